This design comes from an exercise in tuning for small area, a short achievable clock period and few clock cycles per item on the open sky130 flow, not from production work.
In this exercise RTL edits were held to simulation tests only and were not proved equivalent to the original.
Runs are listed by start time; runs that overlapped did not see each other's results, and the first one shown may already differ from the original design.
Not every run is shown, and edits may drop behaviour that the tests do not exercise.
Power is estimated from default activity; no workload was simulated.

## flow/config.mk

```make
export PLATFORM = sky130hd
export DESIGN_NAME = roulette_select_crossover_unit
export DESIGN_NICKNAME = roulette_select_crossover_unit
export VERILOG_FILES = /design/flow/design.v
export SDC_FILE = /design/flow/constraint.sdc
export NUM_CORES = 4
export LEC_CHECK = 0
export CAP_MARGIN = 20
export CORE_MARGIN = 2
export CORE_UTILIZATION = 40
export SLEW_MARGIN = 20
```

## flow/constraint.sdc

```tcl
create_clock -name core_clock -period 10.0 [get_ports {clk}]
set_input_delay 2.0000 -clock core_clock [delete_from_list [all_inputs] [get_ports {clk}]]
set_output_delay 2.0000 -clock core_clock [all_outputs]
set_load 0.01 [all_outputs]
```

## flow/design.v

```verilog
package rscu_pkg;
  localparam int MAX_POP    = 64;
  localparam int SLOT_W     = $clog2(MAX_POP);
  localparam int GENOME_W   = 36;
  localparam int FIT_W      = 17;
  localparam int DRAW_W     = 16;
  localparam int TOTAL_W    = FIT_W + SLOT_W;
  localparam int POP_W      = 7;
  localparam int RATE_W     = 17;
  localparam int CFG_IDX_W  = 1;
  localparam int CFG_DATA_W = 17;
  localparam int POINT_W    = $clog2(GENOME_W);
  localparam logic [FIT_W-1:0]  FIX_ONE    = FIT_W'(65536);
  localparam logic [POP_W-1:0]  POP_RESET  = POP_W'(32);
  localparam logic [POP_W-1:0]  POP_MAX    = POP_W'(MAX_POP);
  localparam logic [RATE_W-1:0] RATE_RESET = RATE_W'(45875);
  localparam logic CMD_WRITE = 1'b0;
  localparam logic CMD_BREED = 1'b1;
  localparam logic [CFG_IDX_W-1:0] CFG_POP  = 1'b0;
  localparam logic [CFG_IDX_W-1:0] CFG_RATE = 1'b1;
  typedef enum logic [9:0] {
    ST_IDLE     = 10'b00_0000_0001,
    ST_WR_RD    = 10'b00_0000_0010,
    ST_WR_UPD   = 10'b00_0000_0100,
    ST_SLICE    = 10'b00_0000_1000,
    ST_WALK_RD  = 10'b00_0001_0000,
    ST_WALK_CMP = 10'b00_0010_0000,
    ST_GA_RD    = 10'b00_0100_0000,
    ST_GB_RD    = 10'b00_1000_0000,
    ST_CROSS    = 10'b01_0000_0000,
    ST_OUTPUT   = 10'b10_0000_0000
  } state_t;
  typedef struct packed {
    logic load;         
    logic wr_rd;        
    logic wr_commit;    
    logic slice_load;   
    logic walk_rd;      
    logic walk_cmp;     
    logic ga_rd;        
    logic gb_rd;        
    logic xover;        
    logic out_load;     
    logic second;       
  } ctrl_t;
  typedef struct packed {
    logic pick_done;    
  } status_t;
endpackage
module rscu_ctrl (
  input  logic             clk,
  input  logic             rst_n,
  input  logic             in_valid,
  input  logic             in_cmd,
  output logic             in_stall,
  output logic             out_valid,
  input  logic             out_stall,
  input  rscu_pkg::status_t st,
  output rscu_pkg::ctrl_t   ctl
);
  rscu_pkg::state_t state_r, state_nxt;
  logic             second_r, second_nxt;
  logic             out_valid_r, out_valid_nxt;
  always_comb begin
    state_nxt     = state_r;
    second_nxt    = second_r;
    out_valid_nxt = out_valid_r;
    ctl           = '0;
    ctl.second    = second_r;
    if (out_valid_r && !out_stall) begin
      out_valid_nxt = 1'b0;
    end
    case (state_r)
      rscu_pkg::ST_IDLE: begin
        if (in_valid) begin
          ctl.load   = 1'b1;
          second_nxt = 1'b0;
          state_nxt  = (in_cmd == rscu_pkg::CMD_BREED) ? rscu_pkg::ST_SLICE
                                                       : rscu_pkg::ST_WR_RD;
        end
      end
      rscu_pkg::ST_WR_RD: begin
        ctl.wr_rd = 1'b1;
        state_nxt = rscu_pkg::ST_WR_UPD;
      end
      rscu_pkg::ST_WR_UPD: begin
        ctl.wr_commit = 1'b1;
        state_nxt     = rscu_pkg::ST_OUTPUT;
      end
      rscu_pkg::ST_SLICE: begin
        ctl.slice_load = 1'b1;
        state_nxt      = rscu_pkg::ST_WALK_RD;
      end
      rscu_pkg::ST_WALK_RD: begin
        ctl.walk_rd = 1'b1;
        state_nxt   = rscu_pkg::ST_WALK_CMP;
      end
      rscu_pkg::ST_WALK_CMP: begin
        ctl.walk_cmp = 1'b1;
        if (st.pick_done) begin
          if (second_r) begin
            state_nxt = rscu_pkg::ST_GA_RD;
          end else begin
            second_nxt = 1'b1;
            state_nxt  = rscu_pkg::ST_SLICE;
          end
        end else begin
          state_nxt = rscu_pkg::ST_WALK_RD;
        end
      end
      rscu_pkg::ST_GA_RD: begin
        ctl.ga_rd = 1'b1;
        state_nxt = rscu_pkg::ST_GB_RD;
      end
      rscu_pkg::ST_GB_RD: begin
        ctl.gb_rd = 1'b1;
        state_nxt = rscu_pkg::ST_CROSS;
      end
      rscu_pkg::ST_CROSS: begin
        ctl.xover = 1'b1;
        state_nxt = rscu_pkg::ST_OUTPUT;
      end
      rscu_pkg::ST_OUTPUT: begin
        if (!out_valid_r || !out_stall) begin
          ctl.out_load  = 1'b1;
          out_valid_nxt = 1'b1;
          state_nxt     = rscu_pkg::ST_IDLE;
        end
      end
      default: begin
        state_nxt = rscu_pkg::ST_IDLE;
      end
    endcase
  end
  always_ff @(posedge clk) begin
    if (!rst_n) begin
      state_r     <= rscu_pkg::ST_IDLE;
      second_r    <= 1'b0;
      out_valid_r <= 1'b0;
    end else begin
      state_r     <= state_nxt;
      second_r    <= second_nxt;
      out_valid_r <= out_valid_nxt;
    end
  end
  assign in_stall  = (state_r != rscu_pkg::ST_IDLE);
  assign out_valid = out_valid_r;
endmodule
module rscu_datapath (
  input  logic                                clk,
  input  logic                                rst_n,
  input  logic                                cfg_we,
  input  logic [rscu_pkg::CFG_IDX_W-1:0]      cfg_index,
  input  logic [rscu_pkg::CFG_DATA_W-1:0]     cfg_wdata,
  input  logic                                in_cmd,
  input  logic [rscu_pkg::SLOT_W-1:0]         in_slot,
  input  logic [rscu_pkg::GENOME_W-1:0]       in_genome,
  input  logic [rscu_pkg::FIT_W-1:0]          in_fitness_value,
  input  logic [rscu_pkg::DRAW_W-1:0]         in_draw_first,
  input  logic [rscu_pkg::DRAW_W-1:0]         in_draw_second,
  input  logic [rscu_pkg::DRAW_W-1:0]         in_draw_cross,
  input  logic [rscu_pkg::DRAW_W-1:0]         in_draw_point,
  output logic [rscu_pkg::GENOME_W-1:0]       out_child_first,
  output logic [rscu_pkg::GENOME_W-1:0]       out_child_second,
  output logic [rscu_pkg::SLOT_W-1:0]         out_parent_first,
  output logic [rscu_pkg::SLOT_W-1:0]         out_parent_second,
  input  rscu_pkg::ctrl_t                     ctl,
  output rscu_pkg::status_t                   st
);
  localparam int PTPROD_W = rscu_pkg::DRAW_W + rscu_pkg::POINT_W + 1;
  localparam int SLPROD_W = rscu_pkg::DRAW_W + rscu_pkg::TOTAL_W;
  localparam logic [rscu_pkg::GENOME_W-1:0] GMASK = '1;
  logic [rscu_pkg::POP_W-1:0]  pop_r;
  logic [rscu_pkg::RATE_W-1:0] rate_r;
  logic                           cmd_r;
  logic [rscu_pkg::SLOT_W-1:0]    slot_r;
  logic [rscu_pkg::GENOME_W-1:0]  genome_r;
  logic [rscu_pkg::FIT_W-1:0]     fit_r;
  logic [rscu_pkg::DRAW_W-1:0]    draw1_r;
  logic [rscu_pkg::DRAW_W-1:0]    draw2_r;
  logic [rscu_pkg::POINT_W-1:0]   point_r;
  logic                           cross_r;
  logic [rscu_pkg::FIT_W-1:0]     fit_mem [rscu_pkg::MAX_POP];
  logic [rscu_pkg::GENOME_W-1:0]  gen_mem [rscu_pkg::MAX_POP];
  logic [rscu_pkg::MAX_POP-1:0]   vld_r;
  logic [rscu_pkg::SLOT_W-1:0]    rd_addr;
  logic [rscu_pkg::FIT_W-1:0]     fit_q_r;
  logic [rscu_pkg::GENOME_W-1:0]  gen_q_r;
  logic                           vld_q_r;
  logic [rscu_pkg::FIT_W-1:0]     fit_eff;
  logic [rscu_pkg::GENOME_W-1:0]  gen_eff;
  logic [rscu_pkg::TOTAL_W-1:0]   total_r;
  logic [rscu_pkg::TOTAL_W-1:0]   slice_r;
  logic [rscu_pkg::TOTAL_W-1:0]   sum_r;
  logic [rscu_pkg::TOTAL_W-1:0]   sum_add;
  logic [rscu_pkg::SLOT_W-1:0]    idx_r;
  logic [rscu_pkg::SLOT_W-1:0]    last_idx;
  logic [rscu_pkg::POP_W-1:0]     pop_m1;
  logic [rscu_pkg::SLOT_W-1:0]    pa_r;
  logic [rscu_pkg::SLOT_W-1:0]    pb_r;
  logic [rscu_pkg::GENOME_W-1:0]  ga_r;
  logic [rscu_pkg::GENOME_W-1:0]  ca_r;
  logic [rscu_pkg::GENOME_W-1:0]  cb_r;
  logic [rscu_pkg::GENOME_W-1:0]  tail_mask;
  logic [rscu_pkg::GENOME_W-1:0]  head_mask;
  logic [rscu_pkg::FIT_W-1:0]     fit_sat;
  logic [PTPROD_W-1:0]            point_prod;
  logic [SLPROD_W-1:0]            slice_prod;
  logic [rscu_pkg::DRAW_W-1:0]    draw_sel;
  logic                           hit;
  logic [rscu_pkg::GENOME_W-1:0]  out_cf_r, out_cs_r;
  logic [rscu_pkg::SLOT_W-1:0]    out_pf_r, out_ps_r;
  always_ff @(posedge clk) begin
    if (!rst_n) begin
      pop_r  <= rscu_pkg::POP_RESET;
      rate_r <= rscu_pkg::RATE_RESET;
    end else if (cfg_we) begin
      case (cfg_index)
        rscu_pkg::CFG_POP:  pop_r  <= cfg_wdata[rscu_pkg::POP_W-1:0];
        rscu_pkg::CFG_RATE: rate_r <= cfg_wdata[rscu_pkg::RATE_W-1:0];
        default: ;
      endcase
    end
  end
  assign pop_m1 = pop_r - rscu_pkg::POP_W'(1);
  always_comb begin
    if (pop_r == '0) begin
      last_idx = '0;
    end else if (pop_r > rscu_pkg::POP_MAX) begin
      last_idx = rscu_pkg::SLOT_W'(rscu_pkg::MAX_POP - 1);
    end else begin
      last_idx = pop_m1[rscu_pkg::SLOT_W-1:0];
    end
  end
  assign fit_sat    = (in_fitness_value > rscu_pkg::FIX_ONE) ? rscu_pkg::FIX_ONE
                                                             : in_fitness_value;
  assign point_prod = PTPROD_W'(in_draw_point) * PTPROD_W'(rscu_pkg::GENOME_W);
  always_ff @(posedge clk) begin
    if (ctl.load) begin
      cmd_r    <= in_cmd;
      slot_r   <= in_slot;
      genome_r <= in_genome;
      fit_r    <= fit_sat;
      draw1_r  <= in_draw_first;
      draw2_r  <= in_draw_second;
      point_r  <= point_prod[rscu_pkg::DRAW_W +: rscu_pkg::POINT_W];
      cross_r  <= (rscu_pkg::RATE_W'(in_draw_cross) < rate_r);
    end
  end
  always_comb begin
    if (ctl.wr_rd) begin
      rd_addr = slot_r;
    end else if (ctl.ga_rd) begin
      rd_addr = pa_r;
    end else if (ctl.gb_rd) begin
      rd_addr = pb_r;
    end else begin
      rd_addr = idx_r;
    end
  end
  always_ff @(posedge clk) begin
    if (ctl.wr_commit) begin
      fit_mem[slot_r] <= fit_r;
      gen_mem[slot_r] <= genome_r;
    end
    fit_q_r <= fit_mem[rd_addr];
    gen_q_r <= gen_mem[rd_addr];
    vld_q_r <= vld_r[rd_addr];
  end
  always_ff @(posedge clk) begin
    if (!rst_n) begin
      vld_r <= '0;
    end else if (ctl.wr_commit) begin
      vld_r[slot_r] <= 1'b1;
    end
  end
  assign fit_eff = vld_q_r ? fit_q_r : '0;
  assign gen_eff = vld_q_r ? gen_q_r : '0;
  always_ff @(posedge clk) begin
    if (!rst_n) begin
      total_r <= '0;
    end else if (ctl.wr_commit) begin
      total_r <= total_r - rscu_pkg::TOTAL_W'(fit_eff) + rscu_pkg::TOTAL_W'(fit_r);
    end
  end
  assign draw_sel   = ctl.second ? draw2_r : draw1_r;
  assign slice_prod = SLPROD_W'(draw_sel) * SLPROD_W'(total_r);
  assign sum_add      = sum_r + rscu_pkg::TOTAL_W'(fit_eff);
  assign hit          = (sum_add >= slice_r) || (idx_r == last_idx);
  assign st.pick_done = hit;
  always_ff @(posedge clk) begin
    if (ctl.slice_load) begin
      slice_r <= slice_prod[rscu_pkg::DRAW_W +: rscu_pkg::TOTAL_W];
      sum_r   <= '0;
      idx_r   <= '0;
    end else if (ctl.walk_cmp) begin
      if (hit) begin
        if (ctl.second) begin
          pb_r <= idx_r;
        end else begin
          pa_r <= idx_r;
        end
      end else begin
        sum_r <= sum_add;
        idx_r <= idx_r + rscu_pkg::SLOT_W'(1);
      end
    end
  end
  assign tail_mask = GMASK >> point_r;
  assign head_mask = ~tail_mask;
  always_ff @(posedge clk) begin
    if (ctl.gb_rd) begin
      ga_r <= gen_eff;
    end
    if (ctl.xover) begin
      if (cross_r) begin
        ca_r <= (ga_r & head_mask) | (gen_eff & tail_mask);
        cb_r <= (gen_eff & head_mask) | (ga_r & tail_mask);
      end else begin
        ca_r <= ga_r;
        cb_r <= gen_eff;
      end
    end
  end
  always_ff @(posedge clk) begin
    if (ctl.out_load) begin
      if (cmd_r == rscu_pkg::CMD_WRITE) begin
        out_cf_r <= '0;
        out_cs_r <= '0;
        out_pf_r <= '0;
        out_ps_r <= '0;
      end else begin
        out_cf_r <= ca_r;
        out_cs_r <= cb_r;
        out_pf_r <= pa_r;
        out_ps_r <= pb_r;
      end
    end
  end
  assign out_child_first   = out_cf_r;
  assign out_child_second  = out_cs_r;
  assign out_parent_first  = out_pf_r;
  assign out_parent_second = out_ps_r;
endmodule
module roulette_select_crossover_unit (
  input  logic                                clk,
  input  logic                                rst_n,
  input  logic                                cfg_we,
  input  logic [rscu_pkg::CFG_IDX_W-1:0]      cfg_index,
  input  logic [rscu_pkg::CFG_DATA_W-1:0]     cfg_wdata,
  input  logic                                in_valid,
  output logic                                in_stall,
  input  logic                                in_cmd,
  input  logic [rscu_pkg::SLOT_W-1:0]         in_slot,
  input  logic [rscu_pkg::GENOME_W-1:0]       in_genome,
  input  logic [rscu_pkg::FIT_W-1:0]          in_fitness_value,
  input  logic [rscu_pkg::DRAW_W-1:0]         in_draw_first,
  input  logic [rscu_pkg::DRAW_W-1:0]         in_draw_second,
  input  logic [rscu_pkg::DRAW_W-1:0]         in_draw_cross,
  input  logic [rscu_pkg::DRAW_W-1:0]         in_draw_point,
  output logic                                out_valid,
  input  logic                                out_stall,
  output logic [rscu_pkg::GENOME_W-1:0]       out_child_first,
  output logic [rscu_pkg::GENOME_W-1:0]       out_child_second,
  output logic [rscu_pkg::SLOT_W-1:0]         out_parent_first,
  output logic [rscu_pkg::SLOT_W-1:0]         out_parent_second
);
  rscu_pkg::ctrl_t   ctl;
  rscu_pkg::status_t st;
  rscu_ctrl u_ctrl (
    .clk       (clk),
    .rst_n     (rst_n),
    .in_valid  (in_valid),
    .in_cmd    (in_cmd),
    .in_stall  (in_stall),
    .out_valid (out_valid),
    .out_stall (out_stall),
    .st        (st),
    .ctl       (ctl)
  );
  rscu_datapath u_dp (
    .clk               (clk),
    .rst_n             (rst_n),
    .cfg_we            (cfg_we),
    .cfg_index         (cfg_index),
    .cfg_wdata         (cfg_wdata),
    .in_cmd            (in_cmd),
    .in_slot           (in_slot),
    .in_genome         (in_genome),
    .in_fitness_value  (in_fitness_value),
    .in_draw_first     (in_draw_first),
    .in_draw_second    (in_draw_second),
    .in_draw_cross     (in_draw_cross),
    .in_draw_point     (in_draw_point),
    .out_child_first   (out_child_first),
    .out_child_second  (out_child_second),
    .out_parent_first  (out_parent_first),
    .out_parent_second (out_parent_second),
    .ctl               (ctl),
    .st                (st)
  );
endmodule
```

## flow/run.sh

```bash
#!/bin/bash
# synth_recipe.tcl (not shown) runs the flow's synth.tcl, then flattens the netlist and writes it again
# the make line also repeats each setting of config.mk as NAME=value (left out here)
make -C /OpenROAD-flow-scripts/flow DESIGN_CONFIG=/design/flow/config.mk WORK_HOME=/design/flow/orfs CLKGATE_MAP_FILE= SYNTH_SCRIPT=/design/flow/synth_recipe.tcl finish
```

==> run notes, run 1 <==
WL final=518,000 µm; post-synthesis compound-gate area fraction=5.24%; clk_skew=66.4 ps; wire length on met3=51,600 µm; commonest non-fill, non-tap cell in the layout=edfxtp_1; syn_area_per_cell=14.5 µm²; crit path DAT=9400 ps; share of layout cells above drive strength 1=11.6%; Max Cap Viol=0; worst min path class=register to register; initial antenna violation count=28; synthesis-to-layout area growth=13.3%; DR iter-0 viols=13,100; Clock Path Buffers=4; CTS Sinks=3,924; Routed Antenna Nets=0; most frequent cells in the layout=edfxtp_1 (3,718), nand2_1 (2,402), nand3_1 (762), inv_1 (461), clkbuf_16 (406); Vias/cell=5.84; Worst setup EP type=register; xor/xnor share of the synthesized area=0.390%; All-Layer GR Usage=24.1%; pin count of the biggest net entering global routing=148; CTS buffer count=399; die height=648 µm; main combinational cell family by area after synthesis=simple AND/OR/NAND/NOR gates; # rows=236; Fin. Hold Viols=0; Net Switching=7.90 mW; Cell Area, Placed=0.175 mm²; mux cell area share after synthesis=5.47%; Leakage=64.4 nW; H-tree lvl count=5; Sw Share=22.6%; CTS resizes=0; clk slew on worst S/H paths=60 ps; critical path peak fanout=23; crit start category=register; kind of critical path=register to register; routability cong.=0.845; Top FF cell, synth=edfxtp_1; simple-gate area share of the yosys netlist=10.8%; IO Port Bufs=232; DRC Markers=0; IR Drop Worst-Case VDD=0.156 mV; Pwr per Cell Area=186 mW/mm²; Fin Setup TNS=0 ps; Horiz. Die Dim=648 µm; Synth Register Bits=3,924; Syn Nets=12,200; synthesized area=0.166 mm²; core region area=0.413 mm²; Top Ports=233; via count=103,000; final setup vio count=0; global-route wire length before repair=731,000 µm; Root Driver=clkbuf_16; EDFF count, synth=3,718; DIE AREA=0.421 mm²; Initial Utilization=40.2%; Post-CTS Hold Fix Bufs=0; vias in the first global route=100,000; max-slew violation count=0; DP HPWL=291,000 µm; RSZ-0062 raised after global routing=no; routed wl met2=244,000 µm; setup bufs post-CTS=0; worst path required time=10,790 ps; total gr overflow=0; sequential area share after synthesis=69.7%; WL met1=204,000 µm; design area=0.188 mm²; clock latency (worst-skew pair)=1010 ps; CTS tree=built; post-DR wirelength/cell=29.4 µm; status=no timing/DRC/antenna violations; # fillers=35,700; Netlist cell types=89; Worst-Margin Slew=1220 ps; Seq pwr share=52.8%; synth warn=2; Async S/R FF share, synth=0%; DRT Pass-1 Iters=8; adder and majority gate portion of the synthesized area=5.36%; Final nets=12,400; Worst slew margin=18.9%; internal power=27.0 mW; min Tclk post-route=8610 ps; highest clock rate=0.116 GHz; post-synthesis instance total=11,500; Final Cycle Share=86.1%; Logic pwr share=5.3%; Clk pwr share=42.0%; Highest Signal Layer=met5
==> synth_stat cells, types with 206 or more instances <==
master	count	area, µm²
edfxtp_1	3718	112000
nand2_1	2402	9020
nand3_1	762	3810
inv_1	463	1740
a21oi_1	401	2010
mux4_2	328	7390
nor2_1	310	1160
fa_1	309	6190
clkbuf_1	286	1070
a32oi_1	285	2500
buf_2	256	1280
and2_1	218	1360
ha_1	217	2720
dfxtp_1	206	4120
==> final timing paths <==
path	start	to	slack (ps)	depth (start not counted)
worst max-delay path	u_ctrl.second_r$_SDFFE_PN0P_	u_dp.slice_r[19]$_DFFE_PP_	1390	25
worst min-delay path	u_dp.sum_r[12]$_SDFFE_PP0P_	u_dp.sum_r[12]$_SDFFE_PP0P_	460	2
worst max register to register	u_ctrl.second_r$_SDFFE_PN0P_	u_dp.slice_r[19]$_DFFE_PP_	1390	25
worst min register to register	u_dp.sum_r[12]$_SDFFE_PP0P_	u_dp.sum_r[12]$_SDFFE_PP0P_	460	2
==> cell type report <==
class	count	area (µm²)	area share [%]
clock inverter	245	2180	1.16
multi-input combinational	6428	45900	24.4
antenna	12	30.0	0.0159
clock buffer	494	10600	5.62
inverter	468	1760	0.936
timing repair buffer	539	5160	2.74
sequential	3924	116000	61.5
tap	5474	6850	3.64
==> critical path: stages (launching register included) <==
cell and delay, ps:
dfxtp_1 620, buf_4 420, mux2_2 640, nand2_1 170
fa_1 560, inv_1 60, fa_1 530, inv_1 60
fa_1 500, inv_1 60, fa_1 490, fa_1 500
inv_1 50, fa_1 490, inv_1 60, ha_1 330
and4_1 210, o21ai_0 80, a211oi_1 350, o221ai_1 360
a211oi_1 660, o22a_1 360, a21oi_1 180, a21boi_0 270
o21ai_0 120, a211oi_1 230
==> routing by layer <==
metal	track usage, %	up-vias
li1	-	43100
met1	32.7	53200
met2	39.4	5539
met3	4.77	974
met4	7.41	14
met5	0	-
==> power groups by stage <==
stage               combinational [mW]  sequential [mW]  clock (mW)
floorplan                        0.898             18.9           0
global placement                  1.77             18.8           0
detailed placement                1.84             18.8           0
CTS                               1.84             18.4        14.9
global route                      2.00             18.4        15.5
finish                            1.84             18.4        14.7
==> through the flow <==
stage / power, mW / setup WS [ps] / hold WS [ps] / std cells / utilization, %
after floorplan: 19.8 / 2590 / 424 / 11500 / -
after global placement: 20.6 / 1290 / 440 / 16800 / 42.4
after detailed placement: 20.6 / 1320 / 448 / 16800 / 42.4
after CTS: 35.1 / 1290 / 457 / 17600 / 45.5
after global routing: 35.9 / 930 / 471 / 17600 / 45.5
final: 34.9 / 1390 / 457 / 17600 / 45.5
==> flip-flops by register name (all words and copies together) (netlist names), 17 cells and up <==
signal,cells
u_dp.fit_r,17
u_dp.out_cf_r,36
u_dp.rate_r,17
u_dp.ca_r,36
u_dp.fit_mem,1088
u_dp.fit_q_r,17
u_dp.gen_q_r,36
u_dp.genome_r,36
u_dp.vld_r,64
u_dp.cb_r,36
u_dp.out_cs_r,36
u_dp.gen_mem,2304
u_dp.slice_r,23
u_dp.ga_r,36
u_dp.sum_r,23
u_dp.total_r,23
==> cells by family after synthesis <==
family                     count (synthesis)
buffers and inverters                   1131
adders and majority gates                526
muxes                                    487
AOI/OAI and AO/OA                       1252
and+or+nand+nor                         4089
xor gates and xnor gates                  74
DFF                                     3924
Testbench counts, summed over its fixed seeds: cycles 71,640, items 1,952.
==> run 2: changes to the inputs <==
==> flow/design.v (replaced) <==
package rscu_pkg;
  localparam int MAX_POP  = 64;
  localparam int SLOT_W   = 6;
  localparam int GENOME_W = 36;
  localparam int FIT_W    = 17;
  localparam int DRAW_W   = 16;
  localparam int TOTAL_W  = 23;
endpackage
module roulette_select_crossover_unit (
  input  logic        clk,
  input  logic        rst_n,
  input  logic        cfg_we,
  input  logic [0:0]  cfg_index,
  input  logic [16:0] cfg_wdata,
  input  logic        in_valid,
  output logic        in_stall,
  input  logic        in_cmd,
  input  logic [5:0]  in_slot,
  input  logic [35:0] in_genome,
  input  logic [16:0] in_fitness_value,
  input  logic [15:0] in_draw_first,
  input  logic [15:0] in_draw_second,
  input  logic [15:0] in_draw_cross,
  input  logic [15:0] in_draw_point,
  output logic        out_valid,
  input  logic        out_stall,
  output logic [35:0] out_child_first,
  output logic [35:0] out_child_second,
  output logic [5:0]  out_parent_first,
  output logic [5:0]  out_parent_second
);
  logic [5:0]  last_r;    
  logic [16:0] rate_r;
  always_ff @(posedge clk) begin
    if (!rst_n) begin
      last_r <= 6'd31;
      rate_r <= 17'd45875;
    end else if (cfg_we) begin
      if (cfg_index == 1'b0) begin
        if (cfg_wdata[6:0] == 7'd0)      last_r <= 6'd0;
        else if (cfg_wdata[6] )          last_r <= 6'd63;
        else                             last_r <= cfg_wdata[5:0] - 6'd1;
      end else begin
        rate_r <= cfg_wdata[16:0];
      end
    end
  end
  logic frz;    
  logic adv;
  assign adv = !frz;
  logic        q0_v, q1_v, q0_c, q1_c, phase_r;
  logic [63:0] q0_p, q1_p;
  logic [63:0] in_p;
  logic        pop1, pop2, acc;
  assign in_p = in_cmd ? {in_draw_first, in_draw_second, in_draw_cross, in_draw_point}
                       : {5'd0, in_slot, in_genome, in_fitness_value};
  assign pop1     = adv & q0_v & (!q0_c | phase_r);
  assign pop2     = pop1 & q0_c & q1_v & !q1_c;
  assign in_stall = q1_v & !pop1;
  assign acc      = in_valid & !in_stall;
  always_ff @(posedge clk) begin
    if (!rst_n) begin
      q0_v    <= 1'b0;
      q1_v    <= 1'b0;
      phase_r <= 1'b0;
    end else begin
      if (pop2) begin
        q0_v <= acc;
        q1_v <= 1'b0;
      end else if (pop1) begin
        q0_v <= q1_v | acc;
        q1_v <= q1_v & acc;
      end else if (q0_v) begin
        q1_v <= q1_v | acc;
      end else begin
        q0_v <= acc;
      end
      if (adv & q0_v & q0_c) phase_r <= !phase_r;
    end
  end
  always_ff @(posedge clk) begin
    if (pop2 || (pop1 && !q1_v) || !q0_v) begin
      q0_c <= in_cmd;
      q0_p <= in_p;
    end else if (pop1) begin
      q0_c <= q1_c;
      q0_p <= q1_p;
    end
    if ((pop1 && !pop2 && q1_v) || (!pop1 && q0_v && !q1_v)) begin
      q1_c <= in_cmd;
      q1_p <= in_p;
    end
  end
  logic        is_wv, is_bv;
  logic [58:0] is_w;
  logic [15:0] is_draw;
  logic        is_cross;
  logic [5:0]  is_point;
  logic [21:0] pt_prod;
  assign is_wv    = q0_v & (!q0_c | (phase_r & q1_v & !q1_c));
  assign is_w     = q0_c ? q1_p[58:0] : q0_p[58:0];
  assign is_bv    = q0_v & q0_c;
  assign is_draw  = phase_r ? q0_p[47:32] : q0_p[63:48];
  assign is_cross = ({1'b0, q0_p[31:16]} < rate_r);
  assign pt_prod  = {1'b0, q0_p[15:0], 5'd0} + {4'd0, q0_p[15:0], 2'd0};
  assign is_point = pt_prod[21:16];
  logic [16:0] fit_mem [64];
  logic [35:0] gen_mem [64];
  logic [63:0] vf_r, vg_r;
  logic [22:0] tot_r;
  logic [22:0] gp_r [7];
  logic        u1_wv, u1_bv, u1_sec, u1_cross;
  logic [5:0]  u1_slot, u1_point;
  logic [35:0] u1_gen;
  logic [16:0] u1_fit;
  logic [15:0] u1_draw;
  always_ff @(posedge clk) begin
    if (!rst_n) begin
      u1_wv <= 1'b0;
      u1_bv <= 1'b0;
    end else if (adv) begin
      u1_wv <= is_wv;
      u1_bv <= is_bv;
    end
  end
  always_ff @(posedge clk) begin
    if (adv) begin
      u1_slot  <= is_w[58:53];
      u1_gen   <= is_w[52:17];
      u1_fit   <= {is_w[16], is_w[16] ? 16'd0 : is_w[15:0]};
      u1_sec   <= phase_r;
      u1_draw  <= is_draw;
      u1_cross <= is_cross;
      u1_point <= is_point;
    end
  end
  logic        u2_wv, u3_wv, u4_wv;
  logic [5:0]  u2_slot, u3_slot, u4_slot;
  logic [16:0] u2_fit, u3_fit, u4_fit;
  logic [16:0] old_fit;
  always_comb begin
    if (u2_wv && u2_slot == u1_slot)      old_fit = u2_fit;
    else if (u3_wv && u3_slot == u1_slot) old_fit = u3_fit;
    else if (u4_wv && u4_slot == u1_slot) old_fit = u4_fit;
    else if (vf_r[u1_slot])               old_fit = fit_mem[u1_slot];
    else                                  old_fit = 17'd0;
  end
  logic [17:0] u1_delta;
  assign u1_delta = {1'b0, u1_fit} - {1'b0, old_fit};
  logic        u2_bv, u2_sec, u2_cross;
  logic [5:0]  u2_point;
  logic [35:0] u2_gen;
  logic [17:0] u2_delta;
  logic [15:0] u2_draw;
  always_ff @(posedge clk) begin
    if (!rst_n) begin
      u2_wv <= 1'b0;
      u2_bv <= 1'b0;
    end else if (adv) begin
      u2_wv <= u1_wv;
      u2_bv <= u1_bv;
    end
  end
  always_ff @(posedge clk) begin
    if (adv) begin
      u2_slot  <= u1_slot;
      u2_gen   <= u1_gen;
      u2_fit   <= u1_fit;
      u2_delta <= u1_delta;
      u2_sec   <= u1_sec;
      u2_draw  <= u1_draw;
      u2_cross <= u1_cross;
      u2_point <= u1_point;
    end
  end
  always_ff @(posedge clk) begin
    if (!rst_n) begin
      tot_r <= 23'd0;
    end else if (adv && u2_wv) begin
      tot_r <= tot_r + {{5{u2_delta[17]}}, u2_delta};
    end
  end
  logic [38:0] sl_prod;
  assign sl_prod = u2_draw * tot_r;
  logic        u3_bv, u3_sec, u3_cross;
  logic [5:0]  u3_point;
  logic [35:0] u3_gen;
  logic [17:0] u3_delta;
  logic [22:0] u3_slice;
  always_ff @(posedge clk) begin
    if (!rst_n) begin
      u3_wv <= 1'b0;
      u3_bv <= 1'b0;
    end else if (adv) begin
      u3_wv <= u2_wv;
      u3_bv <= u2_bv;
    end
  end
  always_ff @(posedge clk) begin
    if (adv) begin
      u3_slot  <= u2_slot;
      u3_gen   <= u2_gen;
      u3_fit   <= u2_fit;
      u3_delta <= u2_delta;
      u3_sec   <= u2_sec;
      u3_slice <= sl_prod[38:16];
      u3_cross <= u2_cross;
      u3_point <= u2_point;
    end
  end
  always_ff @(posedge clk) begin
    if (!rst_n) begin
      for (int h = 0; h < 7; h++) gp_r[h] <= 23'd0;
    end else if (adv && u3_wv) begin
      for (int h = 0; h < 7; h++)
        if (3'(h) >= u3_slot[5:3]) gp_r[h] <= gp_r[h] + {{5{u3_delta[17]}}, u3_delta};
    end
  end
  logic [7:0]  ge;
  logic [7:0]  goh;
  logic [22:0] gbase;
  always_comb begin
    for (int h = 0; h < 7; h++) ge[h] = (gp_r[h] >= u3_slice);
    ge[7] = 1'b1;
    goh[0] = ge[0];
    for (int h = 1; h < 8; h++) goh[h] = ge[h] & !ge[h-1];
    gbase = 23'd0;
    for (int h = 1; h < 8; h++) if (goh[h]) gbase = gbase | gp_r[h-1];
  end
  logic        u4_bv, u4_sec, u4_cross;
  logic [5:0]  u4_point;
  logic [35:0] u4_gen;
  logic [7:0]  u4_goh;
  logic [22:0] u4_slice, u4_base;
  always_ff @(posedge clk) begin
    if (!rst_n) begin
      u4_wv <= 1'b0;
      u4_bv <= 1'b0;
    end else if (adv) begin
      u4_wv <= u3_wv;
      u4_bv <= u3_bv;
    end
  end
  always_ff @(posedge clk) begin
    if (adv) begin
      u4_slot  <= u3_slot;
      u4_gen   <= u3_gen;
      u4_fit   <= u3_fit;
      u4_sec   <= u3_sec;
      u4_goh   <= goh;
      u4_slice <= u3_slice;
      u4_base  <= gbase;
      u4_cross <= u3_cross;
      u4_point <= u3_point;
    end
  end
  always_ff @(posedge clk) begin
    if (adv && u4_wv) fit_mem[u4_slot] <= u4_fit;
  end
  always_ff @(posedge clk) begin
    if (!rst_n) vf_r <= 64'd0;
    else if (adv && u4_wv) vf_r[u4_slot] <= 1'b1;
  end
  logic [16:0] gf [8];
  always_comb begin
    for (int k = 0; k < 8; k++) begin
      gf[k] = 17'd0;
      for (int h = 0; h < 8; h++)
        if (u4_goh[h] && vf_r[8*h+k]) gf[k] = gf[k] | fit_mem[8*h+k];
    end
  end
  logic [2:0] u4_g;
  always_comb begin
    u4_g = 3'd0;
    for (int h = 0; h < 8; h++) if (u4_goh[h]) u4_g = u4_g | 3'(h);
  end
  logic [19:0] rem4;
  logic [22:0] rem4_full;
  assign rem4_full = u4_slice - u4_base;
  assign rem4 = rem4_full[19:0];
  logic [17:0] s01, s23, s45, s67;
  logic [18:0] s012, s0123, s456;
  assign s01   = {1'b0, gf[0]} + {1'b0, gf[1]};
  assign s23   = {1'b0, gf[2]} + {1'b0, gf[3]};
  assign s45   = {1'b0, gf[4]} + {1'b0, gf[5]};
  assign s67   = {1'b0, gf[6]} + {1'b0, gf[7]};
  assign s012  = {1'b0, s01} + {2'b0, gf[2]};
  assign s0123 = {1'b0, s01} + {1'b0, s23};
  assign s456  = {1'b0, s45} + {2'b0, gf[6]};
  logic        u5_wv, u5_bv, u5_sec, u5_cross;
  logic [5:0]  u5_slot, u5_point;
  logic [35:0] u5_gen;
  logic [2:0]  u5_g;
  logic [19:0] u5_rem;
  logic [16:0] u5_l0, u5_f4;
  logic [17:0] u5_l1, u5_s45;
  logic [18:0] u5_l2, u5_l3, u5_s456;
  always_ff @(posedge clk) begin
    if (!rst_n) begin
      u5_wv <= 1'b0;
      u5_bv <= 1'b0;
    end else if (adv) begin
      u5_wv <= u4_wv;
      u5_bv <= u4_bv;
    end
  end
  always_ff @(posedge clk) begin
    if (adv) begin
      u5_slot  <= u4_slot;
      u5_gen   <= u4_gen;
      u5_sec   <= u4_sec;
      u5_g     <= u4_g;
      u5_rem   <= rem4;
      u5_l0    <= gf[0];
      u5_l1    <= s01;
      u5_l2    <= s012;
      u5_l3    <= s0123;
      u5_f4    <= gf[4];
      u5_s45   <= s45;
      u5_s456  <= s456;
      u5_cross <= u4_cross;
      u5_point <= u4_point;
    end
  end
  logic [19:0] l4, l5, l6;
  assign l4 = {1'b0, u5_l3} + {3'b0, u5_f4};
  assign l5 = {1'b0, u5_l3} + {2'b0, u5_s45};
  assign l6 = {1'b0, u5_l3} + {1'b0, u5_s456};
  logic [6:0] hit;
  assign hit[0] = ({3'b0, u5_l0} >= u5_rem);
  assign hit[1] = ({2'b0, u5_l1} >= u5_rem);
  assign hit[2] = ({1'b0, u5_l2} >= u5_rem);
  assign hit[3] = ({1'b0, u5_l3} >= u5_rem);
  assign hit[4] = (l4 >= u5_rem);
  assign hit[5] = (l5 >= u5_rem);
  assign hit[6] = (l6 >= u5_rem);
  logic [2:0] jsel;
  always_comb begin
    jsel = 3'd7;
    for (int j = 6; j >= 0; j--) if (hit[j]) jsel = 3'(j);
  end
  logic [5:0] pick, parent;
  assign pick   = {u5_g, jsel};
  assign parent = (pick > last_r) ? last_r : pick;
  logic        u6_wv, u6_bv, u6_sec, u6_cross;
  logic [5:0]  u6_slot, u6_point, u6_par;
  logic [35:0] u6_gen;
  always_ff @(posedge clk) begin
    if (!rst_n) begin
      u6_wv <= 1'b0;
      u6_bv <= 1'b0;
    end else if (adv) begin
      u6_wv <= u5_wv;
      u6_bv <= u5_bv;
    end
  end
  always_ff @(posedge clk) begin
    if (adv) begin
      u6_slot  <= u5_slot;
      u6_gen   <= u5_gen;
      u6_sec   <= u5_sec;
      u6_par   <= parent;
      u6_cross <= u5_cross;
      u6_point <= u5_point;
    end
  end
  always_ff @(posedge clk) begin
    if (adv && u6_wv) gen_mem[u6_slot] <= u6_gen;
  end
  always_ff @(posedge clk) begin
    if (!rst_n) vg_r <= 64'd0;
    else if (adv && u6_wv) vg_r[u6_slot] <= 1'b1;
  end
  logic [35:0] gsel;
  assign gsel = vg_r[u6_par] ? gen_mem[u6_par] : 36'd0;
  logic [35:0] ga_r;
  logic [5:0]  pa_r;
  always_ff @(posedge clk) begin
    if (adv && u6_bv && !u6_sec) begin
      ga_r <= gsel;
      pa_r <= u6_par;
    end
  end
  logic [35:0] tail;
  logic [35:0] cf, cs;
  assign tail = 36'hF_FFFF_FFFF >> u6_point;
  always_comb begin
    if (u6_cross) begin
      cf = (ga_r & ~tail) | (gsel & tail);
      cs = (gsel & ~tail) | (ga_r & tail);
    end else begin
      cf = ga_r;
      cs = gsel;
    end
  end
  logic zd_r;
  always_ff @(posedge clk) begin
    if (!rst_n) zd_r <= 1'b0;
    else if (adv) zd_r <= u6_wv;
  end
  logic        item_v;
  logic [83:0] item_d;
  assign item_v = zd_r | (u6_bv & u6_sec);
  assign item_d = zd_r ? 84'd0 : {cf, cs, pa_r, u6_par};
  logic        o_v, r_v, o_free;
  logic [83:0] o_d, r_d;
  assign frz    = r_v;
  assign o_free = !o_v | !out_stall;
  always_ff @(posedge clk) begin
    if (!rst_n) begin
      o_v <= 1'b0;
      r_v <= 1'b0;
    end else if (r_v) begin
      if (o_free) begin
        o_v <= 1'b1;
        r_v <= 1'b0;
      end
    end else if (o_free) begin
      o_v <= item_v;
    end else if (item_v) begin
      r_v <= 1'b1;
    end
  end
  always_ff @(posedge clk) begin
    if (o_free) o_d <= r_v ? r_d : item_d;
    if (!r_v && !o_free) r_d <= item_d;
  end
  assign out_valid         = o_v;
  assign out_child_first   = o_d[83:48];
  assign out_child_second  = o_d[47:12];
  assign out_parent_first  = o_d[11:6];
  assign out_parent_second = o_d[5:0];
endmodule
==> run 2 against run 1 <==
  * Sequential power is 38% higher
  * Routed wire length is 37% higher
  * Critical path depth is 4 lower
  * Combinational power grew to 7.7 times the previous value
  * Largest power group unchanged
  * Still clean
  * Power is 68% higher
  * Non-clock buffer count is 33 higher
  * Sequential share of layout area is 5.4 points lower
  * Critical path type unchanged
  * Critical endpoint is now u3_slice[22]$_DFFE_PN_
  * Via count is 27% higher
==> run notes, run 2 <==
status=no timing/DRC/antenna violations; crit start category=register; worst path required time=10,810 ps; vias in the first global route=127,000; # rows=271; worst min path class=register to register; Max Cap Viol=0; Finished Layout Cells=21,800; max-slew violation count=0; DRT Pass-1 Iters=9; clock latency (worst-skew pair)=1090 ps; synthesis-to-layout area growth=13.5%; Root Driver=clkbuf_16; Pwr Total=58.6 mW; Place WS=2020 ps; worst-path cell chain=nand2_1, fa_1, inv_1, fa_1, inv_1, fa_1, fa_1, fa_1, inv_1, fa_1, ha_1, a21oi_1, o21ai_0, a2111oi_0, o211ai_1, a21oi_1, o21ai_0, o41ai_1, o2111ai_1, a21oi_1, xnor2_1; All-Layer GR Usage=25.2%; CTS buffer count=525; hold path depth=0; sequential area share after synthesis=63.7%; most frequent CP cell=fa_1; Crit. path cell count=21; Horiz. Die Dim=744 µm; global-route wire length before repair=984,000 µm; syn_area_per_cell=16.0 µm²; design area=0.248 mm²; Vias/cell=5.99; Final nets=15,400; Worst-Margin Slew=1250 ps; share of layout cells above drive strength 1=18.2%; DRC Markers=0; critical path peak fanout=23; mux cell area share after synthesis=13.5%; DIE AREA=0.553 mm²; Fin. Hold Viols=0; most frequent cells in the layout=edfxtp_1 (4,395), mux4_2 (1,154), nand2_1 (828), ha_1 (795), nor2_1 (721); clk_skew=57.1 ps; xor/xnor share of the synthesized area=1.23%; crit path DAT=8720 ps; core region area=0.545 mm²; setup bufs post-CTS=0; RSZ-0062 raised after global routing=no; highest clock rate=0.126 GHz; cell taking the most area after synthesis=edfxtp_1; Cell Area, Placed=0.231 mm²; Worst slew margin=16.5%; synth warn=3; adder and majority gate portion of the synthesized area=7.53%; final worst setup slack=2090 ps; EDFF count, synth=4,395; WL final=708,000 µm; post-placement cell count=20,800; Clock Path Buffers=4; Initial Utilization=40.2%; Synth Register Bits=4,760; IR Drop Worst-Case VDD=0.230 mV; kind of critical path=register to register; Reg with most FFs=gen_mem; initial antenna violation count=35; Top FF cell, synth=edfxtp_1; worst r2r path cells=21; crit path buf inv count=3; Largest register FFs=2,304; Synth top area share=60.3%; CTS tree=built; Async S/R FF share, synth=0%; pin count of the biggest net entering global routing=131; via count=131,000; die height=744 µm; DP HPWL=449,000 µm; Worst path slowest cell=edfxtp_1; simple-gate area share of the yosys netlist=5.72%; Routed Antenna Nets=0; min Tclk post-route=7910 ps; most common cell in the netlist=edfxtp_1; Fin Setup TNS=0 ps; CTS resizes=0; post-synthesis compound-gate area fraction=6.03%; IO Port Bufs=232; final setup vio count=0; post-synthesis instance total=13,700; post-DR wirelength/cell=32.5 µm; Syn Nets=14,900; commonest non-fill, non-tap cell in the layout=edfxtp_1; synth cell count leaders=edfxtp_1 (4,395), mux4_2 (1,154), nor2_1 (852); total gr overflow=0; CTS Sinks=4,760; slowest cell delay on critical path=990 ps; Leakage=86.3 nW; Post-CTS Hold Fix Bufs=0; Top delay family on crit path=adder cells; main combinational cell family by area after synthesis=multiplexers; synthesized area=0.219 mm²; Netlist cell types=77; H-tree lvl count=6; DR iter-0 viols=17,200; Final Cycle Share=79.1%; routability cong.=0.959; clk slew on worst S/H paths=60 ps; top cells by area, synth=edfxtp_1 (60%), mux4_2 (12%), ha_1 (4.5%); Top Ports=233; Worst setup EP type=register; Pwr per Cell Area=236 mW/mm²; largest registers=gen_mem (2304), fit_mem (1088), gp_r (161)
run 2: cell types whose count changed after synthesis, sizes merged, moves of 159 or more:
cell and change:
nand2 -1576, mux4 +826, edfxtp +677, nand3 -654
ha +578, nor2 +541, a22oi +324, a32oi -286
buf -238, clkbuf +228, xnor2 +197, inv +195
dfxtp +159
run 2: logic make-up after synthesis:
group / after synthesis
AO/OA/AOI/OAI: 1979
XOR/XNOR: 308
adder cells (fa/ha/maj): 1121
buffers and inverters: 1312
flip-flops: 4760
multiplexers: 1486
AND/OR/NAND/NOR: 2695
run 2: worst paths after layout:
| check | slack [ps] | start | to |
|---|---|---|---|
| max reg2reg | 2090 | u2_draw[4]$_DFFE_PN_ | u3_slice[22]$_DFFE_PN_ |
| min | 400 | u5_gen[12]$_DFFE_PN_ | u6_gen[12]$_DFFE_PN_ |
| min reg2reg | 400 | u5_gen[12]$_DFFE_PN_ | u6_gen[12]$_DFFE_PN_ |
| max | 2090 | u2_draw[4]$_DFFE_PN_ | u3_slice[22]$_DFFE_PN_ |
run 2: power by group:
group	internal, mW	switching (mW)
registers	24.0	1.33
clock network	10.9	8.21
logic	5.89	8.30
run 2: metal layers:
layer	vias up	track usage (%)	routed length, µm
met5	-	0	7
met4	2	12.1	40400
met3	1579	6.03	72600
met2	7126	39.4	324000
met1	67500	33.2	271000
li1	54400	-	-
run 2: cell type report:
type	count	area (µm²)
antenna	43	108
clock buffer	659	14000
clock inverter	266	2790
fill	46800	296000
inverter	659	2490
multi-input combinational	7589	75500
sequential	4760	139000
tap	7234	9050
timing repair buffer	572	5170
run 2: worst reg2reg max path, delay by kind of cell (launching register included):
family,cells,cell delay (ps)
buffers and inverters,3,160
xor gates and xnor gates,1,80
DFF,1,990
AOI/OAI and AO/OA,9,2880
and+or+nand+nor,1,200
adders and majority gates,7,3350
run 2: stage by stage:
step	hold WS (ps)	utilization (%)
floorplan	400	-
global placement	400	42.4
detailed placement	405	42.5
CTS	399	45.6
global route	410	45.6
finish	399	45.6
Testbench counts for the RTL of run 2, summed over its fixed seeds: cycles 2,024, items 1,952.
==> run 3: changes to the inputs <==
==> flow/design.v (replaced) <==
package rscu_pkg;
  localparam int MAX_POP  = 64;
  localparam int SLOT_W   = 6;
  localparam int GENOME_W = 36;
  localparam int FIT_W    = 17;
  localparam int DRAW_W   = 16;
  localparam int TOTAL_W  = 23;
endpackage
module roulette_select_crossover_unit (
  input  logic        clk,
  input  logic        rst_n,
  input  logic        cfg_we,
  input  logic [0:0]  cfg_index,
  input  logic [16:0] cfg_wdata,
  input  logic        in_valid,
  output logic        in_stall,
  input  logic        in_cmd,
  input  logic [5:0]  in_slot,
  input  logic [35:0] in_genome,
  input  logic [16:0] in_fitness_value,
  input  logic [15:0] in_draw_first,
  input  logic [15:0] in_draw_second,
  input  logic [15:0] in_draw_cross,
  input  logic [15:0] in_draw_point,
  output logic        out_valid,
  input  logic        out_stall,
  output logic [35:0] out_child_first,
  output logic [35:0] out_child_second,
  output logic [5:0]  out_parent_first,
  output logic [5:0]  out_parent_second
);
  function automatic logic [38:0] csa_s(input logic [38:0] a, input logic [38:0] b,
                                        input logic [38:0] c);
    csa_s = a ^ b ^ c;
  endfunction
  function automatic logic [38:0] csa_c(input logic [38:0] a, input logic [38:0] b,
                                        input logic [38:0] c);
    csa_c = {((a[37:0] & b[37:0]) | (a[37:0] & c[37:0]) | (b[37:0] & c[37:0])), 1'b0};
  endfunction
  function automatic logic [20:0] cs21_s(input logic [20:0] a, input logic [20:0] b,
                                         input logic [20:0] c);
    cs21_s = a ^ b ^ c;
  endfunction
  function automatic logic [20:0] cs21_c(input logic [20:0] a, input logic [20:0] b,
                                         input logic [20:0] c);
    cs21_c = {((a[19:0] & b[19:0]) | (a[19:0] & c[19:0]) | (b[19:0] & c[19:0])), 1'b0};
  endfunction
  function automatic logic gp_ge(input logic [22:0] gp, input logic [22:0] hs,
                                 input logic [22:0] hc, input logic ci);
    logic [22:0] a, b, c, s, k, u;
    a = gp;
    b = ~hs;
    c = ~hc;
    s = a ^ b ^ c;
    k = {((a[21:0] & b[21:0]) | (a[21:0] & c[21:0]) | (b[21:0] & c[21:0])), 1'b1};
    u = s + k;
    gp_ge = !(u[22] ^ (!ci & (&u[21:0])));
  endfunction
  logic [5:0]  last_r;    
  logic [16:0] rate_r;
  always_ff @(posedge clk) begin
    if (!rst_n) begin
      last_r <= 6'd31;
      rate_r <= 17'd45875;
    end else if (cfg_we) begin
      if (cfg_index == 1'b0) begin
        if (cfg_wdata[6:0] == 7'd0) last_r <= 6'd0;
        else if (cfg_wdata[6])      last_r <= 6'd63;
        else                        last_r <= cfg_wdata[5:0] - 6'd1;
      end else begin
        rate_r <= cfg_wdata[16:0];
      end
    end
  end
  logic r_v;    
  logic adv;
  assign adv = !r_v;
  logic        q0_v, q1_v, q0_c, q1_c, phase_r;
  logic [63:0] q0_p, q1_p;
  logic [63:0] in_p;
  logic        pop1, pop2, acc;
  logic        stall_r;
  assign in_p = in_cmd ? {in_draw_first, in_draw_second, in_draw_cross, in_draw_point}
                       : {5'd0, in_slot, in_genome, in_fitness_value};
  assign pop1     = adv & q0_v & (!q0_c | phase_r);
  assign pop2     = pop1 & q0_c & q1_v & !q1_c;
  assign acc      = in_valid & !stall_r;
  assign in_stall = stall_r;
  logic q0_vn, q1_vn, phase_n, q0_cn, q1_cn;
  always_comb begin
    q0_vn = q0_v;
    q1_vn = q1_v;
    if (pop2) begin
      q0_vn = acc;
      q1_vn = 1'b0;
    end else if (pop1) begin
      q0_vn = q1_v | acc;
      q1_vn = q1_v & acc;
    end else if (q0_v) begin
      q1_vn = q1_v | acc;
    end else begin
      q0_vn = acc;
    end
    phase_n = (adv & q0_v & q0_c) ? !phase_r : phase_r;
    if (pop2 || (pop1 && !q1_v) || !q0_v) q0_cn = in_cmd;
    else if (pop1)                        q0_cn = q1_c;
    else                                  q0_cn = q0_c;
    if ((pop1 && !pop2 && q1_v) || (!pop1 && q0_v && !q1_v)) q1_cn = in_cmd;
    else                                                     q1_cn = q1_c;
  end
  logic r_vn;
  logic stall_n;
  assign stall_n = q1_vn & !(!r_vn & q0_vn & (!q0_cn | phase_n));
  always_ff @(posedge clk) begin
    if (!rst_n) begin
      q0_v    <= 1'b0;
      q1_v    <= 1'b0;
      phase_r <= 1'b0;
      stall_r <= 1'b0;
    end else begin
      q0_v    <= q0_vn;
      q1_v    <= q1_vn;
      phase_r <= phase_n;
      stall_r <= stall_n;
    end
  end
  logic [63:0] q0_pn, q1_pn;
  logic [5:0]  ws_r;
  always_comb begin
    if (pop2 || (pop1 && !q1_v) || !q0_v) q0_pn = in_p;
    else if (pop1)                        q0_pn = q1_p;
    else                                  q0_pn = q0_p;
    if ((pop1 && !pop2 && q1_v) || (!pop1 && q0_v && !q1_v)) q1_pn = in_p;
    else                                                     q1_pn = q1_p;
  end
  always_ff @(posedge clk) begin
    q0_c <= q0_cn;
    q1_c <= q1_cn;
    q0_p <= q0_pn;
    q1_p <= q1_pn;
    ws_r <= q0_cn ? q1_pn[58:53] : q0_pn[58:53];
  end
  logic [16:0] fit_mem [64];
  logic [35:0] gen_mem [64];
  logic [63:0] vf_r, vg_r;
  logic [22:0] tot_r;
  logic [22:0] gp_r [7];
  function automatic logic [22:0] gp_mask(input int h);
    if (h == 0)      gp_mask = 23'h0F_FFFF;
    else if (h <= 2) gp_mask = 23'h1F_FFFF;
    else             gp_mask = 23'h3F_FFFF;
  endfunction
  logic        is_wv, is_bv;
  logic [58:0] is_w;
  logic [15:0] is_draw;
  logic        is_cross;
  logic [5:0]  is_point;
  logic [21:0] pt_prod;
  assign is_wv    = q0_v & (!q0_c | (phase_r & q1_v & !q1_c));
  assign is_w     = q0_c ? q1_p[58:0] : q0_p[58:0];
  assign is_bv    = q0_v & q0_c;
  assign is_draw  = phase_r ? q0_p[47:32] : q0_p[63:48];
  assign is_cross = ({1'b0, q0_p[31:16]} < rate_r);
  assign pt_prod  = {1'b0, q0_p[15:0], 5'd0} + {4'd0, q0_p[15:0], 2'd0};
  assign is_point = pt_prod[21:16];
  logic [17:0] is_rd;
  logic [16:0] is_old;
  always_comb begin
    is_rd = 18'd0;
    for (int i = 0; i < 64; i++)
      if (ws_r == 6'(i)) is_rd = is_rd | {vf_r[i], fit_mem[i]};
    is_old = is_rd[17] ? is_rd[16:0] : 17'd0;
  end
  logic        u1_wv, u2_wv, u3_wv, u4_wv;
  logic [5:0]  u1_slot, u2_slot, u3_slot, u4_slot;
  logic        is_m2, is_m3, is_m4;
  logic [16:0] u1_fit, u2_fit, u3_fit;
  logic [16:0] is_fwd;
  assign is_m2 = u1_wv & (u1_slot == ws_r);
  assign is_m3 = u2_wv & (u2_slot == ws_r);
  assign is_m4 = u3_wv & (u3_slot == ws_r);
  always_comb begin
    if (is_m2)      is_fwd = u1_fit;
    else if (is_m3) is_fwd = u2_fit;
    else            is_fwd = u3_fit;
  end
  logic        u1_bv, u1_sec, u1_cross, u1_fsel;
  logic [5:0]  u1_point;
  logic [35:0] u1_gen;
  logic [16:0] u1_old, u1_fwd;
  logic [15:0] u1_draw;
  always_ff @(posedge clk) begin
    if (!rst_n) begin
      u1_wv <= 1'b0;
      u1_bv <= 1'b0;
    end else if (adv) begin
      u1_wv <= is_wv;
      u1_bv <= is_bv;
    end
  end
  always_ff @(posedge clk) begin
    if (adv) begin
      u1_slot  <= is_w[58:53];
      u1_gen   <= is_w[52:17];
      u1_fit   <= {is_w[16], is_w[16] ? 16'd0 : is_w[15:0]};
      u1_old   <= is_old;
      u1_fsel  <= is_m2 | is_m3 | is_m4;
      u1_fwd   <= is_fwd;
      u1_sec   <= phase_r;
      u1_draw  <= is_draw;
      u1_cross <= is_cross;
      u1_point <= is_point;
    end
  end
  logic [16:0] old_fit;
  assign old_fit = u1_fsel ? u1_fwd : u1_old;
  logic [17:0] u1_delta;
  assign u1_delta = {1'b0, u1_fit} - {1'b0, old_fit};
  logic [22:0] tn_a, tn_b, tn_c, tn_s, tn_k;
  always_comb begin
    tn_a = tot_r;
    tn_b = {6'd0, u1_fit};
    tn_c = ~{6'd0, old_fit};
    tn_s = tn_a ^ tn_b ^ tn_c;
    tn_k = {((tn_a[21:0] & tn_b[21:0]) | (tn_a[21:0] & tn_c[21:0]) | (tn_b[21:0] & tn_c[21:0])), 1'b1};
  end
  always_ff @(posedge clk) begin
    if (!rst_n) begin
      tot_r <= 23'd0;
    end else if (adv && u1_wv) begin
      tot_r <= tn_s + tn_k;
    end
  end
  logic [38:0] m0 [16];
  logic [38:0] m1 [11];
  logic [38:0] m2 [8];
  logic [38:0] m3 [6];
  logic [38:0] m4 [4];
  logic [38:0] m5 [3];
  logic [38:0] ms, mc;
  always_comb begin
    for (int i = 0; i < 16; i++) m0[i] = u1_draw[i] ? (39'(tot_r) << i) : 39'd0;
    for (int k = 0; k < 5; k++) begin
      m1[2*k]   = csa_s(m0[3*k], m0[3*k+1], m0[3*k+2]);
      m1[2*k+1] = csa_c(m0[3*k], m0[3*k+1], m0[3*k+2]);
    end
    m1[10] = m0[15];
    for (int k = 0; k < 3; k++) begin
      m2[2*k]   = csa_s(m1[3*k], m1[3*k+1], m1[3*k+2]);
      m2[2*k+1] = csa_c(m1[3*k], m1[3*k+1], m1[3*k+2]);
    end
    m2[6] = m1[9];
    m2[7] = m1[10];
    for (int k = 0; k < 2; k++) begin
      m3[2*k]   = csa_s(m2[3*k], m2[3*k+1], m2[3*k+2]);
      m3[2*k+1] = csa_c(m2[3*k], m2[3*k+1], m2[3*k+2]);
    end
    m3[4] = m2[6];
    m3[5] = m2[7];
    for (int k = 0; k < 2; k++) begin
      m4[2*k]   = csa_s(m3[3*k], m3[3*k+1], m3[3*k+2]);
      m4[2*k+1] = csa_c(m3[3*k], m3[3*k+1], m3[3*k+2]);
    end
    m5[0] = csa_s(m4[0], m4[1], m4[2]);
    m5[1] = csa_c(m4[0], m4[1], m4[2]);
    m5[2] = m4[3];
    ms = csa_s(m5[0], m5[1], m5[2]);
    mc = csa_c(m5[0], m5[1], m5[2]);
  end
  logic        u2_bv, u2_sec, u2_cross;
  logic [5:0]  u2_point;
  logic [35:0] u2_gen;
  logic [17:0] u2_delta;
  logic [38:0] u2_ms, u2_mc;
  always_ff @(posedge clk) begin
    if (!rst_n) begin
      u2_wv <= 1'b0;
      u2_bv <= 1'b0;
    end else if (adv) begin
      u2_wv <= u1_wv;
      u2_bv <= u1_bv;
    end
  end
  always_ff @(posedge clk) begin
    if (adv) begin
      u2_slot  <= u1_slot;
      u2_gen   <= u1_gen;
      u2_fit   <= u1_fit;
      u2_delta <= u1_delta;
      u2_sec   <= u1_sec;
      u2_ms    <= ms;
      u2_mc    <= mc;
      u2_cross <= u1_cross;
      u2_point <= u1_point;
    end
  end
  always_ff @(posedge clk) begin
    if (!rst_n) begin
      for (int h = 0; h < 7; h++) gp_r[h] <= 23'd0;
    end else if (adv && u2_wv) begin
      for (int h = 0; h < 7; h++)
        if (3'(h) >= u2_slot[5:3]) gp_r[h] <= (gp_r[h] + {{5{u2_delta[17]}}, u2_delta}) & gp_mask(h);
    end
  end
  logic [16:0] lo_sum;
  logic        cin;
  assign lo_sum = {1'b0, u2_ms[15:0]} + {1'b0, u2_mc[15:0]};
  assign cin    = lo_sum[16];
  logic [7:0]  ge;
  logic [7:0]  goh;
  logic [22:0] gbase;
  always_comb begin
    for (int h = 0; h < 7; h++) ge[h] = gp_ge(gp_r[h], u2_ms[38:16], u2_mc[38:16], cin);
    ge[7] = 1'b1;
    goh[0] = ge[0];
    for (int h = 1; h < 8; h++) goh[h] = ge[h] & !ge[h-1];
    gbase = 23'd0;
    for (int h = 1; h < 8; h++) if (goh[h]) gbase = gbase | gp_r[h-1];
  end
  logic        u3_bv, u3_sec, u3_cross;
  logic [5:0]  u3_point;
  logic [35:0] u3_gen;
  logic [7:0]  u3_goh;
  logic [22:0] u3_sh, u3_ch, u3_base;
  logic        u3_cin;
  always_ff @(posedge clk) begin
    if (!rst_n) begin
      u3_wv <= 1'b0;
      u3_bv <= 1'b0;
    end else if (adv) begin
      u3_wv <= u2_wv;
      u3_bv <= u2_bv;
    end
  end
  always_ff @(posedge clk) begin
    if (adv) begin
      u3_slot  <= u2_slot;
      u3_gen   <= u2_gen;
      u3_fit   <= u2_fit;
      u3_sec   <= u2_sec;
      u3_goh   <= goh;
      u3_sh    <= u2_ms[38:16];
      u3_ch    <= u2_mc[38:16];
      u3_cin   <= cin;
      u3_base  <= gbase;
      u3_cross <= u2_cross;
      u3_point <= u2_point;
    end
  end
  always_ff @(posedge clk) begin
    if (adv && u3_wv) fit_mem[u3_slot] <= u3_fit;
  end
  always_ff @(posedge clk) begin
    if (!rst_n) vf_r <= 64'd0;
    else if (adv && u3_wv) vf_r[u3_slot] <= 1'b1;
  end
  logic [16:0] gf [8];
  always_comb begin
    for (int k = 0; k < 8; k++) begin
      gf[k] = 17'd0;
      for (int h = 0; h < 8; h++)
        if (u3_goh[h] && vf_r[8*h+k]) gf[k] = gf[k] | fit_mem[8*h+k];
    end
  end
  logic [22:0] rem3, rb_c, rb_s, rb_k;
  always_comb begin
    rb_c = ~u3_base;
    rb_s = u3_sh ^ u3_ch ^ rb_c;
    rb_k = {((u3_sh[21:0] & u3_ch[21:0]) | (u3_sh[21:0] & rb_c[21:0]) | (u3_ch[21:0] & rb_c[21:0])), 1'b1};
    rem3 = rb_s + rb_k + {22'd0, u3_cin};
  end
  logic [7:0] lg_oh, lj_oh, gohp, xtra;
  logic       force_l, cap_l;
  always_comb begin
    for (int h = 0; h < 8; h++) begin
      lg_oh[h] = (last_r[5:3] == 3'(h));
      lj_oh[h] = (last_r[2:0] == 3'(h));
    end
    force_l = 1'b0;
    for (int h = 0; h < 8; h++) if (3'(h) > last_r[5:3] && u3_goh[h]) force_l = 1'b1;
    cap_l = |(u3_goh & lg_oh);
    gohp  = force_l ? lg_oh : u3_goh;
    xtra  = (force_l | cap_l) ? lj_oh : 8'd0;
  end
  logic        u4_bv, u4_sec, u4_cross, u4_kill;
  logic [5:0]  u4_point;
  logic [35:0] u4_gen;
  logic [7:0]  u4_goh, u4_xtra;
  logic [19:0] u4_rem;
  logic [16:0] u4_f [7];
  always_ff @(posedge clk) begin
    if (!rst_n) begin
      u4_wv <= 1'b0;
      u4_bv <= 1'b0;
    end else if (adv) begin
      u4_wv <= u3_wv;
      u4_bv <= u3_bv;
    end
  end
  always_ff @(posedge clk) begin
    if (adv) begin
      u4_slot  <= u3_slot;
      u4_gen   <= u3_gen;
      u4_sec   <= u3_sec;
      u4_goh   <= gohp;
      u4_xtra  <= xtra;
      u4_kill  <= force_l;
      u4_rem   <= rem3[19:0];
      for (int k = 0; k < 7; k++) u4_f[k] <= gf[k];
      u4_cross <= u3_cross;
      u4_point <= u3_point;
    end
  end
  logic [20:0] nr, f21 [7];
  logic [20:0] c1s, c1k, c2s, c2k, c3s, c3k, c4s, c4k, c5s, c5k;
  logic [20:0] bs, bk, xs, xk, ys, yk, zs, zk, c6s, c6k;
  logic [20:0] t1, t2, t3, t4, t5, t6;
  logic [6:0]  hit;
  always_comb begin
    nr = ~{1'b0, u4_rem};
    for (int k = 0; k < 7; k++) f21[k] = {4'd0, u4_f[k]};
    c1s = cs21_s(nr, f21[0], f21[1]);
    c1k = cs21_c(nr, f21[0], f21[1]) | 21'd1;
    c2s = cs21_s(c1s, c1k, f21[2]);
    c2k = cs21_c(c1s, c1k, f21[2]);
    c3s = cs21_s(c2s, c2k, f21[3]);
    c3k = cs21_c(c2s, c2k, f21[3]);
    bs  = cs21_s(f21[2], f21[3], f21[4]);
    bk  = cs21_c(f21[2], f21[3], f21[4]);
    xs  = cs21_s(c1s, c1k, bs);
    xk  = cs21_c(c1s, c1k, bs);
    c4s = cs21_s(xs, xk, bk);
    c4k = cs21_c(xs, xk, bk);
    c5s = cs21_s(c4s, c4k, f21[5]);
    c5k = cs21_c(c4s, c4k, f21[5]);
    ys  = cs21_s(bk, f21[5], f21[6]);
    yk  = cs21_c(bk, f21[5], f21[6]);
    zs  = cs21_s(xs, xk, ys);
    zk  = cs21_c(xs, xk, ys);
    c6s = cs21_s(zs, zk, yk);
    c6k = cs21_c(zs, zk, yk);
    t1 = c1s + c1k;
    t2 = c2s + c2k;
    t3 = c3s + c3k;
    t4 = c4s + c4k;
    t5 = c5s + c5k;
    t6 = c6s + c6k;
    hit[0] = ({3'd0, u4_f[0]} >= u4_rem);
    hit[1] = !t1[20];
    hit[2] = !t2[20];
    hit[3] = !t3[20];
    hit[4] = !t4[20];
    hit[5] = !t5[20];
    hit[6] = !t6[20];
  end
  logic        u5_wv, u5_bv, u5_sec, u5_cross, u5_kill;
  logic [5:0]  u5_slot, u5_point;
  logic [35:0] u5_gen;
  logic [7:0]  u5_goh, u5_xtra;
  logic [6:0]  u5_hit;
  always_ff @(posedge clk) begin
    if (!rst_n) begin
      u5_wv <= 1'b0;
      u5_bv <= 1'b0;
    end else if (adv) begin
      u5_wv <= u4_wv;
      u5_bv <= u4_bv;
    end
  end
  always_ff @(posedge clk) begin
    if (adv) begin
      u5_slot  <= u4_slot;
      u5_gen   <= u4_gen;
      u5_sec   <= u4_sec;
      u5_goh   <= u4_goh;
      u5_xtra  <= u4_xtra;
      u5_kill  <= u4_kill;
      u5_hit   <= hit;
      u5_cross <= u4_cross;
      u5_point <= u4_point;
    end
  end
  always_ff @(posedge clk) begin
    if (adv && u5_wv) gen_mem[u5_slot] <= u5_gen;
  end
  always_ff @(posedge clk) begin
    if (!rst_n) vg_r <= 64'd0;
    else if (adv && u5_wv) vg_r[u5_slot] <= 1'b1;
  end
  logic [7:0]  hp, joh;
  logic        seen;
  logic [2:0]  g5, j5;
  logic [5:0]  par;
  always_comb begin
    for (int k = 0; k < 7; k++) hp[k] = (u5_hit[k] & !u5_kill) | u5_xtra[k];
    hp[7] = 1'b1;
    seen = 1'b0;
    for (int k = 0; k < 8; k++) begin
      joh[k] = hp[k] & !seen;
      seen   = seen | hp[k];
    end
    g5 = 3'd0;
    j5 = 3'd0;
    for (int h = 0; h < 8; h++) begin
      if (u5_goh[h]) g5 = g5 | 3'(h);
      if (joh[h])    j5 = j5 | 3'(h);
    end
    par = {g5, j5};
  end
  logic [36:0] grow [8];
  logic [36:0] gsel37;
  logic [35:0] gsel;
  always_comb begin
    for (int k = 0; k < 8; k++) begin
      grow[k] = 37'd0;
      for (int h = 0; h < 8; h++)
        if (u5_goh[h]) grow[k] = grow[k] | {vg_r[8*h+k], gen_mem[8*h+k]};
    end
    gsel37 = 37'd0;
    for (int k = 0; k < 8; k++) if (joh[k]) gsel37 = gsel37 | grow[k];
    gsel = gsel37[36] ? gsel37[35:0] : 36'd0;
  end
  logic [35:0] ga_r;
  logic [5:0]  pa_r;
  always_ff @(posedge clk) begin
    if (adv && u5_bv && !u5_sec) begin
      ga_r <= gsel;
      pa_r <= par;
    end
  end
  logic [35:0] tail;
  logic [35:0] cf, cs;
  assign tail = 36'hF_FFFF_FFFF >> u5_point;
  always_comb begin
    if (u5_cross) begin
      cf = (ga_r & ~tail) | (gsel & tail);
      cs = (gsel & ~tail) | (ga_r & tail);
    end else begin
      cf = ga_r;
      cs = gsel;
    end
  end
  logic zd_r;
  always_ff @(posedge clk) begin
    if (!rst_n) zd_r <= 1'b0;
    else if (adv) zd_r <= u5_wv;
  end
  logic        item_v;
  logic [83:0] item_d;
  assign item_v = zd_r | (u5_bv & u5_sec);
  assign item_d = zd_r ? 84'd0 : {cf, cs, pa_r, par};
  logic        o_v, o_free;
  logic [83:0] o_d, r_d;
  assign o_free = !o_v | !out_stall;
  logic o_vn;
  always_comb begin
    o_vn = o_v;
    r_vn = r_v;
    if (r_v) begin
      if (o_free) begin
        o_vn = 1'b1;
        r_vn = 1'b0;
      end
    end else if (o_free) begin
      o_vn = item_v;
    end else if (item_v) begin
      r_vn = 1'b1;
    end
  end
  always_ff @(posedge clk) begin
    if (!rst_n) begin
      o_v <= 1'b0;
      r_v <= 1'b0;
    end else begin
      o_v <= o_vn;
      r_v <= r_vn;
    end
  end
  always_ff @(posedge clk) begin
    if (o_free) o_d <= r_v ? r_d : item_d;
    if (!r_v && !o_free) r_d <= item_d;
  end
  assign out_valid         = o_v;
  assign out_child_first   = o_d[83:48];
  assign out_child_second  = o_d[47:12];
  assign out_parent_first  = o_d[11:6];
  assign out_parent_second = o_d[5:0];
endmodule
--- a/flow/config.mk
+++ b/flow/config.mk
@@ -10,2 +10,5 @@
 export CORE_UTILIZATION = 40
+export CTS_CLUSTER_DIAMETER = 80
+export CTS_CLUSTER_SIZE = 24
+export SETUP_SLACK_MARGIN = 5
 export SLEW_MARGIN = 20
==> run 3 against run 2 <==
  * Sequential cell count is 1 lower
  * Non-clock buffer count increased by 391
  * Clock skew grew 110 ps
  * First-iteration DRC count up 52%
  * Fmax grew 50%
  * Register-to-register slack better by 2700 ps
  * Combinational power increased by 45%
  * Critical endpoint is now u5_hit[5]$_DFFE_PN_
==> run notes, run 3 <==
hold path depth=0; worst path required time=10,670 ps; Clk pwr share=22.0%; kind of critical path=register to register; vias in the first global route=143,000; synth cell count leaders=edfxtp_1 (4,399), a22oi_1 (1,439), inv_1 (876); slowest cell delay on critical path=560 ps; Routed Antenna Nets=0; post-DR wirelength/cell=36.4 µm; core region area=0.541 mm²; Synth top area share=60.9%; Fin. Hold Viols=0; EDFF count, synth=4,399; Final Cycle Share=52.5%; Sw Share=37.1%; die height=740 µm; Top Ports=233; Seq pwr share=42.1%; crit start category=register; Place WS=3460 ps; CTS buffer count=272; share of layout cells above drive strength 1=12.4%; Leakage=83.2 nW; post-synthesis instance total=15,400; hold path start=u2_fit[2]$_DFFE_PN_; Pwr Total=57.3 mW; WL final=849,000 µm; FF-to-FF End=u5_hit[5]$_DFFE_PN_; Max Cap Viol=0; final worst setup slack=4750 ps; worst-path cell chain=fa_1, inv_1, fa_2, inv_2, fa_2, fa_1, ha_1, and4b_1, o21a_1, o21a_1, o21a_1, o21a_1, o21a_1, o21ai_1, nand2b_1, a21o_1, a21o_1, a21oi_2, xnor2_1; Async S/R FF share, synth=0%; Top delay family on crit path=adder cells; sequential area share after synthesis=64.2%; Netlist cell types=95; Root Driver=clkbuf_16; hold endpoint=u3_fit[2]$_DFFE_PN_; most frequent CP cell=o21a_1; syn_area_per_cell=14.1 µm²; most frequent cells in the layout=edfxtp_1 (4,399), a22oi_1 (1,435), inv_1 (825), nand2_1 (763), fa_1 (639); final setup vio count=0; IO Port Bufs=232; Fin Setup TNS=0 ps; largest registers=gen_mem (2304), fit_mem (1088), gp_r (150); DRC Markers=0; CTS Sinks=4,759; pin count of the biggest net entering global routing=166; Worst slew margin=8.59%; clock latency (worst-skew pair)=1070 ps; Worst setup EP type=register; clk_skew=167 ps; top cells by area, synth=edfxtp_1 (61%), fa_1 (6.1%), a22oi_1 (5.0%); status=no timing/DRC/antenna violations; r2r startpoint=u4_f[4][1]$_DFFE_PN_; Worst path slowest cell=edfxtp_1; multi-input logic area=0.0751 mm²; global-route wire length before repair=1,150,000 µm; min Tclk post-route=5250 ps; worst reg-to-reg setup slack=4750 ps; synth warn=12; Net Switching=21.3 mW; Initial Utilization=40.1%; routability cong.=1.01; Pwr per Cell Area=234 mW/mm²; synthesis-to-layout area growth=12.8%; critical path peak fanout=2; Clock Path Buffers=4; All-Layer GR Usage=29.9%; crit path buf inv count=2; synthesized area=0.217 mm²; total gr overflow=0; initial antenna violation count=81; internal power=36.1 mW; Horiz. Die Dim=740 µm; H-tree lvl count=5; Final nets=17,200; Logic pwr share=35.9%; clk slew on worst S/H paths=100 ps; DP HPWL=520,000 µm; Finished Layout Cells=23,300; Synth Register Bits=4,759; Post-CTS Hold Fix Bufs=0; commonest non-fill, non-tap cell in the layout=edfxtp_1; DIE AREA=0.548 mm²; DRT Pass-1 Iters=11; IR Drop Worst-Case VDD=0.209 mV; Largest register FFs=2,304; Worst-Margin Slew=1370 ps; CTS tree=built; worst r2r path cells=19; Reg with most FFs=gen_mem; most common cell in the netlist=edfxtp_1; Min Hold Slack=349 ps; Vias/cell=6.59; Top FF cell, synth=edfxtp_1; Sequential cell area=0.139 mm²; worst min path class=register to register; # rows=270; Syn Nets=16,800; # fillers=48,100; highest clock rate=0.190 GHz; via count=154,000; RSZ-0062 raised after global routing=yes; cell taking the most area after synthesis=edfxtp_1; DR iter-0 viols=26,200; max-slew violation count=0; post-placement cell count=22,600; crit path DAT=5920 ps
[run 3: kinds of logic after synthesis]
| group | share of synthesized area (%) |
|---|---|
| compound gates | 13.6 |
| xor+xnor | 0.955 |
| fa+ha+maj | 9.34 |
| buf+inv | 2.95 |
| flops | 64.2 |
| mux | 1.56 |
| simple gates | 7.37 |
[run 3: per-stage QoR]
stage                     util [%]  instance area, µm²
after floorplan                  -              217000
after global placement        42.7              231000
after detailed placement      42.7              231000
after CTS                     44.9              243000
after global routing          45.2              244000
final                         45.3              245000
[run 3: repair_timing]
action	in CTS	in global routing
gates cloned	9	4
pin swaps	73	112
endpoints found under the setup margin	159	82
resized for setup	324	199
setup buffers	160	58
[run 3: power by group through the flow]
stage | logic (mW) | clock network, mW | registers [mW]
final | 20.6 | 12.6 | 24.1
after CTS | 18.9 | 12.6 | 24.1
after floorplan | 10.2 | 0 | 24.4
after detailed placement | 17.2 | 0 | 24.5
after global routing | 21.7 | 13.3 | 24.2
after global placement | 17.1 | 0 | 24.5
[run 3: final cells by class]
type | count | share of cell area, %
Sequential cell | 4759 | 56.9
Timing Repair Buffer | 963 | 3.58
Antenna cell | 105 | 0.107
Clock buffer | 311 | 2.91
Multi-Input combinational cell | 8987 | 30.7
Tap cell | 7208 | 3.69
Clock inverter | 116 | 0.628
Inverter | 880 | 1.42
[run 3: per-layer routing]
| metal | up-vias | share of wire (%) | wire, µm | GRT usage [%] |
|---|---|---|---|---|
| li1 | 60800 | - | - | - |
| met1 | 77600 | 36 | 309000 | 38.1 |
| met2 | 12000 | 42 | 356000 | 43.2 |
| met3 | 3253 | 14 | 116000 | 11.4 |
| met4 | 94 | 7.8 | 66000 | 17.1 |
| met5 | - | 0.26 | 2210 | 2.55 |
[run 3: worst max-delay path by stage]
stage	end	depth (start not counted)	start
floorplan	u3_base[1]$_DFFE_PN_	16	u2_ms[17]$_DFFE_PN_
global placement	u3_base[8]$_DFFE_PN_	17	u2_ms[28]$_DFFE_PN_
detailed placement	u3_base[8]$_DFFE_PN_	17	u2_mc[28]$_DFFE_PN_
CTS	u5_hit[5]$_DFFE_PN_	19	u4_f[0][2]$_DFFE_PN_
global route	u5_hit[5]$_DFFE_PN_	19	u4_f[0][2]$_DFFE_PN_
finish	u5_hit[5]$_DFFE_PN_	19	u4_f[4][1]$_DFFE_PN_
Testbench counts for the RTL of run 3, summed over its fixed seeds: cycles 2,016, items 1,952.
==> run 4: changes to the inputs <==
--- a/flow/design.v
+++ b/flow/design.v
@@ -49,3 +49,3 @@
                                  input logic [22:0] hc, input logic ci);
-    logic [22:0] a, b, c, s, k, u;
+    logic [22:0] a, b, c, s, k, u;   
     a = gp;
@@ -55,4 +55,4 @@
     k = {((a[21:0] & b[21:0]) | (a[21:0] & c[21:0]) | (b[21:0] & c[21:0])), 1'b1};
-    u = s + k;
-    gp_ge = !(u[22] ^ (!ci & (&u[21:0])));
+    u = {1'b0, s[21:0]} + {1'b0, k[21:0]};
+    gp_ge = !(s[22] ^ k[22] ^ (u[22] | (!ci & (&(s[21:0] ^ k[21:0])))));
   endfunction
@@ -127,3 +127,4 @@
   logic [63:0] q0_pn, q1_pn;
-  logic [5:0]  ws_r;
+  logic [5:0]  ws_r, ws_n;
+  logic [7:0]  wsh_r, wsl_r;
   always_comb begin
@@ -135,2 +136,3 @@
   end
+  assign ws_n = q0_cn ? q1_pn[58:53] : q0_pn[58:53];
   always_ff @(posedge clk) begin
@@ -140,3 +142,7 @@
     q1_p <= q1_pn;
-    ws_r <= q0_cn ? q1_pn[58:53] : q0_pn[58:53];
+    ws_r <= ws_n;
+    for (int h = 0; h < 8; h++) begin
+      wsh_r[h] <= (ws_n[5:3] == 3'(h));
+      wsl_r[h] <= (ws_n[2:0] == 3'(h));
+    end
   end
@@ -162,2 +168,12 @@
   assign is_draw  = phase_r ? q0_p[47:32] : q0_p[63:48];
+  logic [8:0]  is_one, is_two, is_neg;
+  logic [18:0] dx3;
+  always_comb begin
+    dx3 = {2'b00, is_draw, 1'b0};
+    for (int i = 0; i < 9; i++) begin
+      is_one[i] = dx3[2*i+1] ^ dx3[2*i];
+      is_two[i] = (dx3[2*i+2] & !dx3[2*i+1] & !dx3[2*i]) | (!dx3[2*i+2] & dx3[2*i+1] & dx3[2*i]);
+      is_neg[i] = dx3[2*i+2];
+    end
+  end
   assign is_cross = ({1'b0, q0_p[31:16]} < rate_r);
@@ -170,3 +186,3 @@
     for (int i = 0; i < 64; i++)
-      if (ws_r == 6'(i)) is_rd = is_rd | {vf_r[i], fit_mem[i]};
+      if (wsh_r[i/8] && wsl_r[i%8]) is_rd = is_rd | {vf_r[i], fit_mem[i]};
     is_old = is_rd[17] ? is_rd[16:0] : 17'd0;
@@ -190,3 +206,3 @@
   logic [16:0] u1_old, u1_fwd;
-  logic [15:0] u1_draw;
+  logic [8:0]  u1_one, u1_two, u1_neg;
   always_ff @(posedge clk) begin
@@ -209,3 +225,5 @@
       u1_sec   <= phase_r;
-      u1_draw  <= is_draw;
+      u1_one   <= is_one;
+      u1_two   <= is_two;
+      u1_neg   <= is_neg;
       u1_cross <= is_cross;
@@ -233,12 +251,24 @@
   end
-  logic [38:0] m0 [16];
-  logic [38:0] m1 [11];
-  logic [38:0] m2 [8];
-  logic [38:0] m3 [6];
-  logic [38:0] m4 [4];
-  logic [38:0] m5 [3];
+  localparam logic [38:0] BOOTH_K = 39'h2A_AB00_0000;
+  logic [38:0] m0 [10];
+  logic [38:0] m1 [7];
+  logic [38:0] m2 [5];
+  logic [38:0] m3 [4];
+  logic [38:0] m4 [3];
   logic [38:0] ms, mc;
+  logic [23:0] bx [9];
+  logic [38:0] bneg;
   always_comb begin
-    for (int i = 0; i < 16; i++) m0[i] = u1_draw[i] ? (39'(tot_r) << i) : 39'd0;
-    for (int k = 0; k < 5; k++) begin
+    bneg = BOOTH_K;
+    for (int i = 0; i < 9; i++) begin
+      bx[i] = ({24{u1_one[i]}} & {1'b0, tot_r}) | ({24{u1_two[i]}} & {tot_r, 1'b0});
+      bx[i] = bx[i] ^ {24{u1_neg[i]}};
+    end
+    for (int i = 0; i < 8; i++) begin
+      m0[i] = 39'({!u1_neg[i], bx[i]}) << (2*i);
+      bneg[2*i] = u1_neg[i];
+    end
+    m0[8] = 39'(bx[8]) << 16;
+    m0[9] = bneg;
+    for (int k = 0; k < 3; k++) begin
       m1[2*k]   = csa_s(m0[3*k], m0[3*k+1], m0[3*k+2]);
@@ -246,4 +276,4 @@
     end
-    m1[10] = m0[15];
-    for (int k = 0; k < 3; k++) begin
+    m1[6] = m0[9];
+    for (int k = 0; k < 2; k++) begin
       m2[2*k]   = csa_s(m1[3*k], m1[3*k+1], m1[3*k+2]);
@@ -251,19 +281,12 @@
     end
-    m2[6] = m1[9];
-    m2[7] = m1[10];
-    for (int k = 0; k < 2; k++) begin
-      m3[2*k]   = csa_s(m2[3*k], m2[3*k+1], m2[3*k+2]);
-      m3[2*k+1] = csa_c(m2[3*k], m2[3*k+1], m2[3*k+2]);
-    end
-    m3[4] = m2[6];
-    m3[5] = m2[7];
-    for (int k = 0; k < 2; k++) begin
-      m4[2*k]   = csa_s(m3[3*k], m3[3*k+1], m3[3*k+2]);
-      m4[2*k+1] = csa_c(m3[3*k], m3[3*k+1], m3[3*k+2]);
-    end
-    m5[0] = csa_s(m4[0], m4[1], m4[2]);
-    m5[1] = csa_c(m4[0], m4[1], m4[2]);
-    m5[2] = m4[3];
-    ms = csa_s(m5[0], m5[1], m5[2]);
-    mc = csa_c(m5[0], m5[1], m5[2]);
+    m2[4] = m1[6];
+    m3[0] = csa_s(m2[0], m2[1], m2[2]);
+    m3[1] = csa_c(m2[0], m2[1], m2[2]);
+    m3[2] = m2[3];
+    m3[3] = m2[4];
+    m4[0] = csa_s(m3[0], m3[1], m3[2]);
+    m4[1] = csa_c(m3[0], m3[1], m3[2]);
+    m4[2] = m3[3];
+    ms = csa_s(m4[0], m4[1], m4[2]);
+    mc = csa_c(m4[0], m4[1], m4[2]);
   end
@@ -413,10 +436,9 @@
   end
-  logic [20:0] nr, f21 [7];
-  logic [20:0] c1s, c1k, c2s, c2k, c3s, c3k, c4s, c4k, c5s, c5k;
-  logic [20:0] bs, bk, xs, xk, ys, yk, zs, zk, c6s, c6k;
-  logic [20:0] t1, t2, t3, t4, t5, t6;
-  logic [6:0]  hit;
+  logic [20:0] nr, f21 [4];
+  logic [20:0] c1s, c1k, c2s, c2k, c3s, c3k;
+  logic [20:0] t1, t2, t3;
+  logic [3:0]  hit_lo;
   always_comb begin
     nr = ~{1'b0, u4_rem};
-    for (int k = 0; k < 7; k++) f21[k] = {4'd0, u4_f[k]};
+    for (int k = 0; k < 4; k++) f21[k] = {4'd0, u4_f[k]};
     c1s = cs21_s(nr, f21[0], f21[1]);
@@ -427,16 +449,2 @@
     c3k = cs21_c(c2s, c2k, f21[3]);
-    bs  = cs21_s(f21[2], f21[3], f21[4]);
-    bk  = cs21_c(f21[2], f21[3], f21[4]);
-    xs  = cs21_s(c1s, c1k, bs);
-    xk  = cs21_c(c1s, c1k, bs);
-    c4s = cs21_s(xs, xk, bk);
-    c4k = cs21_c(xs, xk, bk);
-    c5s = cs21_s(c4s, c4k, f21[5]);
-    c5k = cs21_c(c4s, c4k, f21[5]);
-    ys  = cs21_s(bk, f21[5], f21[6]);
-    yk  = cs21_c(bk, f21[5], f21[6]);
-    zs  = cs21_s(xs, xk, ys);
-    zk  = cs21_c(xs, xk, ys);
-    c6s = cs21_s(zs, zk, yk);
-    c6k = cs21_c(zs, zk, yk);
     t1 = c1s + c1k;
@@ -444,12 +452,6 @@
     t3 = c3s + c3k;
-    t4 = c4s + c4k;
-    t5 = c5s + c5k;
-    t6 = c6s + c6k;
-    hit[0] = ({3'd0, u4_f[0]} >= u4_rem);
-    hit[1] = !t1[20];
-    hit[2] = !t2[20];
-    hit[3] = !t3[20];
-    hit[4] = !t4[20];
-    hit[5] = !t5[20];
-    hit[6] = !t6[20];
+    hit_lo[0] = ({3'd0, u4_f[0]} >= u4_rem);
+    hit_lo[1] = !t1[20];
+    hit_lo[2] = !t2[20];
+    hit_lo[3] = !t3[20];
   end
@@ -459,3 +461,5 @@
   logic [7:0]  u5_goh, u5_xtra;
-  logic [6:0]  u5_hit;
+  logic [3:0]  u5_hit;
+  logic [20:0] u5_d3;
+  logic [16:0] u5_f4, u5_f5, u5_f6;
   always_ff @(posedge clk) begin
@@ -477,3 +481,7 @@
       u5_kill  <= u4_kill;
-      u5_hit   <= hit;
+      u5_hit   <= hit_lo;
+      u5_d3    <= t3;
+      u5_f4    <= u4_f[4];
+      u5_f5    <= u4_f[5];
+      u5_f6    <= u4_f[6];
       u5_cross <= u4_cross;
@@ -482,8 +490,17 @@
   end
-  always_ff @(posedge clk) begin
-    if (adv && u5_wv) gen_mem[u5_slot] <= u5_gen;
-  end
-  always_ff @(posedge clk) begin
-    if (!rst_n) vg_r <= 64'd0;
-    else if (adv && u5_wv) vg_r[u5_slot] <= 1'b1;
+  logic [20:0] e4, e5s, e5k, e6s, e6k, t4, t5, t6;
+  logic [6:0]  hit;
+  always_comb begin
+    e4  = {4'd0, u5_f4};
+    e5s = cs21_s(u5_d3, e4, {4'd0, u5_f5});
+    e5k = cs21_c(u5_d3, e4, {4'd0, u5_f5});
+    e6s = cs21_s(e5s, e5k, {4'd0, u5_f6});
+    e6k = cs21_c(e5s, e5k, {4'd0, u5_f6});
+    t4 = u5_d3 + e4;
+    t5 = e5s + e5k;
+    t6 = e6s + e6k;
+    hit[3:0] = u5_hit;
+    hit[4] = !t4[20];
+    hit[5] = !t5[20];
+    hit[6] = !t6[20];
   end
@@ -491,6 +508,4 @@
   logic        seen;
-  logic [2:0]  g5, j5;
-  logic [5:0]  par;
   always_comb begin
-    for (int k = 0; k < 7; k++) hp[k] = (u5_hit[k] & !u5_kill) | u5_xtra[k];
+    for (int k = 0; k < 7; k++) hp[k] = (hit[k] & !u5_kill) | u5_xtra[k];
     hp[7] = 1'b1;
@@ -501,9 +516,44 @@
     end
-    g5 = 3'd0;
-    j5 = 3'd0;
+  end
+  logic        u6_wv, u6_bv, u6_sec, u6_cross;
+  logic [5:0]  u6_slot, u6_point;
+  logic [35:0] u6_gen;
+  logic [7:0]  u6_goh, u6_joh;
+  always_ff @(posedge clk) begin
+    if (!rst_n) begin
+      u6_wv <= 1'b0;
+      u6_bv <= 1'b0;
+    end else if (adv) begin
+      u6_wv <= u5_wv;
+      u6_bv <= u5_bv;
+    end
+  end
+  always_ff @(posedge clk) begin
+    if (adv) begin
+      u6_slot  <= u5_slot;
+      u6_gen   <= u5_gen;
+      u6_sec   <= u5_sec;
+      u6_goh   <= u5_goh;
+      u6_joh   <= joh;
+      u6_cross <= u5_cross;
+      u6_point <= u5_point;
+    end
+  end
+  always_ff @(posedge clk) begin
+    if (adv && u6_wv) gen_mem[u6_slot] <= u6_gen;
+  end
+  always_ff @(posedge clk) begin
+    if (!rst_n) vg_r <= 64'd0;
+    else if (adv && u6_wv) vg_r[u6_slot] <= 1'b1;
+  end
+  logic [2:0]  g6, j6;
+  logic [5:0]  par;
+  always_comb begin
+    g6 = 3'd0;
+    j6 = 3'd0;
     for (int h = 0; h < 8; h++) begin
-      if (u5_goh[h]) g5 = g5 | 3'(h);
-      if (joh[h])    j5 = j5 | 3'(h);
+      if (u6_goh[h]) g6 = g6 | 3'(h);
+      if (u6_joh[h]) j6 = j6 | 3'(h);
     end
-    par = {g5, j5};
+    par = {g6, j6};
   end
@@ -516,6 +566,6 @@
       for (int h = 0; h < 8; h++)
-        if (u5_goh[h]) grow[k] = grow[k] | {vg_r[8*h+k], gen_mem[8*h+k]};
+        if (u6_goh[h]) grow[k] = grow[k] | {vg_r[8*h+k], gen_mem[8*h+k]};
     end
     gsel37 = 37'd0;
-    for (int k = 0; k < 8; k++) if (joh[k]) gsel37 = gsel37 | grow[k];
+    for (int k = 0; k < 8; k++) if (u6_joh[k]) gsel37 = gsel37 | grow[k];
     gsel = gsel37[36] ? gsel37[35:0] : 36'd0;
@@ -525,3 +575,3 @@
   always_ff @(posedge clk) begin
-    if (adv && u5_bv && !u5_sec) begin
+    if (adv && u6_bv && !u6_sec) begin
       ga_r <= gsel;
@@ -532,5 +582,5 @@
   logic [35:0] cf, cs;
-  assign tail = 36'hF_FFFF_FFFF >> u5_point;
+  assign tail = 36'hF_FFFF_FFFF >> u6_point;
   always_comb begin
-    if (u5_cross) begin
+    if (u6_cross) begin
       cf = (ga_r & ~tail) | (gsel & tail);
@@ -545,3 +595,3 @@
     if (!rst_n) zd_r <= 1'b0;
-    else if (adv) zd_r <= u5_wv;
+    else if (adv) zd_r <= u6_wv;
   end
@@ -549,3 +599,3 @@
   logic [83:0] item_d;
-  assign item_v = zd_r | (u5_bv & u5_sec);
+  assign item_v = zd_r | (u6_bv & u6_sec);
   assign item_d = zd_r ? 84'd0 : {cf, cs, pa_r, par};
==> flow/flow/run.sh (new file) <==
#!/bin/bash
set -euo pipefail
export SETUP_SLACK_MARGIN=7
bash standard.sh > standard_flow.log 2>&1
==> flow/standard.sh (new file) <==
#!/bin/bash
# synth_recipe.tcl (not shown) runs the flow's synth.tcl, then flattens the netlist and writes it again
# the make line also repeats each setting of config.mk as NAME=value (left out here)
make -C /OpenROAD-flow-scripts/flow DESIGN_CONFIG=/design/flow/config.mk WORK_HOME=/design/flow/orfs CLKGATE_MAP_FILE= SYNTH_SCRIPT=/design/flow/synth_recipe.tcl "${@:-finish}"
--- a/flow/config.mk
+++ b/flow/config.mk
@@ -12,3 +12,2 @@
 export CTS_CLUSTER_SIZE = 24
-export SETUP_SLACK_MARGIN = 5
 export SLEW_MARGIN = 20
removed: flow/run.sh
==> run 4 against run 3 <==
  * Still clean on timing, DRC and antenna
  * Sequential cell count is 171 higher
  * Utilization increased by 2.2 points
  * Sequential share of layout area fell by 0.20 points
  * Critical path depth down 4
  * Sequential power grew 6%
  * Die area down 1.0%
  * Largest cell class unchanged
  * Fmax increased by 18%
  * Non-clock buffer count rose by 543
  * Critical endpoint is now u5_d3[19]$_DFFE_PN_
  * Register-to-register slack improved by 790 ps
  * Synthesized area fell by 1.0%
==> run notes, run 4 <==
routability cong.=1.03; clock latency (worst-skew pair)=1100 ps; DRC Markers=0; worst min path class=register to register; Root Driver=clkbuf_16; Finished Layout Cells=22,900; CTS buffer count=279; CTS tree=built; post-placement cell count=21,600; critical path peak fanout=3; Initial Utilization=40.1%; EDFF count, synth=4,552; Top FF cell, synth=edfxtp_1; Netlist cell types=99; crit path to=u5_d3[19]$_DFFE_PN_; cell taking the most area after synthesis=edfxtp_1; All-Layer GR Usage=32.0%; Fin Setup TNS=0 ps; top cells by area, synth=edfxtp_1 (64%), a22oi_1 (7.4%), fa_1 (4.0%); crit path DAT=5190 ps; Worst slew margin=6.23%; Synth top area share=63.7%; Routed Antenna Nets=0; core region area=0.536 mm²; most frequent CP cell=fa_1; Worst path slowest cell=fa_1; CTS Sinks=4,930; clk slew on worst S/H paths=100 ps; FF-to-FF End=u5_d3[19]$_DFFE_PN_; WL final=902,000 µm; DIE AREA=0.543 mm²; IO Port Bufs=232; status=no timing/DRC/antenna violations; min Tclk post-route=4470 ps; Max Cap Viol=0; Horiz. Die Dim=737 µm; Leakage=87.4 nW; Final Cycle Share=44.7%; Top Ports=233; post-synthesis instance total=14,600; crit start category=register; Reg with most FFs=gen_mem; most common cell in the netlist=edfxtp_1; highest clock rate=0.224 GHz; most frequent cells in the layout=edfxtp_1 (4,552), a22oi_1 (1,955), buf_4 (812), nand2_1 (530), nand4_1 (529); final setup vio count=0; Clock Path Buffers=4; Worst-Margin Slew=1410 ps; crit path from=u4_rem[3]$_DFFE_PN_; RSZ-0062 raised after global routing=yes; post-DR wirelength/cell=39.3 µm; DR iter-0 viols=26,900; DP HPWL=509,000 µm; syn_area_per_cell=14.8 µm²; global-route wire length before repair=1,200,000 µm; synth warn=12; Fin. Hold Viols=0; H-tree lvl count=5; pin count of the biggest net entering global routing=231; kind of critical path=register to register; DRT Pass-1 Iters=14; # fillers=45,800; Pwr per Cell Area=259 mW/mm²; synthesized area=0.215 mm²; slowest cell delay on critical path=560 ps; worst path required time=10,720 ps; synth cell count leaders=edfxtp_1 (4,552), a22oi_1 (2,122), inv_1 (664); r2r startpoint=u4_rem[3]$_DFFE_PN_; Synth Register Bits=4,930; Vias/cell=6.64; sequential area share after synthesis=67.2%; Final nets=16,700; worst-path cell chain=fa_1, inv_1, fa_1, fa_1, ha_4, nor2b_2, o21ai_2, a21o_1, a31oi_4, a31oi_4, a21oi_2, or4_4, a31o_4, a21oi_2, xnor2_1; share of layout cells above drive strength 1=21.5%; Largest register FFs=2,304; worst r2r path cells=15; Syn Nets=15,700; via count=152,000; initial antenna violation count=86; total gr overflow=0; Async S/R FF share, synth=0%; vias in the first global route=139,000; # rows=269; max-slew violation count=0; synthesis-to-layout area growth=18.5%; Worst setup EP type=register; die height=737 µm; IR Drop Worst-Case VDD=0.303 mV; largest registers=gen_mem (2304), fit_mem (1088), gp_r (150); commonest non-fill, non-tap cell in the layout=edfxtp_1; clk_skew=149 ps; worst reg-to-reg setup slack=5530 ps
run 4: cell types whose count changed in the layout (fill, tap and decap cells not counted), sizes merged, moves of 178 or more:
cell    before   now
nor2       794   484
inv        887   687
fa         657   432
a22o       414   221
nand2      773   562
a21oi      485   307
a22oi     1458  2141
a221oi     410   226
xnor2      154   337
buf        728  1307
run 4: stage by stage:
stage / worst slack (ps) / hold WS [ps] / utilization, % / cell area, µm² / total power, mW
CTS: 5560 / 354 / 46.6 / 250000 / 63.6
finish: 5530 / 370 / 47.5 / 254000 / 65.9
global placement: 5030 / 400 / 42.4 / 227000 / 45.2
global route: 5410 / 371 / 47.4 / 254000 / 68.2
floorplan: 5840 / 400 / - / 215000 / 37.6
detailed placement: 5050 / 405 / 42.4 / 227000 / 45.2
run 4: what timing repair did:
action	in CTS	in global routing
resized for setup	1690	663
pin swaps	583	575
gates cloned	94	13
setup buffers	548	157
hold buffers	0	0
endpoints found under the setup margin	3800	1295
run 4: worst min-delay path by stage:
stage	startpoint	endpoint	slack, ps	cells after the start
after floorplan	u1_cross$_DFFE_PN_	u2_cross$_DFFE_PN_	400	0
after global placement	u1_gen[23]$_DFFE_PN_	u2_gen[23]$_DFFE_PN_	400	0
after detailed placement	u1_gen[13]$_DFFE_PN_	u2_gen[13]$_DFFE_PN_	400	0
after CTS	u2_gen[28]$_DFFE_PN_	u3_gen[28]$_DFFE_PN_	350	0
after global routing	u2_gen[28]$_DFFE_PN_	u3_gen[28]$_DFFE_PN_	370	0
final	u2_gen[28]$_DFFE_PN_	u3_gen[28]$_DFFE_PN_	370	0
run 4: routing by layer:
metal | vias to the layer above | part of all wire [%] | global-route usage [%]
li1 | 59000 | - | -
met1 | 76800 | 35 | 40.3
met2 | 13000 | 42 | 46.1
met3 | 3522 | 14 | 12.3
met4 | 62 | 8.5 | 20.2
met5 | - | 0.12 | 1.14
run 4: cells by family (layout without fill, tap and decap cells):
logic type,Yosys count,after routing,synth area share [%]
AO/OA/AOI/OAI,3914,3914,13.4
adder cells (fa/ha/maj),1024,1024,7.48
AND/OR/NAND/NOR,2444,2447,5.81
other,0,79,0
XOR/XNOR,435,435,1.78
flip-flops,4930,4930,67.2
buffers and inverters,1517,2626,2.85
multiplexers,289,292,1.46
run 4: area by class of cell:
type | instances | area (µm²) | area share, %
Timing Repair Buffer | 1506 | 16600 | 6.53
Inverter | 671 | 2730 | 1.07
Antenna cell | 79 | 198 | 0.0777
Tap cell | 7181 | 8980 | 3.53
Timing Repair inverter | 4 | 35.0 | 0.0138
Clock buffer | 319 | 7230 | 2.84
Multi-Input combinational cell | 8112 | 72600 | 28.6
Sequential cell | 4930 | 144000 | 56.7
Clock inverter | 126 | 1590 | 0.624
run 4: power by group:
part | switching (mW) | internal [mW]
clock network | 7.35 | 5.63
registers | 0.879 | 24.7
logic | 16.2 | 11.2
run 4: worst max-delay path, delay by kind of cell, from the launching register on:
family / cells / cell delay, ps
compound gates: 7 / 1240
xor+xnor: 1 / 70
fa+ha+maj: 4 / 1810
buf+inv: 1 / 70
flops: 1 / 440
simple gates: 2 / 610
Testbench counts for the RTL of run 4, summed over its fixed seeds: cycles 2,024, items 1,952.

==> separate check: timing with driven ports <==
The flow's constraints put no driver on any port. The routed layouts listed below were extracted and timed again, unchanged, in two steps.
Step 1 sets driving cells, clkbuf_16 on the clock port and buf_2 on the other inputs (assumed; they add their load-dependent delay and slew).
Step 2 adds t to the input delays and takes it off the output delays; t is the mean of the earliest and latest rising clock arrival at the registers after step 1. Input paths then give back, and output paths get back, about the clock's delay inside the block.
Slacks: ideal / step 1 / step 2; pairs: ideal / step 1.
run	shift t [ns]	slack for setup (ns)	hold WS [ns]	slew at the worst register clock pin (ns)
run 1	1.099	1.393 / 1.393 / 1.393	0.457 / 0.457 / 0.457	0.07 / 0.07
run 2	1.198	2.095 / 2.095 / 2.095	0.399 / 0.399 / 0.399	0.07 / 0.07
run 3	1.101	4.745 / 4.745 / 4.745	0.349 / 0.349 / 0.349	0.10 / 0.10
run 4	1.155	5.534 / 5.534 / 5.534	0.370 / 0.370 / 0.370	0.11 / 0.11
After both steps setup and hold are still met in every run listed.
